This design comes from an exercise in tuning for small area, a short achievable clock period and few clock cycles per item on the open sky130 flow, not from production work. Where RTL was checked, it was by simulation tests only, not by an equivalence proof against the original. Order is by start time. A run may have started before the one above it ended, and the first run may already hold edits. Some runs may be left out. An edit can pass the tests and still lose a function that they never use. No functional check of the RTL was part of run 1. Power and IR drop assume default switching activity.

File: design/flow/config.mk
export PLATFORM = sky130hd
export DESIGN_NAME = cursor_line_editor_top
export DESIGN_NICKNAME = cursor_line_editor_top
export VERILOG_FILES = /design/flow/design.v
export SDC_FILE = /design/flow/constraint.sdc
export NUM_CORES = 4
export LEC_CHECK = 0
export CAP_MARGIN = 20
export CORE_MARGIN = 2
export CORE_UTILIZATION = 25
export PLACE_DENSITY = 0.45
export SLEW_MARGIN = 20
File: design/flow/constraint.sdc
create_clock -name core_clock -period 4.5 [get_ports {clk}]
set_input_delay 0.9000 -clock core_clock [delete_from_list [all_inputs] [get_ports {clk}]]
set_output_delay 0.9000 -clock core_clock [all_outputs]
set_load 0.01 [all_outputs]
File: design/flow/design.v
package cle_pkg;
	typedef struct packed {
		logic       func;
		logic [7:0] key_code;
	} in_word_t;
	typedef struct packed {
		logic [7:0] char_out;
		logic       char_valid;
		logic       last;
		logic [7:0] cursor_char;
		logic       overflow;
	} out_word_t;
	localparam logic FUNC_KEY  = 1'b0;
	localparam logic FUNC_READ = 1'b1;
	localparam logic [7:0] KEY_LEFT  = 8'h3C;  
	localparam logic [7:0] KEY_RIGHT = 8'h3E;  
	localparam logic [7:0] KEY_DEL   = 8'h23;  
	localparam logic [7:0] KEY_BKSP  = 8'h40;  
	localparam logic [7:0] KEY_HOME  = 8'h5E;  
	localparam logic [7:0] KEY_END   = 8'h24;  
	localparam logic [7:0] AT_END_CH = 8'h30;  
endpackage
module cursor_line_editor_top #(
	parameter int LINE_CAPACITY = 64
) (
	input  logic        clk,
	input  logic        arst_n,
	input  logic        req_valid,
	output logic        req_stall,
	input  logic [8:0]  req_word,
	output logic        rsp_valid,
	input  logic        rsp_stall,
	output logic [18:0] rsp_word
);
	localparam int N  = LINE_CAPACITY;
	localparam int AW = $clog2(N);
	localparam int LW = $clog2(N + 1);
	logic          rv_q;
	logic [8:0]    rw_q;
	logic [7:0]    cells [N];
	logic [LW-1:0] len_q;
	logic [LW-1:0] cur_q;
	logic          ovf_q;
	logic          busy_q;
	logic          first_q;
	logic [AW-1:0] ptr_q;
	logic          rsp_valid_q;
	logic [18:0]   rsp_q;
	logic [7:0] key;
	logic is_read, k_left, k_right, k_del, k_bksp, k_home, k_end, k_ins;
	assign is_read = rw_q[8];
	assign key     = rw_q[7:0];
	assign k_left  = (key == cle_pkg::KEY_LEFT);
	assign k_right = (key == cle_pkg::KEY_RIGHT);
	assign k_del   = (key == cle_pkg::KEY_DEL);
	assign k_bksp  = (key == cle_pkg::KEY_BKSP);
	assign k_home  = (key == cle_pkg::KEY_HOME);
	assign k_end   = (key == cle_pkg::KEY_END);
	assign k_ins   = !(k_left | k_right | k_del | k_bksp | k_home | k_end);
	logic at_end, at_zero, full;
	assign at_end  = (cur_q == len_q);
	assign at_zero = (cur_q == '0);
	assign full    = (len_q == LW'(N));
	logic ek, er;
	assign ek = rv_q && !busy_q && !is_read;
	assign er = rv_q && !busy_q && is_read;
	logic do_ins, do_del, do_bk;
	assign do_ins = ek && k_ins && !full;
	assign do_del = ek && k_del && !at_end;
	assign do_bk  = ek && k_bksp && !at_zero;
	logic [N:0] ge;
	always_comb begin
		for (int i = 0; i <= N; i++) ge[i] = (LW'(i) >= cur_q);
	end
	logic [N-1:0] s_l, s_k, s_r, s_h;
	always_comb begin
		for (int i = 0; i < N; i++) begin
			s_l[i] = do_ins && (i > 0) && ge[i > 0 ? i - 1 : 0];
			s_k[i] = do_ins && ge[i] && ((i == 0) || !ge[i > 0 ? i - 1 : 0]);
			s_r[i] = (do_del && ge[i]) || (do_bk && ge[i + 1]);
			s_h[i] = !(s_l[i] || s_k[i] || s_r[i]);
		end
	end
	always_ff @(posedge clk) begin
		for (int i = 0; i < N; i++) begin
			cells[i] <= ({8{s_l[i]}} & cells[i > 0 ? i - 1 : 0]) |
			            ({8{s_k[i]}} & key) |
			            ({8{s_r[i]}} & cells[i < N - 1 ? i + 1 : N - 1]) |
			            ({8{s_h[i]}} & cells[i]);
		end
	end
	logic          act, first, out_free, load, last;
	logic [AW-1:0] rptr, raddr;
	logic [7:0]    rdata, ch;
	assign out_free = !rsp_valid_q || !rsp_stall;
	assign act      = busy_q || er;
	assign first    = er || first_q;
	assign rptr     = busy_q ? ptr_q : '0;
	assign raddr    = first ? cur_q[AW-1:0] : rptr;
	assign rdata    = cells[raddr];
	assign ch       = first ? cells[0] : rdata;
	assign load     = act && out_free;
	assign last     = (LW'(rptr) + LW'(1) >= len_q);
	assign req_stall = rv_q && busy_q;
	assign rsp_valid = rsp_valid_q;
	assign rsp_word  = rsp_q;
	always_ff @(posedge clk or negedge arst_n) begin
		if (!arst_n) begin
			rv_q        <= 1'b0;
			len_q       <= '0;
			cur_q       <= '0;
			ovf_q       <= 1'b0;
			busy_q      <= 1'b0;
			first_q     <= 1'b0;
			ptr_q       <= '0;
			rsp_valid_q <= 1'b0;
		end else begin
			if (req_valid && !req_stall) rv_q <= 1'b1;
			else if (rv_q && !busy_q) rv_q <= 1'b0;
			if (load) rsp_valid_q <= 1'b1;
			else if (!rsp_stall) rsp_valid_q <= 1'b0;
			if (act) begin
				busy_q  <= !(load && last);
				first_q <= first && !load;
				ptr_q   <= load ? rptr + AW'(1) : rptr;
				if (load && first) ovf_q <= 1'b0;
			end
			if (ek) begin
				if (k_left && !at_zero) cur_q <= cur_q - LW'(1);
				if (k_right && !at_end) cur_q <= cur_q + LW'(1);
				if (k_home) cur_q <= '0;
				if (k_end) cur_q <= len_q;
				if (do_del) len_q <= len_q - LW'(1);
				if (do_bk) begin
					len_q <= len_q - LW'(1);
					cur_q <= cur_q - LW'(1);
				end
				if (do_ins) begin
					len_q <= len_q + LW'(1);
					cur_q <= cur_q + LW'(1);
				end
				if (k_ins && full) ovf_q <= 1'b1;
			end
		end
	end
	always_ff @(posedge clk) begin
		if (req_valid && !req_stall) rw_q <= req_word;
		if (load) begin
			rsp_q[18:11] <= (len_q == '0) ? 8'h00 : ch;
			rsp_q[10]    <= (len_q != '0);
			rsp_q[9]     <= last;
			if (first) begin
				rsp_q[8:1] <= at_end ? cle_pkg::AT_END_CH : rdata;
				rsp_q[0]   <= ovf_q;
			end
		end
	end
endmodule
File: design/flow/run.sh
#!/bin/bash
# synth_recipe.tcl (not shown) runs the flow's synth.tcl, then flattens the netlist and writes it again
# the make line also repeats each setting of config.mk as NAME=value (left out here)
make -C /OpenROAD-flow-scripts/flow DESIGN_CONFIG=/design/flow/config.mk WORK_HOME=/design/flow/orfs CLKGATE_MAP_FILE= SYNTH_SCRIPT=/design/flow/synth_recipe.tcl finish
==> impl_metrics.tcl, run 1 <==
set metrics [dict create \
    first_pass_iters 10 \
    hold_class "register to register" \
    intPower_mw 13.54 \
    synthFlopType "dfxtp_1" \
    vias 34600 \
    power_switching_mw 13.36 \
    cap_violations 0 \
    wl_per_cell_um 42.81 \
    path_clk_slew_ps 60 \
    num-nets-final 3604 \
    grt.overflow.total 0 \
    fp.dieW_um 354.9 \
    finalCritPeriodShare_pct 97.50 \
    path_class "register to register" \
    rrSetupSlack_ps 110 \
    syn_nets 3457 \
    worstReg2RegStart "first_q" \
    worst-path-max-fanout 11 \
    syn_avg_cell_area_um2 8.988 \
    wl_um 224900 \
    clock_skew_ps 36.18 \
    port_buffers 33 \
    postCtsHoldBufs 0 \
    power.total_mw 26.91 \
    gp_congestion 1.117 \
    drtIter0Drc 5703 \
    yosys_warnings 2 \
    root_buffer "clkbuf_16" \
    synth-async-reset-ratio_pct 4.425 \
    fmax_mhz 227.9 \
    yosysSeqAreaShare_pct 38.07 \
    antenna_found_initial 41 \
    die_area_um2 125900 \
    drv_slew 0 \
    cts_htree_levels 3 \
    io-pin-count 34 \
    synth_cell_types 91 \
    grt_use_total_pct 34.59 \
    hold_depth 0 \
    grt_pass1_wl_um 298900 \
    p_comb_share_pct 33.9 \
    synth_edf_count 28 \
    crit_end "rsp_q[15]" \
    rr_endpoint "rsp_q[15]" \
    vias_per_cell 6.588 \
    hold_viol 0 \
    cp-start-kind "register" \
    grt_pass1_vias 31720 \
    cp-end-kind "register" \
    cts.sinks 565 \
    p_per_area_nw_per_um2 736.3 \
    clk_latency_ps 730 \
    grt_setup_unrepaired "no" \
    ys_ff_latch 565 \
    place_hpwl_um 179400 \
    critPathArrivalTime_ps 4950 \
    power_leakage_nw 13.51 \
    ir_worst_vdd_mv 0.3739 \
    max_slew_margin_pct 18.09 \
    seq_area_um2 11720 \
    multi_input_area_um2 18050 \
    areaGrowthSynthToFinish_pct 18.74 \
    fin_crit_ps 4388 \
    remaining_drc_errors 0 \
    fillCellCount 12950 \
    critPathRequiredTime_ps 5060 \
    critical_path.startpoint "first_q" \
    netlist_instances 3424 \
    clockPowerShare_pct 21.0 \
    worst_pin_slew_ps 1224 \
    clockBufferDepth 3 \
    cts_tree "done" \
    finalSetupViolations 0 \
    rows 128 \
    finish.utilization_pct 29.94 \
    core-area_um2 122000 \
    finalSetupTns_ps 0 \
    numCtsBuffers 70 \
    drive_gt1_share_pct 14.41 \
    floorplan.initialDensity_pct 25.22 \
    r2r_cells 13 \
    synth_area_um2 30780 \
    seq_power_share_pct 45.1 \
    cts_resized 0 \
    p_sw_share_pct 49.66 \
    ant_nets 0 \
    die_h_um 354.9 \
    grt_max_degree 45 \
    postCtsSetupRepairBufs 0 \
    status "finished clean" \
]
-- how the worst min path moves through the flow --
stage,start,end,slack (ps)
6_report,ovf_q,rsp_q[0],450
5_1_grt,ovf_q,rsp_q[0],480
2_1_floorplan,ovf_q,rsp_q[0],420
3_5_place_dp,ovf_q,rsp_q[0],440
4_1_cts,ovf_q,rsp_q[0],460
3_3_place_gp,ovf_q,rsp_q[0],440
-- cells by family (layout without fill, tap and decap cells) --
family          Yosys count  after routing  share of synthesized area [%]
simple gates           1108           1108                          17.66
xor+xnor                 21             21                         0.5976
compound gates         1444           1444                          38.68
other cells               0              5                              0
fa+ha+maj                20             20                         0.8375
buf+inv                 251            449                          3.671
mux                      15             15                         0.4919
flops                   565            565                          38.07
-- critical path, cell delays in order, from the launching register on --
cell	delay (ps)
dfrtp_1	500
buf_4	220
nand3b_1	190
nand3_1	340
buf_4	280
nand4_2	460
nor2_1	1050
a22oi_1	240
nand2_1	270
nor4_1	100
buf_4	140
nor4b_2	150
buf_4	170
a21oi_1	130
-- layout by cell type (no fill, tap or decap), types with 9 or more instances in the layout --
master / instances
o21ai_0: 69
nor3_1: 38
a22o_1: 341
nor4_1: 17
a21o_1: 16
o2bb2ai_1: 9
or2_2: 11
a32oi_1: 19
a22oi_1: 180
a221oi_1: 51
ha_1: 19
and2_1: 28
a32o_1: 11
and3_1: 44
buf_4: 267
nor2_2: 34
nor2_1: 185
nand4_1: 44
xnor2_1: 18
clkbuf_16: 71
dfrtp_1: 23
a21oi_1: 212
nand3_1: 171
inv_1: 19
nand2b_1: 13
a222oi_1: 26
clkdlybuf4s50_1: 33
clkinv_2: 11
o22ai_1: 24
mux2i_1: 14
clkbuf_1: 20
a221o_1: 396
nand2_1: 416
dfxtp_1: 512
nor2b_1: 10
nor3_2: 26
clkbuf_8: 9
edfxtp_1: 28
a31oi_1: 15
-- power groups by stage --
stage | combinational [mW] | clock (mW) | sequential (mW)
after floorplan | 5.33 | 0 | 8.45
after global placement | 8.82 | 0 | 11.9
after detailed placement | 8.81 | 0 | 11.9
after CTS | 8.84 | 5.69 | 11.8
after global routing | 9.51 | 5.90 | 11.9
final | 9.11 | 5.66 | 12.1
-- synthesized netlist by cell type (20+ instances only) --
cell        n  area, µm²
a22o_1    341       2987
nor2_1    192      720.7
nor2_2     28      175.2
a22oi_1   180       1351
clkbuf_1  133      499.2
nand4_1    44      275.3
o21ai_0    71      355.3
edfxtp_1   28      840.8
and2_1     28      175.2
nor4_1     20      125.1
buf_2      49      245.2
a222oi_1   26      260.3
dfrtp_1    25      625.6
a221oi_1   51      446.7
nor3_1     44      220.2
o22ai_1    25      156.4
nand2_1   416       1562
nor3_2     21      210.2
a221o_1   396       3964
a21oi_1   215       1076
dfxtp_1   512      10250
nand3_1   171      855.8
and3_1     45      281.5
buf_1      23      86.33
-- state kept, by name, summed over array words and instances, names as in the netlist --
name	flops
cur_q	7
len_q	7
rsp_q	19
rw_q	9
cells	512
rv_q	1
ovf_q	1
busy_q	1
ptr_q	6
rsp_valid_q	1
first_q	1
-- metal layers --
layer / up-vias / global-route usage (%) / part of all wire [%]
met5: - / 0 / 0.080
met1: 17740 / 47.18 / 43
met3: 445 / 8.359 / 9.6
li1: 14220 / - / -
met2: 2173 / 50.46 / 42
met4: 28 / 17.55 / 5.8
-- final cells by class --
cell class | instances | area share, %
multi-input cells | 2608 | 49.38
flip-flops and latches | 565 | 32.07
repair buffers | 306 | 6.718
well taps | 1625 | 5.564
clock buffers | 100 | 5.406
clock inverters | 23 | 0.6163
inverters | 20 | 0.2123
diodes | 5 | 0.03424
-- through the flow --
stage | cell area, µm² | setup slack (ps) | hold WS [ps] | instances
after floorplan | 30780 | 892.0 | 424.9 | 3424
after global placement | 34280 | 158.3 | 442.9 | 5122
after detailed placement | 34320 | 174.7 | 441.9 | 5124
after CTS | 36520 | 171.3 | 455.2 | 5247
after global routing | 36540 | 131.5 | 479.7 | 5249
final | 36540 | 112.3 | 454.8 | 5252
==> inputs of run 2 (changes only) <==
==> design/flow/design.v (replaced) <==
package cle_pkg;
	typedef struct packed {
		logic       func;
		logic [7:0] key_code;
	} in_word_t;
	typedef struct packed {
		logic [7:0] char_out;
		logic       char_valid;
		logic       last;
		logic [7:0] cursor_char;
		logic       overflow;
	} out_word_t;
	localparam logic FUNC_KEY  = 1'b0;
	localparam logic FUNC_READ = 1'b1;
	localparam logic [7:0] KEY_LEFT  = 8'h3C;  
	localparam logic [7:0] KEY_RIGHT = 8'h3E;  
	localparam logic [7:0] KEY_DEL   = 8'h23;  
	localparam logic [7:0] KEY_BKSP  = 8'h40;  
	localparam logic [7:0] KEY_HOME  = 8'h5E;  
	localparam logic [7:0] KEY_END   = 8'h24;  
	localparam logic [7:0] AT_END_CH = 8'h30;  
endpackage
module cursor_line_editor_top #(
	parameter int LINE_CAPACITY = 64
) (
	input  logic        clk,
	input  logic        arst_n,
	input  logic        req_valid,
	output logic        req_stall,
	input  logic [8:0]  req_word,
	output logic        rsp_valid,
	input  logic        rsp_stall,
	output logic [18:0] rsp_word
);
	localparam int N  = LINE_CAPACITY;
	localparam int AW = $clog2(N);
	localparam int LW = $clog2(N + 1);
	localparam int DW = LW + 1;
	logic          hv_q;
	logic [7:0]    hkey_q;
	logic          h_read_q, h_left_q, h_right_q, h_del_q, h_bksp_q, h_home_q, h_end_q, h_ins_q;
	logic          sv_q;
	logic [8:0]    sw_q;
	logic [7:0]    cells [N];
	logic [LW-1:0] len_q;
	logic [LW-1:0] cur_q;
	logic          ovf_q;
	logic          at_end_q;    
	logic          at_zero_q;   
	logic          busy_q;      
	logic          first_q;     
	logic [AW-1:0] rd_q;        
	logic [LW-1:0] rem_q;       
	logic [DW-1:0] dif_q;       
	logic          lt_rd_q;     
	logic          le_rd_q;     
	logic          rsp_valid_q;
	logic [18:0]   rsp_q;
	logic full;
	assign full = len_q[LW-1];
	logic m_ins, m_del, m_bk, streaming, ok, ek, er, fire;
	assign m_ins     = h_ins_q && !full;
	assign m_del     = h_del_q && !at_end_q;
	assign m_bk      = h_bksp_q && !at_zero_q;
	assign streaming = busy_q && !first_q;
	assign ok        = (h_ins_q && (full || lt_rd_q)) ||
	                   (h_del_q && (at_end_q || lt_rd_q)) ||
	                   (h_bksp_q && (at_zero_q || le_rd_q)) ||
	                   h_left_q || h_right_q || h_home_q || h_end_q;
	assign ek        = hv_q && !h_read_q && (!busy_q || (streaming && ok));
	assign er        = hv_q && h_read_q && !busy_q;
	assign fire      = ek || er;
	logic [N:0] ge;
	always_comb begin
		for (int i = 0; i <= N; i++) ge[i] = (LW'(i) >= cur_q);
	end
	logic [N-1:0] p_l, p_k, p_r, s_l, s_k, s_r, s_h;
	always_comb begin
		for (int i = 0; i < N; i++) begin
			p_l[i] = m_ins && (i > 0) && ge[i > 0 ? i - 1 : 0];
			p_k[i] = m_ins && ge[i] && ((i == 0) || !ge[i > 0 ? i - 1 : 0]);
			p_r[i] = (m_del && ge[i]) || (m_bk && ge[i + 1]);
			s_l[i] = ek && p_l[i];
			s_k[i] = ek && p_k[i];
			s_r[i] = ek && p_r[i];
			s_h[i] = !ek || !(p_l[i] || p_k[i] || p_r[i]);
		end
	end
	always_ff @(posedge clk) begin
		for (int i = 0; i < N; i++) begin
			cells[i] <= ({8{s_l[i]}} & cells[i > 0 ? i - 1 : 0]) |
			            ({8{s_k[i]}} & hkey_q) |
			            ({8{s_r[i]}} & cells[i < N - 1 ? i + 1 : N - 1]) |
			            ({8{s_h[i]}} & cells[i]);
		end
	end
	logic mv_l, mv_r;
	assign mv_l = ek && h_left_q && !at_zero_q;
	assign mv_r = ek && h_right_q && !at_end_q;
	logic [LW-1:0] cur_m1, cur_p1, len_m1, len_p1, cur_n, len_n;
	logic          c_dn, c_up, c_end, c_keep, l_dn, l_up, l_keep;
	assign cur_m1 = cur_q - LW'(1);
	assign cur_p1 = cur_q + LW'(1);
	assign len_m1 = len_q - LW'(1);
	assign len_p1 = len_q + LW'(1);
	assign c_dn   = mv_l || (ek && m_bk);
	assign c_up   = mv_r || (ek && m_ins);
	assign c_end  = ek && h_end_q;
	assign c_keep = !(c_dn || c_up || c_end || (ek && h_home_q));
	assign l_dn   = ek && (m_del || m_bk);
	assign l_up   = ek && m_ins;
	assign l_keep = !(l_dn || l_up);
	assign cur_n  = ({LW{c_dn}} & cur_m1) | ({LW{c_up}} & cur_p1) | ({LW{c_end}} & len_q) |
	                ({LW{c_keep}} & cur_q);
	assign len_n  = ({LW{l_dn}} & len_m1) | ({LW{l_up}} & len_p1) | ({LW{l_keep}} & len_q);
	logic act, first, out_free, load, last, empty;
	logic [7:0] rdata, ch;
	assign out_free = !rsp_valid_q || !rsp_stall;
	assign act      = busy_q || er;
	assign first    = er || first_q;
	assign empty    = (len_q == '0);
	assign rdata    = cells[rd_q];
	assign ch       = first ? cells[0] : rdata;
	assign load     = act && out_free;
	assign last     = busy_q ? (rem_q == LW'(1)) : (len_q <= LW'(1));
	logic shift_up, shift_dn;
	assign shift_up = ek && m_ins;
	assign shift_dn = ek && (m_del || m_bk);
	logic busy_n, first_n, stream_n;
	assign busy_n   = act && !(load && last);
	assign first_n  = act && first && !load;
	assign stream_n = busy_n && !first_n;
	logic [AW-1:0] rd_n, rd_m1, rd_p1, rd_p2, rd_s0, rd_s1;
	logic [LW-1:0] rem_m1;
	assign rd_m1  = rd_q - AW'(1);
	assign rd_p1  = rd_q + AW'(1);
	assign rd_p2  = rd_q + AW'(2);
	assign rem_m1 = rem_q - LW'(1);
	logic r_cur, r_one, r_gen, r_0, r_m1, r_p1, r_p2, sh_none;
	assign sh_none = !shift_up && !shift_dn;
	assign r_cur   = !stream_n;
	assign r_one   = stream_n && first;
	assign r_gen   = stream_n && !first;
	assign r_0     = r_gen && ((load && shift_dn) || (!load && sh_none));
	assign r_p1    = r_gen && ((load && sh_none) || (!load && shift_up));
	assign r_p2    = r_gen && load && shift_up;
	assign r_m1    = r_gen && !load && shift_dn;
	assign rd_n    = ({AW{r_cur}} & cur_n[AW-1:0]) | ({AW{r_one}} & AW'(1)) | ({AW{r_0}} & rd_q) |
	                 ({AW{r_p1}} & rd_p1) | ({AW{r_p2}} & rd_p2) | ({AW{r_m1}} & rd_m1);
	logic b_m1, b_p1;
	assign b_m1 = (ek && m_del) || mv_r;
	assign b_p1 = mv_l;
	logic [DW-1:0] dif, dif_m1, dif_p1, dif_p2, dif_first, dif_home0, dif_home1, dif_end0,
	               dif_end1, dif_n;
	assign dif       = dif_q;
	assign dif_m1    = dif - DW'(1);
	assign dif_p1    = dif + DW'(1);
	assign dif_p2    = dif + DW'(2);
	assign dif_first = DW'(1) - {1'b0, cur_q};
	assign dif_home0 = {2'b0, rd_q};
	assign dif_home1 = {2'b0, rd_p1};
	assign dif_end0  = {2'b0, rd_q} - {1'b0, len_q};
	assign dif_end1  = {2'b0, rd_p1} - {1'b0, len_q};
	logic g_m2, g_m1, g_0, g_1, g_2;    
	assign g_m2 = !dif[DW-1] || (dif[DW-1:1] == '1);
	assign g_m1 = !dif[DW-1] || (dif == '1);
	assign g_0  = !dif[DW-1];
	assign g_1  = !dif[DW-1] && (dif[DW-2:0] != '0);
	assign g_2  = !dif[DW-1] && (dif[DW-2:1] != '0);
	logic lt_rd_n, le_rd_n, at_end_n, at_zero_n;
	logic a_is1, cur_is1, cur_le1, len_is0, rd_nz;
	assign a_is1   = (len_q == cur_q + LW'(1));
	assign cur_is1 = (cur_q == LW'(1));
	assign cur_le1 = (cur_q <= LW'(1));
	assign len_is0 = (len_q == '0);
	assign rd_nz   = (rd_q != '0);
	logic d_home, d_end, d_gen, d_0, d_m1, d_p1, d_p2, b_0;
	assign b_0    = !b_m1 && !b_p1;
	assign d_home = !first && ek && h_home_q;
	assign d_end  = !first && ek && h_end_q;
	assign d_gen  = !first && !(ek && (h_home_q || h_end_q));
	assign d_0    = d_gen && ((load && b_m1) || (!load && b_0));
	assign d_p1   = d_gen && ((load && b_0) || (!load && b_p1));
	assign d_p2   = d_gen && load && b_p1;
	assign d_m1   = d_gen && !load && b_m1;
	assign dif_n  = ({DW{first}} & dif_first) |
	                ({DW{d_home && !load}} & dif_home0) | ({DW{d_home && load}} & dif_home1) |
	                ({DW{d_end && !load}} & dif_end0) | ({DW{d_end && load}} & dif_end1) |
	                ({DW{d_0}} & dif) | ({DW{d_m1}} & dif_m1) | ({DW{d_p1}} & dif_p1) |
	                ({DW{d_p2}} & dif_p2);
	always_comb begin
		if (load) begin
			lt_rd_n = b_m1 ? g_1 : b_p1 ? g_m1 : g_0;
			le_rd_n = b_m1 ? g_0 : b_p1 ? g_m2 : g_m1;
		end else begin
			lt_rd_n = b_m1 ? g_2 : b_p1 ? g_0 : g_1;
			le_rd_n = b_m1 ? g_1 : b_p1 ? g_m1 : g_0;
		end
		if (ek && h_home_q) begin
			lt_rd_n = rd_nz || load;
			le_rd_n = 1'b1;
		end
		if (ek && h_end_q) begin
			lt_rd_n = 1'b0;
			le_rd_n = 1'b0;
		end
		if (first) begin
			lt_rd_n = at_zero_q;
			le_rd_n = cur_le1;
		end
		at_end_n  = at_end_q;
		at_zero_n = at_zero_q;
		if (ek) begin
			if (h_home_q) begin at_end_n = len_is0; at_zero_n = 1'b1; end
			if (h_end_q) begin at_end_n = 1'b1; at_zero_n = len_is0; end
			if (mv_l) begin at_end_n = 1'b0; at_zero_n = cur_is1; end
			if (mv_r) begin at_end_n = a_is1; at_zero_n = 1'b0; end
			if (m_del) at_end_n = a_is1;
			if (m_bk) at_zero_n = cur_is1;
			if (m_ins) at_zero_n = 1'b0;
		end
	end
	logic accept, take_s, take_in;
	logic [8:0] hw_n;
	assign accept    = req_valid && !sv_q;
	assign take_s    = sv_q && (!hv_q || fire);
	assign take_in   = accept && !sv_q && (!hv_q || fire);
	assign hw_n      = sv_q ? sw_q : req_word;
	assign req_stall = sv_q;
	assign rsp_valid = rsp_valid_q;
	assign rsp_word  = rsp_q;
	always_ff @(posedge clk or negedge arst_n) begin
		if (!arst_n) begin
			hv_q        <= 1'b0;
			sv_q        <= 1'b0;
			len_q       <= '0;
			cur_q       <= '0;
			ovf_q       <= 1'b0;
			at_end_q    <= 1'b1;
			at_zero_q   <= 1'b1;
			busy_q      <= 1'b0;
			first_q     <= 1'b0;
			rd_q        <= '0;
			rem_q       <= '0;
			dif_q       <= '0;
			lt_rd_q     <= 1'b0;
			le_rd_q     <= 1'b1;
			rsp_valid_q <= 1'b0;
		end else begin
			if (take_s || take_in) hv_q <= 1'b1;
			else if (fire) hv_q <= 1'b0;
			if (take_s) sv_q <= 1'b0;
			else if (accept && hv_q && !fire) sv_q <= 1'b1;
			if (load) rsp_valid_q <= 1'b1;
			else if (!rsp_stall) rsp_valid_q <= 1'b0;
			busy_q  <= busy_n;
			first_q <= first_n;
			rd_q    <= rd_n;
			if (act) rem_q <= ({LW{busy_q && load}} & rem_m1) | ({LW{busy_q && !load}} & rem_q) |
			                  ({LW{!busy_q && load}} & len_m1) |
			                  ({LW{!busy_q && !load}} & (empty ? LW'(1) : len_q));
			if (load && first) ovf_q <= 1'b0;
			if (ek && h_ins_q && full) ovf_q <= 1'b1;
			cur_q     <= cur_n;
			len_q     <= len_n;
			at_end_q  <= at_end_n;
			at_zero_q <= at_zero_n;
			dif_q     <= dif_n;
			lt_rd_q   <= lt_rd_n;
			le_rd_q   <= le_rd_n;
		end
	end
	always_ff @(posedge clk) begin
		if (accept && hv_q && !fire) sw_q <= req_word;
		if (take_s || take_in) begin
			hkey_q    <= hw_n[7:0];
			h_read_q  <= hw_n[8];
			h_left_q  <= !hw_n[8] && (hw_n[7:0] == cle_pkg::KEY_LEFT);
			h_right_q <= !hw_n[8] && (hw_n[7:0] == cle_pkg::KEY_RIGHT);
			h_del_q   <= !hw_n[8] && (hw_n[7:0] == cle_pkg::KEY_DEL);
			h_bksp_q  <= !hw_n[8] && (hw_n[7:0] == cle_pkg::KEY_BKSP);
			h_home_q  <= !hw_n[8] && (hw_n[7:0] == cle_pkg::KEY_HOME);
			h_end_q   <= !hw_n[8] && (hw_n[7:0] == cle_pkg::KEY_END);
			h_ins_q   <= !hw_n[8] &&
			             !((hw_n[7:0] == cle_pkg::KEY_LEFT) || (hw_n[7:0] == cle_pkg::KEY_RIGHT) ||
			               (hw_n[7:0] == cle_pkg::KEY_DEL) || (hw_n[7:0] == cle_pkg::KEY_BKSP) ||
			               (hw_n[7:0] == cle_pkg::KEY_HOME) || (hw_n[7:0] == cle_pkg::KEY_END));
		end
		if (load) begin
			rsp_q[18:11] <= empty ? 8'h00 : ch;
			rsp_q[10]    <= !empty;
			rsp_q[9]     <= last;
			if (first) begin
				rsp_q[8:1] <= at_end_q ? cle_pkg::AT_END_CH : rdata;
				rsp_q[0]   <= ovf_q;
			end
		end
	end
endmodule
--- a/design/flow/config.mk
+++ b/design/flow/config.mk
@@ -5,8 +5,10 @@
 export SDC_FILE = /design/flow/constraint.sdc
 export NUM_CORES = 4
 export LEC_CHECK = 0
+export ABC_CLOCK_PERIOD_IN_PS = 3000
 export CAP_MARGIN = 20
 export CORE_MARGIN = 2
-export CORE_UTILIZATION = 25
-export PLACE_DENSITY = 0.45
+export CORE_UTILIZATION = 40
+export PLACE_DENSITY = 0.6
+export SETUP_SLACK_MARGIN = 1.3
 export SLEW_MARGIN = 20
==> run 2 against run 1 <==
  * Largest power group is now combinational cells
  * Die area fell by 26%
  * Critical endpoint is now rsp_q[14]
  * Combinational power rose to 2.6 times the previous value
  * Synthesized cell count rose by 31%
==> impl_metrics.tcl, run 2 <==
set metrics [dict create \
    status "finished clean" \
    areaGrowthSynthToFinish_pct 26.28 \
    vias 44460 \
    pre_cts_slack_ps -167.1 \
    place_hpwl_um 183400 \
    synth_top_area_share_pct 28.23 \
    layout_setup_ws_ps 1033 \
    cp-start-kind "register" \
    antenna_found_initial 40 \
    yosys_warnings 2 \
    finalSetupViolations 0 \
    root_buffer "clkbuf_16" \
    wl_um 248200 \
    port_buffers 33 \
    synth_most_common_cell "nand2_1" \
    critPathRequiredTime_ps 4930 \
    floorplan.initialDensity_pct 40.34 \
    netlist_top_cells_count "nand2_1 (837), dfxtp_1 (512), and3_1 (253)" \
    drtIter0Drc 9042 \
    clockBufferDepth 3 \
    synth_cell_types 112 \
    grt_max_degree 65 \
    seq_power_share_pct 30.4 \
    fin_crit_ps 3467 \
    vias_per_cell 7.402 \
    syn_avg_cell_area_um2 8.075 \
    worst-path-max-fanout 6 \
    p_sw_share_pct 53.59 \
    wl_per_cell_um 41.32 \
    power_switching_mw 22.98 \
    rows 110 \
    first_pass_iters 14 \
    syn_nets 4552 \
    top_regs "cells x512, rsp_q x19, sw_q x9" \
    grt_use_total_pct 50.85 \
    power_leakage_nw 18.43 \
    remaining_drc_errors 0 \
    ys_ff_latch 601 \
    worst_pin_slew_ps 1086 \
    postCtsHoldBufs 0 \
    fin_hold_ws_ps 333.2 \
    grt_pass1_vias 38320 \
    grt_setup_unrepaired "yes" \
    cap_violations 0 \
    hold_viol 0 \
    netlist_instances 4496 \
    final_cell_mix "nand2_1 (828), dfxtp_1 (512), buf_4 (386)" \
    clk_latency_ps 700 \
    fmax_mhz 288.5 \
    clockPowerShare_pct 14.9 \
    finalCritPeriodShare_pct 77.04 \
    synth-async-reset-ratio_pct 7.488 \
    intPower_mw 19.90 \
    num-nets-final 4813 \
    max_slew_margin_pct 27.62 \
    synth_edf_count 44 \
    cts_htree_levels 3 \
    cts.sinks 601 \
    path_class "register to register" \
    synth_top_cells_by_area "dfxtp_1 (28%), nand2_1 (8.7%), a222oi_1 (4.8%)" \
    regMostFlops "cells" \
    ir_worst_vdd_mv 0.5467 \
    io-pin-count 34 \
    yosysSeqAreaShare_pct 34.98 \
    fp.dieW_um 305.3 \
    cp-end-kind "register" \
    synth_area_um2 36310 \
    die_h_um 305.3 \
    die_area_um2 93190 \
    numCtsBuffers 73 \
    p_comb_share_pct 54.8 \
    core-area_um2 90010 \
    drive_gt1_share_pct 21.58 \
    gp_congestion 1.140 \
    ant_nets 0 \
    cts_tree "done" \
    path_clk_slew_ps 60 \
    critPathArrivalTime_ps 3900 \
    layout_commonest_cell "nand2_1" \
    largest_reg_flops 512 \
    hold_class "primary input to async pin" \
    power.total_mw 42.88 \
    grt_pass1_wl_um 331900 \
    synth_top_area_cell "dfxtp_1" \
    synthFlopType "dfxtp_1" \
    grt.overflow.total 0 \
    p_per_area_nw_per_um2 935.2 \
    drv_slew 0 \
    clock_skew_ps 32.97 \
]
==> run 2: cell count changes after synthesis, moves of 73 or more <==
| cell | change |
|---|---|
| a221o_1 | -262 |
| a222oi_1 | +149 |
| a22o_1 | -271 |
| and3_1 | +208 |
| clkbuf_1 | +82 |
| nand2_1 | +421 |
| o211ai_1 | +73 |
==> run 2: power groups by stage <==
stage	combinational, mW	clock [mW]	sequential, mW
after global routing	24.0	6.54	12.8
final	23.5	6.37	13.0
after floorplan	12.0	0	9.23
after global placement	18.6	0	12.5
after CTS	20.9	6.35	12.5
after detailed placement	18.7	0	12.5
==> run 2: what timing repair did <==
action                                  4_1_cts  5_1_grt
pin swaps                                    67       52
gates cloned                                 11        8
gates resized for setup                     366      188
endpoints found under the setup margin      548      422
setup buffers                               126       58
==> run 2: worst max-delay path, cell delays in order, from the launching register on <==
cell and delay, ps:
dfrtp_2 450, inv_4 80, ha_4 200, buf_6 150, and3b_4 240, buf_6 130
buf_6 120, a32o_2 250, a221oi_4 270, nand4_1 280, nor4_4 610, buf_4 230
a31oi_4 80, o21a_1 110
==> run 2: cell families (layout without fill, tap and decap cells) <==
| kind of cell | count (synthesis) | count (layout) | synth area share [%] |
|---|---|---|---|
| AO/OA/AOI/OAI | 1421 | 1423 | 30.70 |
| XOR/XNOR | 45 | 45 | 1.086 |
| adder cells (fa/ha/maj) | 43 | 43 | 1.523 |
| buffers and inverters | 433 | 743 | 5.262 |
| flip-flops | 601 | 601 | 34.98 |
| multiplexers | 37 | 37 | 1.058 |
| other | 0 | 16 | 0 |
| AND/OR/NAND/NOR | 1916 | 1923 | 25.39 |
==> run 2: metal layers <==
layer  global-route usage (%)  part of all wire [%]  vias up
met2                    69.23                    38     4038
met3                    19.14                    15     1063
met1                    64.94                    37    21380
met5                        0                  0.22        -
li1                         -                     -    17950
met4                    37.46                   9.9       34
==> run 2: through the flow <==
stage                     instance area, µm²  TNS [ps]  util [%]  instances
after floorplan                        36320         0         -       4496
after global placement                 39000    -156.9     43.33       5655
after detailed placement               39010    -235.0     43.34       5655
after CTS                              44300         0     49.21       5925
after global routing                   45820         0     50.90       5994
final                                  45850         0     50.94       6007
==> run 2: cell type report <==
cell class / count / area, µm²
multi-input combinational: 3471 / 23900
sequential: 601 / 12720
clock inverter: 24 / 265.3
timing repair buffer: 517 / 4823
antenna: 16 / 40.04
tap: 1176 / 1471
clock buffer: 109 / 2272
inverter: 93 / 359.1
fill: 8646 / 44160
==> run 2: worst paths after layout <==
kind	cells past startpoint	slack [ps]	from	endpoint
min in group core_clock	0	450	ovf_q	rsp_q[0]
hold / removal	2	330	arst_n	hv_q
setup / recovery	13	1030	rd_q[1]	rsp_q[14]
setup reg to reg	13	1030	rd_q[1]	rsp_q[14]
max in group asynchronous	2	3630	arst_n	rd_q[4]
hold reg to reg	0	450	ovf_q	rsp_q[0]
Testbench counts for the RTL of run 2, summed over its fixed seeds: cycles 46,842, items 12,000.
==> inputs of run 3 (changes only) <==
--- a/design/flow/design.v
+++ b/design/flow/design.v
@@ -39,8 +39,6 @@
 	logic          hv_q;
 	logic [7:0]    hkey_q;
 	logic          h_read_q, h_left_q, h_right_q, h_del_q, h_bksp_q, h_home_q, h_end_q, h_ins_q;
-	logic          sv_q;
-	logic [8:0]    sw_q;
 	logic [7:0]    cells [N];
 	logic [LW-1:0] len_q;
 	logic [LW-1:0] cur_q;
@@ -50,6 +48,8 @@
 	logic          busy_q;      
 	logic          first_q;     
 	logic [AW-1:0] rd_q;        
+	logic [7:0]    rdh_q;       
+	logic [7:0]    rdl_q;       
 	logic [LW-1:0] rem_q;       
 	logic [DW-1:0] dif_q;       
 	logic          lt_rd_q;     
@@ -119,7 +119,11 @@
 	assign act      = busy_q || er;
 	assign first    = er || first_q;
 	assign empty    = (len_q == '0);
-	assign rdata    = cells[rd_q];
+	always_comb begin
+		rdata = '0;
+		for (int i = 0; i < N; i++)
+			rdata = rdata | ({8{rdh_q[i / 8] && rdl_q[i % 8]}} & cells[i]);
+	end
 	assign ch       = first ? cells[0] : rdata;
 	assign load     = act && out_free;
 	assign last     = busy_q ? (rem_q == LW'(1)) : (len_q <= LW'(1));
@@ -220,19 +224,16 @@
 			if (m_ins) at_zero_n = 1'b0;
 		end
 	end
-	logic accept, take_s, take_in;
+	logic       take_in;
 	logic [8:0] hw_n;
-	assign accept    = req_valid && !sv_q;
-	assign take_s    = sv_q && (!hv_q || fire);
-	assign take_in   = accept && !sv_q && (!hv_q || fire);
-	assign hw_n      = sv_q ? sw_q : req_word;
-	assign req_stall = sv_q;
+	assign req_stall = hv_q && !fire;
+	assign take_in   = req_valid && !req_stall;
+	assign hw_n      = req_word;
 	assign rsp_valid = rsp_valid_q;
 	assign rsp_word  = rsp_q;
 	always_ff @(posedge clk or negedge arst_n) begin
 		if (!arst_n) begin
 			hv_q        <= 1'b0;
-			sv_q        <= 1'b0;
 			len_q       <= '0;
 			cur_q       <= '0;
 			ovf_q       <= 1'b0;
@@ -241,21 +242,23 @@
 			busy_q      <= 1'b0;
 			first_q     <= 1'b0;
 			rd_q        <= '0;
+			rdh_q       <= 8'd1;
+			rdl_q       <= 8'd1;
 			rem_q       <= '0;
 			dif_q       <= '0;
 			lt_rd_q     <= 1'b0;
 			le_rd_q     <= 1'b1;
 			rsp_valid_q <= 1'b0;
 		end else begin
-			if (take_s || take_in) hv_q <= 1'b1;
+			if (take_in) hv_q <= 1'b1;
 			else if (fire) hv_q <= 1'b0;
-			if (take_s) sv_q <= 1'b0;
-			else if (accept && hv_q && !fire) sv_q <= 1'b1;
 			if (load) rsp_valid_q <= 1'b1;
 			else if (!rsp_stall) rsp_valid_q <= 1'b0;
 			busy_q  <= busy_n;
 			first_q <= first_n;
 			rd_q    <= rd_n;
+			rdh_q   <= 8'd1 << rd_n[5:3];
+			rdl_q   <= 8'd1 << rd_n[2:0];
 			if (act) rem_q <= ({LW{busy_q && load}} & rem_m1) | ({LW{busy_q && !load}} & rem_q) |
 			                  ({LW{!busy_q && load}} & len_m1) |
 			                  ({LW{!busy_q && !load}} & (empty ? LW'(1) : len_q));
@@ -271,8 +274,7 @@
 		end
 	end
 	always_ff @(posedge clk) begin
-		if (accept && hv_q && !fire) sw_q <= req_word;
-		if (take_s || take_in) begin
+		if (take_in) begin
 			hkey_q    <= hw_n[7:0];
 			h_read_q  <= hw_n[8];
 			h_left_q  <= !hw_n[8] && (hw_n[7:0] == cle_pkg::KEY_LEFT);
--- a/design/flow/config.mk
+++ b/design/flow/config.mk
@@ -6,9 +6,10 @@
 export NUM_CORES = 4
 export LEC_CHECK = 0
 export ABC_CLOCK_PERIOD_IN_PS = 3000
-export CAP_MARGIN = 20
+export CAP_MARGIN = 10
 export CORE_MARGIN = 2
 export CORE_UTILIZATION = 40
 export PLACE_DENSITY = 0.6
-export SETUP_SLACK_MARGIN = 1.3
-export SLEW_MARGIN = 20
+export SETUP_SLACK_MARGIN = 1.6
+export SLEW_MARGIN = 10
+export TNS_END_PERCENT = 5
==> run 3 against run 2 <==
  * Still clean on timing, DRC and antenna
  * Hold slack improved by 7.3 ps
  * Final cell count fell by 14%
  * Clock skew rose by 1.1 ps
  * Via count fell by 14%
  * Synthesized cell count fell by 11%
  * Die area fell by 7.3%
  * Core utilization fell by 3.3 points
  * First-iteration DRC count fell by 7.4%
  * Sequential share of layout area rose by 4.6 points
  * Area after synthesis fell by 7.4%
  * Largest power group is now registers
==> impl_metrics.tcl, run 3 <==
set metrics [dict create \
    status "finished clean" \
    num-nets-final 4066 \
    ys_ff_latch 607 \
    synth_cell_types 93 \
    yosysSeqAreaShare_pct 38.11 \
    place_hpwl_um 135500 \
    cap_violations 0 \
    yosys_warnings 2 \
    hold_viol 0 \
    cts_tree "done" \
    cp-end-kind "register" \
    grt_use_total_pct 41.31 \
    die_area_um2 86350 \
    vias 38180 \
    wl_um 184600 \
    worst_pin_slew_ps 1323 \
    netlist_top_cells_count "nand2_1 (745), dfxtp_1 (512), a222oi_1 (345)" \
    wl_per_cell_um 35.82 \
    synth_top_cells_by_area "dfxtp_1 (30%), a222oi_1 (10%), nand2_1 (8.3%)" \
    antenna_found_initial 17 \
    ir_worst_vdd_mv 0.4265 \
    grt_pass1_vias 34050 \
    synthFlopType "dfxtp_1" \
    max_slew_margin_pct 11.81 \
    synth_top_area_share_pct 30.50 \
    drtIter0Drc 8371 \
    regMostFlops "cells" \
    path_class "register to register" \
    cts_htree_levels 3 \
    finalCritPeriodShare_pct 71.08 \
    cp.buffers_inverters 1 \
    final_cell_mix "nand2_1 (729), dfxtp_1 (512), a222oi_1 (345)" \
    worstReg2RegStart "rdl_q[5]" \
    cts.sinks 607 \
    critPathRequiredTime_ps 4870 \
    cp_slowest_cell "nor4_1" \
    fin_crit_ps 3199 \
    synth-async-reset-ratio_pct 9.885 \
    crit_family "simple AND/OR/NAND/NOR gates" \
    port_buffers 33 \
    p_per_area_nw_per_um2 780.4 \
    grt_setup_unrepaired "yes" \
    remaining_drc_errors 0 \
    layout_commonest_cell "nand2_1" \
    die_h_um 293.9 \
    first_pass_iters 14 \
    io-pin-count 34 \
    path_cells "nand3_1 -> nand4_1 -> nor4_1 -> nand2_1 -> nor4_2 -> buf_4 -> a211oi_1" \
    largest_reg_flops 512 \
    floorplan.initialDensity_pct 40.29 \
    grt.overflow.total 0 \
    ant_nets 0 \
    worst-path-max-fanout 19 \
    top_regs "cells x512, rsp_q x19" \
    numCtsBuffers 73 \
    synth_edf_count 35 \
    finalSetupTns_ps 0 \
    hold_class "primary input to async pin" \
    root_buffer "clkbuf_16" \
    clock_skew_ps 34.04 \
    drive_gt1_share_pct 15.96 \
    core-area_um2 83420 \
    vias_per_cell 7.407 \
    rows 106 \
    synth_area_um2 33610 \
    drv_slew 0 \
    clockBufferDepth 3 \
    syn_nets 4039 \
    fmax_mhz 312.6 \
    fp.dieW_um 293.9 \
    netlist_instances 3985 \
    postCtsHoldBufs 0 \
    critical_path.startpoint "rdl_q[5]" \
    areaGrowthSynthToFinish_pct 18.18 \
    gp_congestion 1.125 \
    grt_max_degree 65 \
    fin_hold_ws_ps 340.5 \
    grt_pass1_wl_um 260300 \
    syn_avg_cell_area_um2 8.433 \
    crit_path_max_incr_delay_ps 710 \
    power_leakage_nw 14.92 \
    synth_top_area_cell "dfxtp_1" \
    finalSetupViolations 0 \
    clk_latency_ps 650 \
    cp-start-kind "register" \
    synth_most_common_cell "nand2_1" \
    critPathArrivalTime_ps 3570 \
    path_clk_slew_ps 70 \
]
run 3: cell count changes in the layout (fill, tap and decap cells not counted), sizes merged, moves of 73 or more:
cell    change
a21oi     -117
a222oi    +170
a22o       +73
and3      -224
buf       -258
nand2      -92
nor2       -84
run 3: worst paths after layout:
check / slack, ps / end / cells after the start
min in group core_clock: 490 / cells[45][0] / 2
hold reg to reg: 490 / cells[45][0] / 2
setup / recovery: 1300 / rsp_q[11] / 7
setup reg to reg: 1300 / rsp_q[11] / 7
hold / removal: 340 / ovf_q / 1
max in group asynchronous: 3150 / rdl_q[1] / 2
run 3: worst register-to-register path, delay by kind of cell (launching register included):
kind / cells / cell delay (ps)
compound gates: 1 / 70
buf+inv: 1 / 190
flops: 1 / 690
simple gates: 5 / 1990
run 3: area by class of cell:
cell class,instances,area [µm²]
Clock inverter,24,221.5
Antenna cell,7,17.52
Sequential cell,607,12850
Fill cell,7965,43710
Clock buffer,106,2156
Inverter,62,244.0
Timing Repair Buffer,251,2218
Tap cell,1080,1351
Multi-Input combinational cell,3017,20660
run 3: power breakdown:
part	internal (mW)	switching [mW]	leakage, nW
clock network	3.46	2.58	1.17
logic	4.42	8.05	8.49
registers	7.68	4.79	5.26
run 3: what timing repair did:
action	in CTS	in global routing
cloned	1	3
gates resized for setup	137	186
pin swaps	9	24
setup endpoints to repair	565	549
setup buffers	33	43
run 3: per-layer routing:
layer / up-vias / track usage [%] / part of all wire, %
met2: 3163 / 58.17 / 40
li1: 15910 / - / -
met1: 18350 / 53.54 / 37
met5: - / 0 / 0.033
met3: 738 / 13.58 / 15
met4: 10 / 27.39 / 8.1
run 3: metrics by stage:
stage	setup slack, ps	instances	total power, mW	util, %	instance area (µm²)
2_1_floorplan	1610	3985	16.69	-	33610
3_3_place_gp	639.8	4937	22.86	42.24	35240
3_5_place_dp	694.8	4937	22.90	42.24	35240
4_1_cts	1437	5101	29.29	46.13	38480
5_1_grt	1402	5149	31.72	47.59	39700
6_report	1301	5154	31.00	47.61	39720
run 3: cell families (layout without fill, tap and decap cells):
group           count (synthesis)  in the layout  synth area share [%]
other cells                     0              7                     0
fa+ha+maj                      41             41                 1.571
simple gates                 1504           1505                 20.59
xor+xnor                       38             38                0.9903
mux                             8              8                0.2383
flops                         607            607                 38.11
buf+inv                       364            443                 4.397
compound gates               1423           1425                 34.10
Testbench counts for the RTL of run 3, summed over its fixed seeds: cycles 46,842, items 12,000.
==> inputs of run 4 (changes only) <==
--- a/design/flow/design.v
+++ b/design/flow/design.v
@@ -45,6 +45,9 @@
 	logic          ovf_q;
 	logic          at_end_q;    
 	logic          at_zero_q;   
+	logic [8:0]    gth_q;
+	logic [8:0]    eqh_q;
+	logic [7:0]    gel_q;
 	logic          busy_q;      
 	logic          first_q;     
 	logic [AW-1:0] rd_q;        
@@ -72,7 +75,7 @@
 	assign fire      = ek || er;
 	logic [N:0] ge;
 	always_comb begin
-		for (int i = 0; i <= N; i++) ge[i] = (LW'(i) >= cur_q);
+		for (int i = 0; i <= N; i++) ge[i] = gth_q[i / 8] || (eqh_q[i / 8] && gel_q[i % 8]);
 	end
 	logic [N-1:0] p_l, p_k, p_r, s_l, s_k, s_r, s_h;
 	always_comb begin
@@ -236,6 +239,9 @@
 			hv_q        <= 1'b0;
 			len_q       <= '0;
 			cur_q       <= '0;
+			gth_q       <= 9'h1FE;
+			eqh_q       <= 9'h001;
+			gel_q       <= 8'hFF;
 			ovf_q       <= 1'b0;
 			at_end_q    <= 1'b1;
 			at_zero_q   <= 1'b1;
@@ -265,6 +271,11 @@
 			if (load && first) ovf_q <= 1'b0;
 			if (ek && h_ins_q && full) ovf_q <= 1'b1;
 			cur_q     <= cur_n;
+			for (int a = 0; a < 9; a++) begin
+				gth_q[a] <= (4'(a) > cur_n[6:3]);
+				eqh_q[a] <= (4'(a) == cur_n[6:3]);
+			end
+			for (int b = 0; b < 8; b++) gel_q[b] <= (3'(b) >= cur_n[2:0]);
 			len_q     <= len_n;
 			at_end_q  <= at_end_n;
 			at_zero_q <= at_zero_n;
==> run 4 against run 3 <==
  * Still clean on timing, DRC and antenna
  * Routed wire length is 5.5% higher
  * Combinational power down 8%
  * Final area shrank 1.4%
  * Sequential power rose by 12%
  * Largest power group unchanged
==> impl_metrics.tcl, run 4 <==
set metrics [dict create \
    critPathRequiredTime_ps 4980 \
    synth_cell_types 95 \
    cap_violations 0 \
    syn_avg_cell_area_um2 8.406 \
    critical_path.startpoint "rdh_q[0]" \
    largest_reg_flops 512 \
    port_buffers 33 \
    cp-end-kind "register" \
    max_slew_margin_pct 5.404 \
    cp-start-kind "register" \
    grt.overflow.total 0 \
    cts_htree_levels 3 \
    top_regs "cells x512, rsp_q x19, eqh_q x9" \
    cts_tree "done" \
    drtIter0Drc 8512 \
    numCtsBuffers 74 \
    p_per_area_nw_per_um2 806.2 \
    synth_top_cells_by_area "dfxtp_1 (30%), a222oi_1 (10%), nand2_1 (9.1%)" \
    r2r_cells 7 \
    clock_skew_ps 32.55 \
    regMostFlops "cells" \
    synth_most_common_cell "nand2_1" \
    ir_worst_vdd_mv 0.3833 \
    grt_use_total_pct 42.95 \
    yosysSeqAreaShare_pct 39.31 \
    floorplan.initialDensity_pct 40.25 \
    io-pin-count 34 \
    placedCellCount 5089 \
    die_area_um2 87760 \
    vias 38970 \
    root_buffer "clkbuf_16" \
    worst-path-max-fanout 13 \
    hold_class "primary input to async pin" \
    num-nets-final 4102 \
    die_h_um 296.2 \
    areaGrowthSynthToFinish_pct 14.66 \
    first_pass_iters 14 \
    fmax_mhz 303.6 \
    clockBufferDepth 3 \
    final_cell_mix "nand2_1 (829), dfxtp_1 (512), a222oi_1 (352)" \
    critPathArrivalTime_ps 3770 \
    syn_nets 4113 \
    remaining_drc_errors 0 \
    worst_pin_slew_ps 1419 \
    gp_congestion 1.157 \
    yosys_warnings 2 \
    status "finished clean" \
    netlist_top_cells_count "nand2_1 (830), dfxtp_1 (512), a222oi_1 (352)" \
    fin_crit_ps 3294 \
    synth_edf_count 35 \
    worstReg2RegStart "rdh_q[0]" \
    synth_top_area_share_pct 30.00 \
    wl_per_cell_um 37.02 \
    power_leakage_nw 14.72 \
    grt_setup_unrepaired "yes" \
    synth-async-reset-ratio_pct 13.31 \
    synth_area_um2 34160 \
    path_clk_slew_ps 70 \
    clk_latency_ps 650 \
    postCtsHoldBufs 0 \
    vias_per_cell 7.406 \
    final_cells 5262 \
    finalSetupTns_ps 0 \
    place_hpwl_um 140600 \
    rows 107 \
    synthFlopType "dfxtp_1" \
    layout_commonest_cell "nand2_1" \
    fp.dieW_um 296.2 \
    hold_viol 0 \
    netlist_instances 4064 \
    wl_um 194800 \
    grt_pass1_vias 34750 \
    core-area_um2 84880 \
    grt_pass1_wl_um 270300 \
    finalCritPeriodShare_pct 73.21 \
    ys_ff_latch 631 \
    synth_top_area_cell "dfxtp_1" \
    drive_gt1_share_pct 12.47 \
    drv_slew 0 \
    antenna_found_initial 20 \
    finalSetupViolations 0 \
    power.total_mw 31.58 \
    path_class "register to register" \
    cts.sinks 631 \
    rrSetupSlack_ps 1210 \
    grt_max_degree 52 \
    ant_nets 0 \
]
run 4: metrics by stage:
| step | hold WS, ps | worst slack (ps) | util, % | cell area, µm² |
|---|---|---|---|---|
| 2_1_floorplan | 418.6 | 1678 | - | 34160 |
| 3_3_place_gp | 474.8 | 995.8 | 42.27 | 35880 |
| 3_5_place_dp | 475.2 | 950.9 | 42.28 | 35890 |
| 4_1_cts | 324.3 | 1356 | 45.57 | 38680 |
| 5_1_grt | 361.0 | 1345 | 46.12 | 39140 |
| 6_report | 310.2 | 1206 | 46.15 | 39170 |
run 4: what timing repair did:
item / CTS / global route
resized for setup: 77 / 87
pin swaps: 8 / 10
gates cloned: 0 / 2
setup buffers: 19 / 10
endpoints found under the setup margin: 576 / 578
run 4: layer usage:
layer	GRT usage [%]	routed length [µm]	vias up
li1	-	-	15910
met1	54.40	70630	18780
met2	59.98	78120	3399
met3	15.06	28450	863
met4	31.37	17410	20
met5	0	175	-
run 4: worst paths after layout:
check	end
worst max-delay path	rsp_q[16]
worst min-delay path	dif_q[3]
worst max register to register	rsp_q[16]
worst min register to register	cells[22][2]
max in group asynchronous	rdl_q[5]
min in group core_clock	cells[22][2]
run 4: logic make-up (layout without fill, tap and decap cells):
group,count (synthesis),after routing,share of synthesized area [%]
XOR/XNOR,47,47,1.205
flip-flops,631,631,39.31
AO/OA/AOI/OAI,1413,1413,33.16
buffers and inverters,401,442,4.640
other,0,12,0
multiplexers,21,21,0.6189
AND/OR/NAND/NOR,1515,1516,19.70
adder cells (fa/ha/maj),36,36,1.362
run 4: worst max-delay path, stage by stage (launching register included):
cell and delay, ps:
dfstp_2 900, clkinv_1 680, a21oi_1 740, a2111oi_0 170
nand4_1 150, nor4_1 60, buf_4 190, a211oi_1 220
run 4: final cells by class:
type,instances,area (µm²)
Antenna cell,12,30.03
Clock buffer,108,2112
Clock inverter,21,231.5
Fill cell,8357,45710
Inverter,99,375.4
Multi-Input combinational cell,3033,19760
Sequential cell,631,13470
Tap cell,1144,1431
Timing Repair Buffer,214,1759
run 4: where the power goes:
group | internal (mW) | switching, mW | total (mW) | leakage [nW]
Clock | 3.44 | 2.60 | 6.04 | 1.14
Combinational | 4.10 | 7.42 | 11.5 | 8.06
Sequential | 8.10 | 5.93 | 14.0 | 5.52
Testbench counts for the RTL of run 4, summed over its fixed seeds: cycles 46,842, items 12,000.
==> inputs of run 5 (changes only) <==
--- a/design/flow/design.v
+++ b/design/flow/design.v
@@ -39,6 +39,8 @@
 	logic          hv_q;
 	logic [7:0]    hkey_q;
 	logic          h_read_q, h_left_q, h_right_q, h_del_q, h_bksp_q, h_home_q, h_end_q, h_ins_q;
+	logic          sv_q;
+	logic [8:0]    sw_q;
 	logic [7:0]    cells [N];
 	logic [LW-1:0] len_q;
 	logic [LW-1:0] cur_q;
@@ -227,16 +229,19 @@
 			if (m_ins) at_zero_n = 1'b0;
 		end
 	end
-	logic       take_in;
+	logic accept, take_s, take_in;
 	logic [8:0] hw_n;
-	assign req_stall = hv_q && !fire;
-	assign take_in   = req_valid && !req_stall;
-	assign hw_n      = req_word;
+	assign accept    = req_valid && !sv_q;
+	assign take_s    = sv_q && (!hv_q || fire);
+	assign take_in   = accept && (!hv_q || fire);
+	assign hw_n      = sv_q ? sw_q : req_word;
+	assign req_stall = sv_q;
 	assign rsp_valid = rsp_valid_q;
 	assign rsp_word  = rsp_q;
 	always_ff @(posedge clk or negedge arst_n) begin
 		if (!arst_n) begin
 			hv_q        <= 1'b0;
+			sv_q        <= 1'b0;
 			len_q       <= '0;
 			cur_q       <= '0;
 			gth_q       <= 9'h1FE;
@@ -256,8 +261,10 @@
 			le_rd_q     <= 1'b1;
 			rsp_valid_q <= 1'b0;
 		end else begin
-			if (take_in) hv_q <= 1'b1;
+			if (take_s || take_in) hv_q <= 1'b1;
 			else if (fire) hv_q <= 1'b0;
+			if (take_s) sv_q <= 1'b0;
+			else if (accept && hv_q && !fire) sv_q <= 1'b1;
 			if (load) rsp_valid_q <= 1'b1;
 			else if (!rsp_stall) rsp_valid_q <= 1'b0;
 			busy_q  <= busy_n;
@@ -285,7 +292,8 @@
 		end
 	end
 	always_ff @(posedge clk) begin
-		if (take_in) begin
+		if (accept && hv_q && !fire) sw_q <= req_word;
+		if (take_s || take_in) begin
 			hkey_q    <= hw_n[7:0];
 			h_read_q  <= hw_n[8];
 			h_left_q  <= !hw_n[8] && (hw_n[7:0] == cle_pkg::KEY_LEFT);
==> run 5 against run 4 <==
  * Non-clock buffer count is 100 higher
  * Final area is 6.6% higher
  * Register-to-register slack worse by 20 ps
  * Clock power grew 8.1%
  * Highest routed layer unchanged
  * Global-route usage rose by 2.3 points
  * Critical path type unchanged
  * Largest cell class unchanged
  * Via count increased by 4.2%
  * Count of clock-buffer cells in the layout up 8
==> impl_metrics.tcl, run 5 <==
set metrics [dict create \
    first_pass_iters 30 \
    power_leakage_nw 15.74 \
    synth-async-reset-ratio_pct 13.26 \
    synthFlopType "dfxtp_1" \
    gp_congestion 1.147 \
    path_cells "buf_4 -> a222oi_1 -> o22ai_1 -> a211oi_2 -> nand4_1 -> nor3_1 -> buf_4 -> a211oi_1" \
    syn_nets 4217 \
    rows 108 \
    top_regs "cells x512, rsp_q x19" \
    grt_pass1_wl_um 289000 \
    synth_cell_types 97 \
    placed_area_um2 36810 \
    vias 40590 \
    critPathArrivalTime_ps 3720 \
    syn_avg_cell_area_um2 8.367 \
    cts_htree_levels 3 \
    fmax_mhz 301.5 \
    die_area_um2 89570 \
    final_cell_mix "nand2_1 (850), dfxtp_1 (512), a222oi_1 (328)" \
    num-nets-final 4290 \
    fp.dieW_um 299.3 \
    cp.buffers_inverters 2 \
    netlist_top_cells_count "nand2_1 (855), dfxtp_1 (512), a222oi_1 (328)" \
    path_class "register to register" \
    synth_top_area_cell "dfxtp_1" \
    max_slew_margin_pct 6.918 \
    synth_edf_count 44 \
    path_common_cell "buf_4" \
    remaining_drc_errors 0 \
    cap_violations 0 \
    ys_ff_latch 641 \
    wl_per_cell_um 39.44 \
    hold_viol 0 \
    root_buffer "clkbuf_16" \
    place_hpwl_um 156200 \
    fin_crit_ps 3317 \
    floorplan.initialDensity_pct 40.26 \
    drv_slew 0 \
    yosysSeqAreaShare_pct 39.35 \
    crit_path_max_incr_delay_ps 1060 \
    finalSetupTns_ps 0 \
    core-area_um2 86620 \
    largest_reg_flops 512 \
    worst_pin_slew_ps 1391 \
    vias_per_cell 7.418 \
    clock_skew_ps 37.05 \
    synth_top_area_share_pct 29.39 \
    grt_setup_unrepaired "yes" \
    finish.instance_area_um2 41750 \
    cp_slowest_cell "a222oi_1" \
    power.total_mw 38.16 \
    postCtsHoldBufs 0 \
    cts.sinks 641 \
    grt_max_degree 62 \
    clk_latency_ps 680 \
    path_clk_slew_ps 60 \
    critPathRequiredTime_ps 4900 \
    status "finished clean" \
    finalSetupViolations 0 \
    ant_nets 0 \
    antenna_found_initial 14 \
    numCtsBuffers 78 \
    fin_hold_ws_ps 307.0 \
    grt.overflow.total 0 \
    wl_um 215800 \
    yosys_warnings 2 \
    drive_gt1_share_pct 15.57 \
    clockBufferDepth 3 \
    crit_family "compound AO/OA/AOI/OAI gates" \
    cts_tree "done" \
    netlist_instances 4168 \
    grt_use_total_pct 45.21 \
    grt_pass1_vias 35670 \
    cp-start-kind "register" \
    port_buffers 33 \
    die_h_um 299.3 \
    ir_worst_vdd_mv 0.6155 \
    hold_class "primary input to async pin" \
    layout_commonest_cell "nand2_1" \
    areaGrowthSynthToFinish_pct 19.71 \
    finalCritPeriodShare_pct 73.72 \
    regMostFlops "cells" \
    worst-path-max-fanout 28 \
    cp-end-kind "register" \
    synth_top_cells_by_area "dfxtp_1 (29%), a222oi_1 (9.4%), nand2_1 (9.2%)" \
    synth_most_common_cell "nand2_1" \
    p_per_area_nw_per_um2 914.0 \
    synth_area_um2 34870 \
    drtIter0Drc 8609 \
    io-pin-count 34 \
]
==> run 5: changes by cell type in the layout (fill, tap and decap cells not counted), moves of 13 or more <==
cell and delta:
buf_4 +53, inv_1 -28, nand2b_1 -14, a221o_1 +30, a222oi_1 -24, nor2_1 -41, nand3_1 +70, o211ai_1 -30
buf_12 +28, o21ai_0 +21, a21oi_1 +62, nand2_1 +21, a22o_1 -21, o31ai_1 +13
==> run 5: power breakdown <==
group,internal (mW),switching [mW]
clock network,3.74,2.79
logic,6.24,12.0
registers,8.13,5.26
==> run 5: logic make-up (layout without fill, tap and decap cells) <==
| family | after synthesis | in the layout | share of synthesized area [%] |
|---|---|---|---|
| buffers and inverters | 395 | 528 | 4.442 |
| and+or+nand+nor | 1561 | 1562 | 19.98 |
| adders and majority gates | 36 | 36 | 1.335 |
| xor gates and xnor gates | 44 | 44 | 1.105 |
| AOI/OAI and AO/OA | 1473 | 1475 | 33.25 |
| other | 0 | 13 | 0 |
| DFF | 641 | 641 | 39.35 |
| muxes | 18 | 18 | 0.5382 |
==> run 5: routing by layer <==
layer / vias to the layer above / GRT usage [%] / part of all wire (%)
met1: 19700 / 58.41 / 37
li1: 16470 / - / -
met5: - / 0.9524 / 0.085
met3: 810 / 15.46 / 15
met2: 3598 / 64.08 / 40
met4: 16 / 28.79 / 8.3
==> run 5: worst paths after layout <==
kind	from	endpoint	slack (ps)	cells after the start
max	rdl_q[2]	rsp_q[11]	1180	8
min	arst_n	dif_q[2]	310	1
max reg2reg	rdl_q[2]	rsp_q[11]	1180	8
min reg2reg	ovf_q	rsp_q[0]	450	0
max in group asynchronous	arst_n	le_rd_q	3270	2
min in group core_clock	ovf_q	rsp_q[0]	450	0
==> run 5: cell type report <==
type                       instances  area (µm²)
antenna                           13       32.53
clock buffer                     116        2266
clock inverter                    27       312.8
fill                            8412       44870
inverter                          71       270.3
multi-input combinational       3135       20590
sequential                       641       13770
tap                             1155        1445
timing repair buffer             314        3063
==> run 5: repair_timing <==
item	CTS	global route
pin swaps	5	67
cloned	0	9
resized for setup	74	165
setup buffers	10	93
endpoints found under the setup margin	580	576
==> run 5: through the flow <==
stage / worst slack (ps) / util, % / instances
2_1_floorplan: 1613 / - / 4168
3_3_place_gp: 730.2 / 42.50 / 5202
3_5_place_dp: 746.9 / 42.50 / 5202
4_1_cts: 1336 / 46.03 / 5355
5_1_grt: 1261 / 48.16 / 5459
6_report: 1183 / 48.20 / 5472
Testbench counts for the RTL of run 5, summed over its fixed seeds: cycles 46,842, items 12,000.
==> inputs of run 6 (changes only) <==
--- a/design/flow/design.v
+++ b/design/flow/design.v
@@ -47,9 +47,6 @@
 	logic          ovf_q;
 	logic          at_end_q;    
 	logic          at_zero_q;   
-	logic [8:0]    gth_q;
-	logic [8:0]    eqh_q;
-	logic [7:0]    gel_q;
 	logic          busy_q;      
 	logic          first_q;     
 	logic [AW-1:0] rd_q;        
@@ -77,7 +74,7 @@
 	assign fire      = ek || er;
 	logic [N:0] ge;
 	always_comb begin
-		for (int i = 0; i <= N; i++) ge[i] = gth_q[i / 8] || (eqh_q[i / 8] && gel_q[i % 8]);
+		for (int i = 0; i <= N; i++) ge[i] = (LW'(i) >= cur_q);
 	end
 	logic [N-1:0] p_l, p_k, p_r, s_l, s_k, s_r, s_h;
 	always_comb begin
@@ -244,9 +241,6 @@
 			sv_q        <= 1'b0;
 			len_q       <= '0;
 			cur_q       <= '0;
-			gth_q       <= 9'h1FE;
-			eqh_q       <= 9'h001;
-			gel_q       <= 8'hFF;
 			ovf_q       <= 1'b0;
 			at_end_q    <= 1'b1;
 			at_zero_q   <= 1'b1;
@@ -278,11 +272,6 @@
 			if (load && first) ovf_q <= 1'b0;
 			if (ek && h_ins_q && full) ovf_q <= 1'b1;
 			cur_q     <= cur_n;
-			for (int a = 0; a < 9; a++) begin
-				gth_q[a] <= (4'(a) > cur_n[6:3]);
-				eqh_q[a] <= (4'(a) == cur_n[6:3]);
-			end
-			for (int b = 0; b < 8; b++) gel_q[b] <= (3'(b) >= cur_n[2:0]);
 			len_q     <= len_n;
 			at_end_q  <= at_end_n;
 			at_zero_q <= at_zero_n;
==> run 6 against run 5 <==
  * Now fails the layout checks on max-capacitance violations, max-slew violations
  * Routed wire length is 0.65% lower
  * Non-clock buffer count increased by 37
  * Sequential share of layout area down 2.4 points
  * Final area up 3.0%
==> impl_metrics.tcl, run 6 <==
set metrics [dict create \
    status "complete, but fails checks" \
    violatedChecks "max-capacitance violations, max-slew violations" \
    remaining_drc_errors 0 \
    top_regs "cells x512, rsp_q x19, sw_q x9" \
    clk_latency_ps 680 \
    layout_commonest_cell "dfxtp_1" \
    vias 40600 \
    syn_nets 4235 \
    core-area_um2 90290 \
    cts_tree "done" \
    cp_slowest_cell "dfrtp_2" \
    clockBufferDepth 3 \
    ant_nets 0 \
    synthFlopType "dfxtp_1" \
    antenna_found_initial 13 \
    power_leakage_nw 15.05 \
    cts_htree_levels 3 \
    drv_slew 17 \
    rows 110 \
    ys_ff_latch 617 \
    finalSetupTns_ps 0 \
    crit_path_max_incr_delay_ps 730 \
    synth_top_area_share_pct 28.08 \
    ir_worst_vdd_mv 0.5404 \
    num-nets-final 4324 \
    worst_pin_slew_ps 1524 \
    cp-start-kind "register" \
    first_pass_iters 11 \
    grt_pass1_vias 36950 \
    io-pin-count 34 \
    vias_per_cell 7.372 \
    fillCellCount 8757 \
    max_slew_margin_pct -1.590 \
    synth_cell_types 124 \
    grt_max_degree 49 \
    wl_um 214400 \
    cap_violations 1 \
    seq_area_um2 13140 \
    finish.utilization_pct 47.65 \
    finalSetupViolations 0 \
    netlist_top_cells_count "dfxtp_1 (512), nand2_1 (492), a22oi_1 (325)" \
    synth_area_um2 36500 \
    finalCritPeriodShare_pct 72.00 \
    fin_crit_ps 3240 \
    cts.sinks 617 \
    grt.overflow.total 0 \
    clock_skew_ps 33.08 \
    grt_setup_unrepaired "yes" \
    fp.dieW_um 306.1 \
    critPathArrivalTime_ps 3650 \
    areaGrowthSynthToFinish_pct 17.87 \
    yosys_warnings 2 \
    hold_class "primary input to async pin" \
    synth_edf_count 44 \
    final_cell_mix "dfxtp_1 (512), nand2_1 (486), a22oi_1 (319)" \
    p_per_area_nw_per_um2 815.6 \
    path_clk_slew_ps 60 \
    critPathRequiredTime_ps 4910 \
    grt_pass1_wl_um 296200 \
    largest_reg_flops 512 \
    regMostFlops "cells" \
    synth_most_common_cell "dfxtp_1" \
    yosysSeqAreaShare_pct 35.90 \
    synth-async-reset-ratio_pct 9.887 \
    cp-end-kind "register" \
    synth_top_cells_by_area "dfxtp_1 (28%), a22oi_1 (6.7%), nand2_1 (5.1%)" \
    die_h_um 306.1 \
    path_cells "nand3_1 -> nand4_1 -> a311oi_2 -> o2111ai_2 -> nor4b_4 -> buf_4 -> a211oi_1" \
    netlist_instances 4181 \
    multi_input_area_um2 22190 \
    worst-path-max-fanout 22 \
    path_class "register to register" \
    hold_viol 0 \
    numCtsBuffers 75 \
    drtIter0Drc 7692 \
    syn_avg_cell_area_um2 8.729 \
    grt_use_total_pct 44.08 \
    drive_gt1_share_pct 17.43 \
    wl_per_cell_um 38.93 \
    floorplan.initialDensity_pct 40.42 \
    root_buffer "clkbuf_16" \
    gp_congestion 1.098 \
    die_area_um2 93680 \
    port_buffers 33 \
    place_hpwl_um 159300 \
    fmax_mhz 308.7 \
    synth_top_area_cell "dfxtp_1" \
]
run 6: changes by cell type in the layout (fill, tap and decap cells not counted), sizes merged, moves of 66 or more:
cell | previous run | this run
a21oi | 268 | 130
a22o | 103 | 175
a222oi | 328 | 145
nor2 | 222 | 156
inv | 71 | 192
a22oi | 171 | 327
nand3b | 1 | 74
nand2 | 857 | 495
o211ai | 31 | 184
run 6: path summary, 6_finish.rpt:
| kind | from | endpoint | slack, ps | cells after the start |
|---|---|---|---|---|
| max | rdl_q[6] | rsp_q[11] | 1260 | 7 |
| min | arst_n | lt_rd_q | 350 | 1 |
| max reg2reg | rdl_q[6] | rsp_q[11] | 1260 | 7 |
| min reg2reg | cells[27][6] | cells[27][6] | 490 | 2 |
| max in group asynchronous | arst_n | rdh_q[0] | 3170 | 2 |
| min in group core_clock | cells[27][6] | cells[27][6] | 490 | 2 |
run 6: repair_timing:
item                       4_1_cts  5_1_grt
hold endpoints to repair         0        0
setup buffers                   28       72
setup endpoints to repair      556      563
gates cloned                     0        2
hold buffers                     0        0
resized for setup               76      171
pin swaps                       13       46
run 6: through the flow:
step           area [µm²]  cells  power, mW  worst slack [ps]  hold WS, ps
2_1_floorplan       36500   4181      18.81              1664        418.6
3_3_place_gp        38490   5267      26.42             415.2        462.9
3_5_place_dp        38490   5267      26.46             412.0        474.9
4_1_cts             41550   5428      33.03              1232        346.8
5_1_grt             43010   5503      35.81              1433        398.2
6_report            43020   5507      35.09              1260        346.4
run 6: report_power, final:
part | switching, mW | total, mW | internal (mW) | leakage [nW]
clock | 2.62 | 6.16 | 3.53 | 1.18
sequential | 4.81 | 12.6 | 7.79 | 5.34
combinational | 10.8 | 16.3 | 5.50 | 8.53
run 6: critical path, delay by kind of cell (launching register included):
family | cells | cell delay, ps
flops | 1 | 730
buf+inv | 1 | 200
simple gates | 3 | 1020
compound gates | 3 | 980
run 6: layout make-up:
type	instances	area share, %
antenna	5	0.02908
clock buffer	110	5.072
clock inverter	23	0.5264
inverter	198	1.762
multi-input combinational	3026	51.57
sequential	617	30.54
tap	1176	3.420
timing repair buffer	351	7.070
timing repair inverter	1	0.01163
run 6: metal layers:
metal | GRT usage, % | share of wire, %
met2 | 62.53 | 40
met5 | 0 | 0.049
met4 | 29.91 | 8.7
met3 | 14.08 | 14
met1 | 56.81 | 38
run 6: logic make-up (layout without fill, tap and decap cells):
family | Yosys count | in the layout | synth area share, %
flops | 617 | 617 | 35.90
xor+xnor | 43 | 43 | 1.032
other cells | 0 | 5 | 0
simple gates | 1254 | 1254 | 17.38
buf+inv | 538 | 683 | 6.250
fa+ha+maj | 41 | 41 | 1.447
mux | 18 | 18 | 0.5177
compound gates | 1670 | 1670 | 37.47
Testbench counts for the RTL of run 6, summed over its fixed seeds: cycles 46,842, items 12,000.
==> inputs of run 7 (changes only) <==
--- a/design/flow/config.mk
+++ b/design/flow/config.mk
@@ -6,10 +6,10 @@
 export NUM_CORES = 4
 export LEC_CHECK = 0
 export ABC_CLOCK_PERIOD_IN_PS = 3000
-export CAP_MARGIN = 10
+export CAP_MARGIN = 20
 export CORE_MARGIN = 2
 export CORE_UTILIZATION = 40
 export PLACE_DENSITY = 0.6
 export SETUP_SLACK_MARGIN = 1.6
-export SLEW_MARGIN = 10
+export SLEW_MARGIN = 20
 export TNS_END_PERCENT = 5
==> run 7 against run 6 <==
  * Now clean on timing, DRC and antenna
  * Routed wire length increased by 0.71%
  * Count of clock-buffer cells in the layout decreased by 2
  * Flip-flop and latch count unchanged
  * Clock power decreased by 1%
  * Area after synthesis unchanged
  * Register-to-register slack about the same
  * Core utilization about the same
  * Final area about the same
  * Critical endpoint unchanged
  * Largest cell class unchanged
  * Largest power group unchanged
==> impl_metrics.tcl, run 7 <==
set metrics [dict create \
    syn_nets 4235 \
    postCtsHoldBufs 0 \
    fmax_mhz 310.0 \
    synth_comb_area_leader "compound AO/OA/AOI/OAI gates" \
    io-pin-count 34 \
    core-area_um2 90290 \
    hold_viol 0 \
    die_h_um 306.1 \
    clk_latency_ps 680 \
    synth_top_area_share_pct 28.08 \
    regMostFlops "cells" \
    vias_per_cell 7.390 \
    synth_top_area_cell "dfxtp_1" \
    cp_slowest_cell "a222oi_1" \
    grt_use_total_pct 44.33 \
    synth_cell_types 124 \
    placed_area_um2 38510 \
    port_buffers 33 \
    power_leakage_nw 15.07 \
    placedCellCount 5269 \
    wl_um 215900 \
    netlist_top_cells_count "dfxtp_1 (512), nand2_1 (492), a22oi_1 (325)" \
    remaining_drc_errors 0 \
    clockBufferDepth 3 \
    worst-path-max-fanout 9 \
    synth_area_um2 36500 \
    layout_commonest_cell "dfxtp_1" \
    netlist_instances 4181 \
    place_hpwl_um 159500 \
    grt_setup_unrepaired "yes" \
    ir_worst_vdd_mv 0.5186 \
    rr_endpoint "rsp_q[11]" \
    critPathRequiredTime_ps 4890 \
    yosys.area_share.simple_pct 17.38 \
    yosysSeqAreaShare_pct 35.90 \
    synthFlopType "dfxtp_1" \
    critPathArrivalTime_ps 3620 \
    synth-async-reset-ratio_pct 9.887 \
    yosys_warnings 2 \
    hold_class "primary input to async pin" \
    crit_path_max_incr_delay_ps 1070 \
    synth_xor_xnor_area_share_pct 1.032 \
    grt_max_degree 49 \
    cts.sinks 617 \
    largest_reg_flops 512 \
    worst_pin_slew_ps 1287 \
    drv_slew 0 \
    first_pass_iters 11 \
    final_cell_mix "dfxtp_1 (512), nand2_1 (487), a22oi_1 (319)" \
    final_cells 5512 \
    fp.dieW_um 306.1 \
    rows 110 \
    rrSetupSlack_ps 1270 \
    ant_nets 0 \
    top_regs "cells x512, rsp_q x19, sw_q x9" \
    drive_gt1_share_pct 17.45 \
    drtIter0Drc 7933 \
    p_per_area_nw_per_um2 816.1 \
    max_slew_margin_pct 14.18 \
    numCtsBuffers 74 \
    finish.utilization_pct 47.69 \
    ys_ff_latch 617 \
    floorplan.initialDensity_pct 40.42 \
    grt_pass1_vias 36680 \
    worstReg2RegStart "rdl_q[2]" \
    finalCritPeriodShare_pct 71.68 \
    cap_violations 0 \
    areaGrowthSynthToFinish_pct 17.96 \
    finalSetupTns_ps 0 \
    finish.instance_area_um2 43050 \
    synth_most_common_cell "dfxtp_1" \
    cp-end-kind "register" \
    path_cells "buf_8 -> buf_4 -> a222oi_1 -> o2111ai_4 -> nor4b_4 -> buf_4 -> a211oi_1" \
    fin_crit_ps 3226 \
    grt_pass1_wl_um 297100 \
    synth_edf_count 44 \
    status "finished clean" \
    num-nets-final 4322 \
    clock_skew_ps 27.54 \
    cts_htree_levels 3 \
    wl_per_cell_um 39.17 \
    die_area_um2 93680 \
    synth_mux_area_share_pct 0.5177 \
    r2r_cells 7 \
    finalSetupViolations 0 \
    synthAdderAreaFrac_pct 1.447 \
    antenna_found_initial 15 \
    fin_hold_ws_ps 360.4 \
    path_class "register to register" \
    path_clk_slew_ps 60 \
    synth_compound_area_share_pct 37.47 \
    vias 40740 \
    path_common_cell "buf_4" \
    cp-start-kind "register" \
    syn_avg_cell_area_um2 8.729 \
    synth_top_cells_by_area "dfxtp_1 (28%), a22oi_1 (6.7%), nand2_1 (5.1%)" \
    gp_congestion 1.098 \
    root_buffer "clkbuf_16" \
    cts_tree "done" \
    grt.overflow.total 0 \
]
-- run 7: cell count changes in the layout (fill, tap and decap cells not counted), sizes merged --
| cell | before | now |
|---|---|---|
| clkinvlp | 6 | 8 |
| buf | 318 | 316 |
| clkinv | 21 | 24 |
| clkbuf | 111 | 110 |
| bufinv | 3 | 2 |
| diode | 5 | 9 |
-- run 7: timing repair --
action | CTS | global route
cloned | 0 | 3
gates resized for setup | 81 | 153
setup endpoints to repair | 556 | 560
setup buffers | 25 | 71
pin swaps | 14 | 50
-- run 7: worst max path at each step --
| stage | start | to | slack (ps) | cells after the start |
|---|---|---|---|---|
| 4_1_cts | cur_q[2] | cells[9][1] | 1270 | 11 |
| 5_1_grt | cur_q[2] | cells[34][4] | 1330 | 11 |
| 3_5_place_dp | cur_q[2] | cells[48][6] | 490 | 10 |
| 2_1_floorplan | busy_q | sw_q[0] | 1660 | 7 |
| 6_report | rdl_q[2] | rsp_q[11] | 1270 | 7 |
| 3_3_place_gp | cur_q[0] | cells[53][2] | 420 | 9 |
-- run 7: cells by family after synthesis --
family          after synthesis
buf+inv                     538
flops                       617
mux                          18
simple gates               1254
fa+ha+maj                    41
compound gates             1670
xor+xnor                     43
-- run 7: critical path: cells and delay by family, from the launching register on --
kind	cells	cell delay, ps
AOI/OAI and AO/OA	3	1420
buffers and inverters	3	560
DFF	1	520
and+or+nand+nor	1	430
-- run 7: layout make-up --
class,instances,area (µm²)
diodes,9,22.52
clock buffers,108,2182
clock inverters,27,211.5
fillers,8814,47230
inverters,198,758.2
multi-input cells,3026,22180
flip-flops and latches,617,13150
well taps,1176,1471
repair buffers,350,3069
repair inverters,1,5.005
-- run 7: metal layers --
metal  track usage, %  vias to the layer above  wire length [µm]
met3            13.94                      823             28070
li1                 -                    16720                 -
met1            57.79                    19980             82750
met4            28.52                       10             18660
met2            62.98                     3207             86300
met5                0                        -               151
-- run 7: stage by stage --
stage                     setup WS (ps)  power [mW]
after CTS                          1267       33.03
after global routing               1334       35.80
after detailed placement          486.0       26.48
after floorplan                    1664       18.81
final                              1274       35.13
after global placement            415.2       26.42
-- run 7: report_power, final --
part,internal (mW),total (mW),leakage [nW],switching (mW)
combinational,5.54,16.4,8.54,10.9
clock,3.48,6.10,1.19,2.62
sequential,7.80,12.6,5.34,4.81
==> inputs of run 8 (changes only) <==
--- a/design/flow/config.mk
+++ b/design/flow/config.mk
@@ -6,10 +6,10 @@
 export NUM_CORES = 4
 export LEC_CHECK = 0
 export ABC_CLOCK_PERIOD_IN_PS = 3000
-export CAP_MARGIN = 20
+export CAP_MARGIN = 15
 export CORE_MARGIN = 2
 export CORE_UTILIZATION = 40
 export PLACE_DENSITY = 0.6
 export SETUP_SLACK_MARGIN = 1.6
-export SLEW_MARGIN = 20
+export SLEW_MARGIN = 15
 export TNS_END_PERCENT = 5
==> run 8 against run 7 <==
  * Clock power grew 3%
  * Critical path depth stayed put
  * Fmax increased by 2.5%
  * Die area unchanged
  * Register-to-register slack gained 80 ps
  * Combinational power hardly changed
  * Count of clock-buffer cells in the layout rose by 5
  * Flip-flop and latch count did not move
  * Highest routed layer unchanged
  * Via count up 0.14%
  * Total power increased by 0.79%
  * Critical path type unchanged
  * Critical endpoint unchanged
  * Hold slack worse by 7.7 ps
  * Routed wire length decreased by 0.37%
  * Largest power group unchanged
==> impl_metrics.tcl, run 8 <==
set metrics [dict create \
    status "finished clean" \
    layout_setup_ws_ps 1354 \
    first_pass_iters 11 \
    regMostFlops "cells" \
    path_class "register to register" \
    ys_ff_latch 617 \
    netlist_top_cells_count "dfxtp_1 (512), nand2_1 (492), a22oi_1 (325)" \
    grt_pass1_vias 36580 \
    clock_skew_ps 32.83 \
    cts_tree "done" \
    syn_avg_cell_area_um2 8.729 \
    synth_cell_types 124 \
    crit_family "compound AO/OA/AOI/OAI gates" \
    synth_edf_count 44 \
    cp_slowest_cell "a222oi_1" \
    path_cells "buf_6 -> buf_4 -> a222oi_1 -> o2111ai_2 -> nor4b_4 -> buf_4 -> a211oi_1" \
    cp-end-kind "register" \
    pre_cts_slack_ps 423.2 \
    cp-start-kind "register" \
    die_area_um2 93680 \
    finalSetupViolations 0 \
    drv_slew 0 \
    port_buffers 33 \
    p_per_area_nw_per_um2 818.4 \
    synth_xor_xnor_area_share_pct 1.032 \
    netlist_instances 4181 \
    floorplan.initialDensity_pct 40.42 \
    synthAdderAreaFrac_pct 1.447 \
    worst_pin_slew_ps 1209 \
    wl_per_cell_um 38.96 \
    hold_class "primary input to async pin" \
    grt.overflow.total 0 \
    fp.dieW_um 306.1 \
    synth_compound_area_share_pct 37.47 \
    fin_crit_ps 3146 \
    r2r_cells 7 \
    yosysSeqAreaShare_pct 35.90 \
    max_slew_margin_pct 19.40 \
    die_h_um 306.1 \
    critPathArrivalTime_ps 3540 \
    worstReg2RegStart "rdl_q[2]" \
    final_cell_mix "dfxtp_1 (512), nand2_1 (486), a22oi_1 (319)" \
    clk_latency_ps 680 \
    num-nets-final 4336 \
    wl_um 215100 \
    root_buffer "clkbuf_16" \
    syn_nets 4235 \
    synth_mux_area_share_pct 0.5177 \
    vias 40790 \
    rr_endpoint "rsp_q[11]" \
    crit_path_max_incr_delay_ps 920 \
    cap_violations 0 \
    finalSetupTns_ps 0 \
    antenna_found_initial 20 \
    clockBufferDepth 3 \
    fillCellCount 8628 \
    drive_gt1_share_pct 18.06 \
    grt_pass1_wl_um 295100 \
    synth_top_cells_by_area "dfxtp_1 (28%), a22oi_1 (6.7%), nand2_1 (5.1%)" \
    place_hpwl_um 158600 \
    path_clk_slew_ps 60 \
    synth_most_common_cell "dfxtp_1" \
    layout_commonest_cell "dfxtp_1" \
    grt_setup_unrepaired "yes" \
    synth_area_um2 36500 \
    io-pin-count 34 \
    worst-path-max-fanout 9 \
    largest_reg_flops 512 \
    vias_per_cell 7.387 \
    numCtsBuffers 75 \
    fmax_mhz 317.8 \
    areaGrowthSynthToFinish_pct 18.56 \
    yosys.area_share.simple_pct 17.38 \
    yosys_warnings 2 \
    cts.sinks 617 \
    power_leakage_nw 15.11 \
    rows 110 \
    cts_htree_levels 3 \
    finalCritPeriodShare_pct 69.92 \
    rrSetupSlack_ps 1350 \
    synth_top_area_share_pct 28.08 \
    synthFlopType "dfxtp_1" \
    core-area_um2 90290 \
    postCtsHoldBufs 0 \
    top_regs "cells x512, rsp_q x19, sw_q x9" \
    gp_congestion 1.098 \
    synth_comb_area_leader "compound AO/OA/AOI/OAI gates" \
    drtIter0Drc 7950 \
    hold_viol 0 \
    ant_nets 0 \
    cp.buffers_inverters 3 \
    path_common_cell "buf_4" \
    critPathRequiredTime_ps 4900 \
    ir_worst_vdd_mv 0.5548 \
    remaining_drc_errors 0 \
    synth-async-reset-ratio_pct 9.887 \
    synth_top_area_cell "dfxtp_1" \
    grt_use_total_pct 44.04 \
    grt_max_degree 49 \
]
-- run 8: report_power, final --
part	leakage, nW	total, mW	switching [mW]	internal [mW]
clock network	1.21	6.26	2.66	3.60
logic	8.57	16.6	11.0	5.61
registers	5.34	12.6	4.77	7.80
total	15.1	35.4	18.4	17.0
-- run 8: metal layers --
metal,GRT usage [%],share of wire [%],routed length (µm),vias up
li1,-,-,-,16730
met1,57.59,38,82190,19850
met2,62.45,40,85490,3379
met3,13.79,14,29220,818
met4,28.23,8.4,18170,12
met5,0,0.030,64,-
-- run 8: cells by family (layout without fill, tap and decap cells) --
group | after synthesis | in the layout
fa+ha+maj | 41 | 41
buf+inv | 538 | 696
simple gates | 1254 | 1254
compound gates | 1670 | 1671
flops | 617 | 617
other cells | 0 | 6
xor+xnor | 43 | 43
mux | 18 | 18
-- run 8: cell type report --
type	instances	area, µm²	share of cell area, %
sequential	617	13150	30.39
inverter	198	765.7	1.770
timing repair buffer	362	3148	7.275
tap	1176	1471	3.400
clock inverter	22	217.7	0.5031
multi-input combinational	3027	22240	51.39
timing repair inverter	1	5.005	0.01157
clock buffer	113	2263	5.231
antenna	6	15.01	0.03470
-- run 8: stage by stage --
stage          std cells  hold WS [ps]  total power, mW  cell area, µm²  util (%)
6_report            5522         352.7            35.41           43270     47.93
3_5_place_dp        5268         476.5            26.42           38490     42.64
2_1_floorplan       4181         418.6            18.81           36500         -
4_1_cts             5427         357.5            33.08           41580     46.05
5_1_grt             5516         404.1            36.08           43260     47.91
3_3_place_gp        5267         462.9            26.42           38490     42.63
-- run 8: worst register-to-register path, stage by stage, from the launching register on --
cell and delay [ps]:
dfrtp_4 580, buf_6 220, buf_4 180, a222oi_1 920, o2111ai_2 360, nor4b_4 350
buf_4 210, a211oi_1 70
-- run 8: how the worst max path moves through the flow --
stage,startpoint,endpoint,slack [ps],cells after the start
CTS,cur_q[2],cells[24][4],1240,10
detailed placement,cur_q[0],cells[53][5],420,9
global route,cur_q[1],cells[62][4],1440,10
global placement,cur_q[0],cells[53][2],420,9
floorplan,busy_q,sw_q[0],1660,7
finish,rdl_q[2],rsp_q[11],1350,7
-- run 8: timing repair --
item	4_1_cts	5_1_grt
pin swaps	14	56
endpoints found under the setup margin	555	563
setup buffers	23	86
cloned	1	2
gates resized for setup	78	177

## port drivers added, routing unchanged
In the flow no input, the clock included, has a driving cell. The finished layouts below were timed again as built, in two steps.
Step 1: set_driving_cell puts a clkbuf_16 on clk and a buf_2 on each other input, an assumption about the parent block.
Step 2 moves the port delays by t, midway between the first and last clock arrival at a register: inputs arrive t later, outputs are due t later. That takes back most of the time a late clock gives input paths.
a / b / c = ideal ports / drivers / drivers and shift; a / b = the first two.
run | t (ns) | setup WS [ns] | worst setup path after step 2 | latest minus earliest clock arrival (ns)
run 1 | 0.780 | 0.112 / 0.112 / 0.112 | register to register | 0.038 / 0.039
run 2 | 0.763 | 1.033 / 1.033 / 0.985 | input to register | 0.042 / 0.042
run 3 | 0.703 | 1.301 / 1.301 / 1.079 | input to register | 0.040 / 0.039
run 4 | 0.708 | 1.206 / 1.206 / 0.875 | input to register | 0.037 / 0.037
run 5 | 0.738 | 1.183 / 1.183 / 0.871 | input to register | 0.039 / 0.039
run 6 | 0.736 | 1.260 / 1.260 / 1.161 | input to register | 0.033 / 0.033
run 7 | 0.734 | 1.274 / 1.274 / 1.161 | input to register | 0.027 / 0.028
run 8 | 0.740 | 1.354 / 1.354 / 1.135 | input to register | 0.033 / 0.033
The setup slack of run 4, which loses most, moves by 0.000 ns with the drivers and by -0.331 ns with both steps.
